What follows belongs to an exercise in optimizing a design on an open flow for small area, a short achievable clock period and few clock cycles per item; a production flow would make more cautious choices.
RTL that was checked went through simulation tests only; none was proved equivalent to the original.
Order is by start time. A run may have started before the one above it ended, and the first run may already hold edits.
Not every run is shown, and edits may drop behaviour that the tests do not exercise.
No functional check of the RTL was part of run 4.
The flow treats the clock pin as an ideal source. Dropping or thinning the clock tree relies on that and would not hold on a real chip.

## design/flow/config.mk

```make
export PLATFORM = sky130hd
export DESIGN_NAME = stackTop
export DESIGN_NICKNAME = stackTop
export VERILOG_FILES = /design/flow/design.v
export SDC_FILE = /design/flow/constraint.sdc
export NUM_CORES = 4
export LEC_CHECK = 0
export CAP_MARGIN = 20
export CORE_MARGIN = 2
export CORE_UTILIZATION = 40
export SLEW_MARGIN = 20
```

## design/flow/constraint.sdc

```tcl
create_clock -name core_clock -period 6.0 [get_ports {clk}]
set_input_delay 1.2000 -clock core_clock [delete_from_list [all_inputs] [get_ports {clk}]]
set_output_delay 1.2000 -clock core_clock [all_outputs]
set_load 0.01 [all_outputs]
```

## design/flow/design.v

```verilog
package stackPkg;
    localparam int dataW = 8;
    localparam int addrW = 7;
    localparam logic [addrW-1:0] stackBase = '1;
    localparam logic [dataW-1:0] dvrInit = '1;
    typedef enum logic [2:0] {
        opClear,
        opPush,
        opPop,
        opAdd,
        opSub
    } stackOp_t;
    typedef enum logic [4:0] {
        stIdle,
        stClear,
        stPush,
        stSprDec,
        stDarSet,
        stRequest,
        stLoad,
        stPop,
        stAddIncB,
        stAddReqB,
        stAddLoadB,
        stAddIncA,
        stAddReqA,
        stAddLoadA,
        stAddStore,
        stSubIncB,
        stSubReqB,
        stSubLoadB,
        stSubIncA,
        stSubReqA,
        stSubLoadA,
        stSubStore
    } uState_t;
    typedef enum logic [1:0] {sprInit, sprDec, sprInc} sprSel_t;
    typedef enum logic {darInit, darSprPlusOne} darSel_t;
    typedef enum logic [1:0] {dvrSelInit, dvrMem, dvrAlu} dvrSel_t;
    typedef enum logic {aluAdd, aluSub} aluOp_t;
    typedef enum logic {addrSpr, addrDar} addrSel_t;
    typedef struct packed {
        sprSel_t sprSel;
        logic ldSpr;
        darSel_t darSel;
        logic ldDar;
        dvrSel_t dvrSel;
        logic ldDvr;
        addrSel_t addrSel;
        logic ldOpA;
        logic ldOpB;
        aluOp_t aluOp;
        logic wrAlu;
        logic cs;
        logic we;
    } ctrlWord_t;
endpackage
`timescale 1ns/1ps
module cmdIntake (
    input logic clk,
    input logic arstN,
    input logic req,
    input stackPkg::stackOp_t op,
    input logic [stackPkg::dataW-1:0] value,
    output logic ack,
    output logic cmdStart,
    output stackPkg::stackOp_t cmdOp,
    output logic [stackPkg::dataW-1:0] cmdValue,
    input logic cmdDone
);
    typedef enum logic [1:0] {hsIdle, hsBusy, hsAcked} hsState_t;
    hsState_t hsState;
    always_ff @(posedge clk or negedge arstN) begin
        if (!arstN) begin
            hsState <= hsIdle;
            cmdStart <= 1'b0;
            ack <= 1'b0;
        end else begin
            cmdStart <= 1'b0;
            case (hsState)
                hsIdle: begin
                    if (req) begin
                        cmdStart <= 1'b1;
                        hsState <= hsBusy;
                    end
                end
                hsBusy: begin
                    if (cmdDone) begin
                        ack <= 1'b1;
                        hsState <= hsAcked;
                    end
                end
                hsAcked: begin
                    if (!req) begin
                        ack <= 1'b0;
                        hsState <= hsIdle;
                    end
                end
                default: hsState <= hsIdle;
            endcase
        end
    end
    always_ff @(posedge clk) begin
        if (hsState == hsIdle && req) begin
            cmdOp <= op;
            cmdValue <= value;
        end
    end
endmodule
`timescale 1ns/1ps
module stackSequencer (
    input logic clk,
    input logic arstN,
    input logic cmdStart,
    input stackPkg::stackOp_t cmdOp,
    output logic cmdDone,
    output logic memCs,
    output logic memWe,
    output stackPkg::ctrlWord_t ctrl
);
    stackPkg::uState_t state;
    stackPkg::uState_t uNext;
    stackPkg::uState_t nextState;
    stackPkg::ctrlWord_t uCtrl;
    always_comb begin
        uCtrl = '0;
        uNext = stackPkg::stIdle;
        case (state)
            stackPkg::stIdle: uNext = stackPkg::stIdle;
            stackPkg::stClear: begin
                uCtrl.ldSpr = 1'b1;
                uCtrl.ldDar = 1'b1;
                uCtrl.ldDvr = 1'b1;
            end
            stackPkg::stPush: begin
                uCtrl.cs = 1'b1;
                uCtrl.we = 1'b1;
                uNext = stackPkg::stSprDec;
            end
            stackPkg::stSprDec: begin
                uCtrl.sprSel = stackPkg::sprDec;
                uCtrl.ldSpr = 1'b1;
                uNext = stackPkg::stDarSet;
            end
            stackPkg::stDarSet: begin
                uCtrl.darSel = stackPkg::darSprPlusOne;
                uCtrl.ldDar = 1'b1;
                uNext = stackPkg::stRequest;
            end
            stackPkg::stRequest: begin
                uCtrl.addrSel = stackPkg::addrDar;
                uCtrl.cs = 1'b1;
                uNext = stackPkg::stLoad;
            end
            stackPkg::stLoad: begin
                uCtrl.dvrSel = stackPkg::dvrMem;
                uCtrl.ldDvr = 1'b1;
            end
            stackPkg::stPop: begin
                uCtrl.sprSel = stackPkg::sprInc;
                uCtrl.ldSpr = 1'b1;
                uNext = stackPkg::stDarSet;
            end
            stackPkg::stAddIncB, stackPkg::stSubIncB,
            stackPkg::stAddIncA, stackPkg::stSubIncA: begin
                uCtrl.sprSel = stackPkg::sprInc;
                uCtrl.ldSpr = 1'b1;
                uNext = stackPkg::uState_t'(state + 5'd1);
            end
            stackPkg::stAddReqB, stackPkg::stSubReqB,
            stackPkg::stAddReqA, stackPkg::stSubReqA: begin
                uCtrl.cs = 1'b1;
                uNext = stackPkg::uState_t'(state + 5'd1);
            end
            stackPkg::stAddLoadB, stackPkg::stSubLoadB: begin
                uCtrl.ldOpB = 1'b1;
                uNext = stackPkg::uState_t'(state + 5'd1);
            end
            stackPkg::stAddLoadA, stackPkg::stSubLoadA: begin
                uCtrl.ldOpA = 1'b1;
                uNext = stackPkg::uState_t'(state + 5'd1);
            end
            stackPkg::stAddStore, stackPkg::stSubStore: begin
                uCtrl.aluOp = (state == stackPkg::stSubStore) ?
                              stackPkg::aluSub : stackPkg::aluAdd;
                uCtrl.wrAlu = 1'b1;
                uCtrl.cs = 1'b1;
                uCtrl.we = 1'b1;
                uCtrl.sprSel = stackPkg::sprDec;
                uCtrl.ldSpr = 1'b1;
                uCtrl.dvrSel = stackPkg::dvrAlu;
                uCtrl.ldDvr = 1'b1;
            end
            default: uNext = stackPkg::stIdle;
        endcase
    end
    always_comb begin
        nextState = uNext;
        if (state == stackPkg::stIdle && cmdStart) begin
            case (cmdOp)
                stackPkg::opClear: nextState = stackPkg::stClear;
                stackPkg::opPush: nextState = stackPkg::stPush;
                stackPkg::opPop: nextState = stackPkg::stPop;
                stackPkg::opAdd: nextState = stackPkg::stAddIncB;
                stackPkg::opSub: nextState = stackPkg::stSubIncB;
                default: nextState = stackPkg::stIdle;
            endcase
        end
    end
    always_ff @(posedge clk or negedge arstN) begin
        if (!arstN) begin
            state <= stackPkg::stIdle;
        end else begin
            state <= nextState;
        end
    end
    assign ctrl = uCtrl;
    assign memCs = uCtrl.cs;
    assign memWe = uCtrl.we;
    assign cmdDone = (state != stackPkg::stIdle) && (uNext == stackPkg::stIdle);
endmodule
`timescale 1ns/1ps
module stackDatapath (
    input logic clk,
    input logic arstN,
    input stackPkg::ctrlWord_t ctrl,
    input logic [stackPkg::dataW-1:0] cmdValue,
    output logic [stackPkg::addrW-1:0] memAddr,
    output logic [stackPkg::dataW-1:0] memWrData,
    input logic [stackPkg::dataW-1:0] memRdData,
    output logic [stackPkg::dataW-1:0] topValue,
    output logic stackEmpty
);
    logic [stackPkg::addrW-1:0] spr;
    logic [stackPkg::addrW-1:0] dar;
    logic [stackPkg::dataW-1:0] dvr;
    logic [stackPkg::dataW-1:0] opA;
    logic [stackPkg::dataW-1:0] opB;
    logic [stackPkg::addrW-1:0] sprNext;
    logic [stackPkg::addrW-1:0] darNext;
    logic [stackPkg::dataW-1:0] dvrNext;
    logic [stackPkg::dataW-1:0] aluOut;
    always_comb begin
        case (ctrl.sprSel)
            stackPkg::sprDec: sprNext = spr - 1'b1;
            stackPkg::sprInc: sprNext = spr + 1'b1;
            default: sprNext = stackPkg::stackBase;
        endcase
    end
    assign darNext = (ctrl.darSel == stackPkg::darSprPlusOne) ? spr + 1'b1 : '0;
    always_comb begin
        case (ctrl.dvrSel)
            stackPkg::dvrMem: dvrNext = memRdData;
            stackPkg::dvrAlu: dvrNext = aluOut;
            default: dvrNext = stackPkg::dvrInit;
        endcase
    end
    assign aluOut = (ctrl.aluOp == stackPkg::aluSub) ? opA - opB : opA + opB;
    always_ff @(posedge clk or negedge arstN) begin
        if (!arstN) begin
            spr <= stackPkg::stackBase;
            dar <= '0;
            dvr <= stackPkg::dvrInit;
        end else begin
            if (ctrl.ldSpr) spr <= sprNext;
            if (ctrl.ldDar) dar <= darNext;
            if (ctrl.ldDvr) dvr <= dvrNext;
        end
    end
    always_ff @(posedge clk) begin
        if (ctrl.ldOpA) opA <= memRdData;
        if (ctrl.ldOpB) opB <= memRdData;
    end
    assign memAddr = (ctrl.addrSel == stackPkg::addrDar) ? dar : spr;
    assign memWrData = ctrl.wrAlu ? aluOut : cmdValue;
    assign topValue = dvr;
    assign stackEmpty = (spr == stackPkg::stackBase);
endmodule
`timescale 1ns/1ps
module stackRam (
    input logic clk,
    input logic memCs,
    input logic memWe,
    input logic [stackPkg::addrW-1:0] memAddr,
    input logic [stackPkg::dataW-1:0] memWrData,
    output logic [stackPkg::dataW-1:0] memRdData
);
    logic [stackPkg::dataW-1:0] store [0:(1 << stackPkg::addrW)-1];
    always_ff @(posedge clk) begin
        if (memCs) begin
            if (memWe) begin
                store[memAddr] <= memWrData;
            end else begin
                memRdData <= store[memAddr];
            end
        end
    end
endmodule
`timescale 1ns/1ps
module stackTop (
    input logic clk,
    input logic arstN,
    input logic req,
    input stackPkg::stackOp_t op,
    input logic [stackPkg::dataW-1:0] value,
    output logic ack,
    output logic [stackPkg::dataW-1:0] topValue,
    output logic stackEmpty
);
    stackPkg::ctrlWord_t ctrl;
    logic cmdStart;
    stackPkg::stackOp_t cmdOp;
    logic [stackPkg::dataW-1:0] cmdValue;
    logic cmdDone;
    logic memCs;
    logic memWe;
    logic [stackPkg::addrW-1:0] memAddr;
    logic [stackPkg::dataW-1:0] memWrData;
    logic [stackPkg::dataW-1:0] memRdData;
    cmdIntake intake0 (
        .clk(clk),
        .arstN(arstN),
        .req(req),
        .op(op),
        .value(value),
        .ack(ack),
        .cmdStart(cmdStart),
        .cmdOp(cmdOp),
        .cmdValue(cmdValue),
        .cmdDone(cmdDone)
    );
    stackSequencer seq0 (
        .clk(clk),
        .arstN(arstN),
        .cmdStart(cmdStart),
        .cmdOp(cmdOp),
        .cmdDone(cmdDone),
        .memCs(memCs),
        .memWe(memWe),
        .ctrl(ctrl)
    );
    stackDatapath dp0 (
        .clk(clk),
        .arstN(arstN),
        .ctrl(ctrl),
        .cmdValue(cmdValue),
        .memAddr(memAddr),
        .memWrData(memWrData),
        .memRdData(memRdData),
        .topValue(topValue),
        .stackEmpty(stackEmpty)
    );
    stackRam ram0 (
        .clk(clk),
        .memCs(memCs),
        .memWe(memWe),
        .memAddr(memAddr),
        .memWrData(memWrData),
        .memRdData(memRdData)
    );
endmodule
```

## design/flow/run.sh

```bash
#!/bin/bash
# synth_recipe.tcl (not shown) runs the flow's synth.tcl, then flattens the netlist and writes it again
# the make line also repeats each setting of config.mk as NAME=value (left out here)
make -C /OpenROAD-flow-scripts/flow DESIGN_CONFIG=/design/flow/config.mk WORK_HOME=/design/flow/orfs CLKGATE_MAP_FILE= SYNTH_SCRIPT=/design/flow/synth_recipe.tcl finish
```

==> impl_summary.log, run 1 <==
INFO  metric syn_to_final_growth = 13.7%
INFO  metric timing.critical_path.to_type = flop
INFO  metric rsz0062_at_grt = no
INFO  metric yosysWarningCount = 4
INFO  metric setup.worst_path.class = flop to flop
INFO  metric status = complete, no violations
INFO  metric synth_edf_count = 1059
INFO  metric clkLatencyLatePin = 700 ps
INFO  metric finalWorstPathRequiredPeriod = 4970 ps
INFO  metric cts_made_buffers = 107
INFO  metric cts_setup_buffers = 0
INFO  metric finish.net_count = 2517
INFO  metric finalHoldWorstSlack = 501 ps
INFO  metric count_of_input_and_output_buffers = 23
INFO  metric worstHoldPathType = flop to flop
INFO  metric clockBufferDepth = 3
INFO  metric grt_util_all_layers = 0.212
INFO  metric dpl_worst_slack = 1180 ps
INFO  metric mappedNetlistArea = 41300 µm²
INFO  metric ctsHtreeMaxLevel = 3
INFO  metric critPathMaxFanout = 50
INFO  metric clk_root_buffer_cell = clkbuf_16
INFO  metric ctsResizeCount = 0
INFO  metric cts_tree = built
INFO  metric dieHeight = 325 µm
INFO  metric syn_inst = 2413
INFO  metric drv_slew = 0
INFO  metric clk_pin_slew = 60 ps
INFO  metric fmax = 0.201 GHz
INFO  metric final-setup-viol-count = 0
INFO  metric route.vias.total = 24200
INFO  metric drtIter0Drc = 3517
INFO  metric antenna_found_initial = 4
INFO  metric syn_avg_cell_area = 17.1 µm²
INFO  metric starting_density_of_the_core = 0.405
INFO  metric die_area = 106000 µm²
INFO  metric clock_skew = 61.0 ps
INFO  metric timing.critical_path.arrival = 5370 ps
INFO  metric place.detailed.hpwl = 65.7 mm
INFO  metric timing.max_slew.rel_slack = 0.291
INFO  metric worst_ep_required_time = 6400 ps
INFO  metric yosysTopAreaCell = edfxtp_1
INFO  metric grt_max_degree = 129
INFO  metric share_of_synthesized_area_occupied_by_flip_flops_and_latches = 0.789
INFO  metric number_of_global_route_vias_before_repair = 23500
INFO  metric finalHoldViolCount = 0
INFO  metric stdcell_count = 3939
INFO  metric yosys-top-cells-area = edfxtp_1 77%, a22oi_1 3.6%, a221oi_1 2.7%
INFO  metric setup.worst_path.start_class = flop
INFO  metric core.rowCount = 117
INFO  metric post_cts_hold_buffer_count = 0
INFO  metric ys_ff_latch = 1090
INFO  metric grt_pass1_wl = 166 mm
INFO  metric dominantRegCellSynth = edfxtp_1
INFO  metric core_region = 102000 µm²
INFO  metric floorplan.io_pins = 24
INFO  metric crit_path_setup_slack_layout = 1030 ps
INFO  metric yosys-top-cells-count = 1059 x edfxtp_1, 200 x a22oi_1, 170 x nor2_1
INFO  metric detail_route.first_pass.iterations = 6
INFO  metric max_cap_violations = 0
INFO  metric gr-total-overflow = 0
INFO  metric vias_per_cell = 6.14
INFO  metric synthMostInstantiatedCell = edfxtp_1
INFO  metric chipWidth = 325 µm
INFO  metric post_synth_num_cell_types = 64
INFO  metric clock-sinks = 1090
INFO  metric final_antenna_net_count = 0
INFO  metric final_util = 0.460
INFO  metric routedWlPerCell = 29.0 µm
INFO  metric post_route_cells_drive_above_1_share = 0.114
INFO  metric mappedNetlistNets = 2447
INFO  metric routed_wl = 114 mm
INFO  metric asyncSetResetFlopFracSynth = 0.0284
INFO  metric min_period_over_period = 0.829
INFO  metric synthDominantCellAreaShare = 0.770
INFO  metric routabilityCongestion = 0.863
INFO  metric detail_route.drc_violations = 0
INFO  metric numPlacedInstances = 3740
INFO  metric tightestPinTransition = 1050 ps
-- critical path: stages, from the launching register on --
cell and delay [ps]:
dfrtp_1 430, inv_1 130, ha_1 290, nor4bb_4 480, buf_4 470, mux2_4 680, buf_12 340, a22o_1 220
a221oi_1 200, a31oi_1 240, nor4_1 950, o2111ai_1 210
-- state kept, by name, indices dropped and copies added, names as in the netlist --
register,flops
dp0.dar,7
dp0.dvr,8
dp0.opA,8
dp0.opB,8
dp0.spr,7
intake0.ack,1
intake0.cmdOp,3
intake0.cmdStart,1
intake0.cmdValue,8
intake0.hsState,2
ram0.memRdData,8
ram0.store,1024
seq0.state,5
-- metrics by stage --
step | TNS, ps | area (µm²)
after floorplan | -72110 | 41300
after global placement | 0 | 43500
after detailed placement | 0 | 43500
after CTS | 0 | 46900
after global routing | 0 | 47000
final | 0 | 47000
-- routing by layer --
layer  GRT usage  up-vias  part of all wire
met3      0.0539      215             0.099
met2       0.324     1322              0.46
met4      0.0706        6             0.033
li1            -    10200                 -
met5           0        -           0.00034
met1       0.296    12500              0.41
-- cell type report --
type                            count  area [µm²]
Inverter                           24        90.1
Clock inverter                     53         549
Fill cell                        8579       55100
Sequential cell                  1090       32600
Multi-Input combinational cell   1140        8030
Timing Repair Buffer              120        1130
Clock buffer                      142        2850
Tap cell                         1368        1710
Antenna cell                        2        5.00
-- worst paths after layout --
path | startpoint | endpoint | slack, ps | cells after the start
setup / recovery | seq0.state[1] | ram0.memRdData[7] | 1030 | 11
hold / removal | dp0.dvr[3] | dp0.dvr[3] | 500 | 2
setup reg to reg | seq0.state[1] | ram0.memRdData[7] | 1030 | 11
hold reg to reg | dp0.dvr[3] | dp0.dvr[3] | 500 | 2
max in group asynchronous | arstN | dp0.spr[3] | 4690 | 2
min in group asynchronous | arstN | dp0.dar[5] | 940 | 2
-- cell usage in the layout (no fill, tap or decap), drive strengths merged, types with 4 or more instances in the layout --
| master | synthesis | routed |
|---|---|---|
| nand2 | 58 | 58 |
| a22o | 120 | 120 |
| a21o | 5 | 5 |
| a21oi | 60 | 60 |
| nor4 | 6 | 6 |
| a311oi | 6 | 6 |
| o31ai | 4 | 4 |
| a31oi | 65 | 65 |
| dfrtp | 16 | 16 |
| a221oi | 127 | 127 |
| ha | 19 | 19 |
| nor2b | 4 | 4 |
| clkinv | 0 | 40 |
| mux2i | 10 | 10 |
| nor3b | 8 | 8 |
| nor3 | 15 | 15 |
| nand3 | 37 | 37 |
| o21ai | 34 | 34 |
| xnor2 | 20 | 20 |
| and3 | 6 | 6 |
| mux2 | 13 | 13 |
| nand3b | 11 | 11 |
| nand4 | 55 | 55 |
| nor2 | 170 | 170 |
| bufinv | 0 | 9 |
| a222oi | 38 | 38 |
| inv | 24 | 25 |
| xor2 | 4 | 4 |
| clkdlybuf4s50 | 0 | 23 |
| a22oi | 200 | 200 |
| buf | 102 | 97 |
| or4 | 4 | 4 |
| dfstp | 15 | 15 |
| edfxtp | 1059 | 1059 |
| a211oi | 9 | 9 |
| clkbuf | 57 | 142 |
-- cells by family (layout without fill, tap and decap cells) --
kind of cell | count (synthesis) | in the layout | synth area share
other cells | 0 | 2 | 0
mux | 23 | 23 | 0.00615
xor+xnor | 24 | 24 | 0.00509
fa+ha+maj | 20 | 20 | 0.00624
flops | 1090 | 1090 | 0.789
simple gates | 384 | 384 | 0.0442
buf+inv | 183 | 339 | 0.0202
compound gates | 689 | 689 | 0.129
Testbench counts, summed over its fixed seeds: cycles 98,588, items 12,000.
Power of run 1 is not shown: the default activity estimate is doubtful for this run.
==> run 2, diff against run 1 <==
==> design/flow/design.v (replaced) <==
package stackPkg;
    localparam int dataW = 8;
    localparam int addrW = 7;
    localparam int ringN = (1 << addrW) - 2;
    typedef enum logic [2:0] {
        opClear,
        opPush,
        opPop,
        opAdd,
        opSub
    } stackOp_t;
endpackage
`timescale 1ns/1ps
module stackTop (
    input logic clk,
    input logic arstN,
    input logic req,
    input stackPkg::stackOp_t op,
    input logic [stackPkg::dataW-1:0] value,
    output logic ack,
    output logic [stackPkg::dataW-1:0] topValue,
    output logic stackEmpty
);
    localparam int W = stackPkg::dataW;
    localparam int N = stackPkg::ringN;
    logic [W-1:0] top;
    logic [W-1:0] ring [0:N-1];
    logic pol;
    logic [1:0] pos;
    logic [1:0] posNext;
    logic [stackPkg::addrW-1:0] depth;
    logic empty;
    logic exec;
    logic isPush;
    logic isPop;
    logic isAdd;
    logic isSub;
    logic isClear;
    logic rotUp;
    logic rotDown;
    logic [W-1:0] second;
    logic [W-1:0] secR;
    logic [W-1:0] sumR;
    logic [W-1:0] diffR;
    logic [W-1:0] wrData;
    assign exec = req && !ack;
    assign isClear = exec && (op == stackPkg::opClear);
    assign isPush = exec && (op == stackPkg::opPush);
    assign isPop = exec && (op == stackPkg::opPop);
    assign isAdd = exec && (op == stackPkg::opAdd);
    assign isSub = exec && (op == stackPkg::opSub);
    always_comb begin
        case (pos)
            2'd0: second = ring[N-1];
            2'd1: second = ring[0];
            2'd2: second = ring[1];
            default: second = ring[2];
        endcase
        second = second ^ {W{pol}};
    end
    always_ff @(posedge clk) begin
        secR <= second;
        sumR <= second + top;
        diffR <= second - top;
    end
    assign wrData = ~(top ^ {W{pol}});
    always_comb begin
        if (isPush) posNext = rotUp ? pos : pos - 2'd2;
        else if (isPop || isAdd || isSub) posNext = rotUp ? pos + 2'd2 : pos;
        else posNext = rotUp ? pos + 2'd1 : pos - 2'd1;
    end
    always_ff @(posedge clk or negedge arstN) begin
        if (!arstN) begin
            ack <= 1'b0;
            depth <= '0;
            empty <= 1'b1;
            pol <= 1'b0;
            pos <= 2'd1;
            rotUp <= 1'b1;
            rotDown <= 1'b0;
        end else begin
            if (exec) ack <= 1'b1;
            else if (!req) ack <= 1'b0;
            pol <= !pol;
            pos <= posNext;
            rotUp <= !posNext[1];
            rotDown <= posNext[1];
            if (isClear) begin
                depth <= '0;
                empty <= 1'b1;
            end else if (isPush) begin
                depth <= depth + 1'b1;
                empty <= 1'b0;
            end else if (isPop || isAdd || isSub) begin
                depth <= depth - 1'b1;
                empty <= (depth == 1);
            end
        end
    end
    always_ff @(posedge clk) begin
        if (isPush) top <= value;
        else if (isPop) top <= secR;
        else if (isAdd) top <= sumR;
        else if (isSub) top <= diffR;
    end
    for (genvar i = 0; i < N; i++) begin : g_ring
        logic [W-1:0] fromBelow;
        logic [W-1:0] fromAbove;
        logic [W-1:0] rotated;
        assign fromBelow = ring[(i + N - 1) % N];
        assign fromAbove = ring[(i + 1) % N];
        assign rotated = ~((fromAbove | {W{rotUp}}) & (fromBelow | {W{rotDown}}));
        if (i == 0 || i == N - 1) begin : g_write
            logic wrHere;
            assign wrHere = isPush && (pos[0] == (i == 0));
            always_ff @(posedge clk) begin
                ring[i] <= wrHere ? wrData : rotated;
            end
        end else begin : g_plain
            always_ff @(posedge clk) begin
                ring[i] <= rotated;
            end
        end
    end
    assign topValue = top;
    assign stackEmpty = empty;
endmodule
==> run 2 against run 1 <==
  * Non-clock buffer count is 81 lower
  * Final cell count is 11% lower
  * Final area is 27% lower
  * First-iteration DRC count is 65% lower
==> impl_summary.log, run 2 <==
INFO  metric status = complete, no violations
INFO  metric grt_max_degree = 296
INFO  metric drv_slew = 0
INFO  metric mappedNetlistArea = 30300 µm²
INFO  metric ctsResizeCount = 0
INFO  metric final_antenna_net_count = 0
INFO  metric dr_wl_met2 = 23.9 mm
INFO  metric routed-wl-met3 = 1.62 mm
INFO  metric max_reg_flops = 1008
INFO  metric detail_route.wirelength.met1 = 25.5 mm
INFO  metric cts_tree = built
INFO  metric finalHoldWorstSlack = 429 ps
INFO  metric chipWidth = 279 µm
INFO  metric worst_ep_required_time = 6520 ps
INFO  metric numPlacedInstances = 3328
INFO  metric final-setup-viol-count = 0
INFO  metric timing.max_slew.rel_slack = 0.199
INFO  metric route.vias.total = 19100
INFO  metric placement.cell_area = 31000 µm²
INFO  metric syn_avg_cell_area = 11.8 µm²
INFO  metric routedWlPerCell = 14.8 µm
INFO  metric share_of_synthesized_area_occupied_by_flip_flops_and_latches = 0.701
INFO  metric worstHoldPathType = flop to flop
INFO  metric clk_pin_slew = 60 ps
INFO  metric synthMostInstantiatedCell = dfxtp_1
INFO  metric clock_skew = 23.0 ps
INFO  metric cts_setup_buffers = 0
INFO  metric mostFrequentLayoutCell = dfxtp_1
INFO  metric antennaDiodeCount = 0
INFO  metric regMostFlops = ring
INFO  metric post_route_cells_drive_above_1_share = 0.0786
INFO  metric fmax = 0.257 GHz
INFO  metric routabilityCongestion = 0.790
INFO  metric max_cap_violations = 0
INFO  metric synthDominantCellAreaShare = 0.682
INFO  metric die_area = 77900 µm²
INFO  metric post_cts_hold_buffer_count = 0
INFO  metric place.detailed.hpwl = 29.6 mm
INFO  metric drtIter0Drc = 1223
INFO  metric critPathMaxFanout = 83
INFO  metric highest_layer = met4
INFO  metric clock-sinks = 1052
INFO  metric starting_density_of_the_core = 0.405
INFO  metric grt_pass1_wl = 88.8 mm
INFO  metric number_of_global_route_vias_before_repair = 18300
INFO  metric synth_edf_count = 8
INFO  metric stdcell_count = 3513
INFO  metric rsz0062_at_grt = no
INFO  metric core.rowCount = 100
INFO  metric post_synth_num_cell_types = 57
INFO  metric dominantRegCellSynth = dfxtp_1
INFO  metric final_standard_cell_area_without_fillers = 34400 µm²
INFO  metric clkLatencyLatePin = 650 ps
INFO  metric ys_ff_latch = 1052
INFO  metric yosys-top-cells-area = dfxtp_1 68%, o22ai_1 21%, clkbuf_1 2.5%
INFO  metric syn_inst = 2559
INFO  metric yosys-top-cells-count = 1031 x dfxtp_1, 1000 x o22ai_1, 199 x clkbuf_1
INFO  metric tightestPinTransition = 1200 ps
INFO  metric vias_per_cell = 5.43
INFO  metric cts_made_buffers = 100
INFO  metric floorplan.io_pins = 24
INFO  metric totalNegativeSetupSlack = 0 ps
INFO  metric grt_util_all_layers = 0.131
INFO  metric mappedNetlistNets = 2595
INFO  metric count_of_input_and_output_buffers = 23
INFO  metric yosysWarningCount = 2
INFO  metric final_cell_mix = 1031 x dfxtp_1, 1000 x o22ai_1, 102 x clkbuf_16
INFO  metric detail_route.first_pass.iterations = 5
INFO  metric finalHoldViolCount = 0
INFO  metric timing.critical_path.to_type = flop
INFO  metric gr-total-overflow = 0
INFO  metric routed_wl = 51.9 mm
INFO  metric clk_root_buffer_cell = clkbuf_16
INFO  metric core_region = 74700 µm²
INFO  metric ctsHtreeMaxLevel = 3
INFO  metric setup.worst_path.class = flop to flop
INFO  metric setup.worst_path.start_class = flop
INFO  metric min_period_over_period = 0.648
INFO  metric syn_to_final_growth = 13.8%
INFO  metric clockBufferDepth = 3
INFO  metric yosysTopAreaCell = dfxtp_1
INFO  metric antenna_found_initial = 0
INFO  metric finish.net_count = 2499
INFO  metric dieHeight = 279 µm
INFO  metric detail_route.drc_violations = 0
INFO  metric asyncSetResetFlopFracSynth = 0.0124
INFO  metric finalWorstPathRequiredPeriod = 3890 ps
INFO  metric timing.critical_path.arrival = 4410 ps
[run 2: path summary, 6_finish.rpt]
path                                  start          end  slack [ps]  cells past startpoint
worst max-delay path                 pos[1]     diffR[6]        2110                     12
worst min-delay path            ring[42][4]  ring[43][4]         430                      1
worst max register to register       pos[1]     diffR[6]        2110                     12
worst min register to register  ring[42][4]  ring[43][4]         430                      1
max in group asynchronous             arstN       pos[1]        4620                      1
min in group asynchronous             arstN     depth[6]         940                      1
[run 2: metal layers]
| layer | vias up | GRT usage |
|---|---|---|
| met2 | 237 | 0.206 |
| met1 | 9081 | 0.180 |
| met3 | 71 | 0.0259 |
| met4 | 0 | 0.0426 |
| met5 | - | 0 |
| li1 | 9697 | - |
[run 2: cells by family after synthesis]
kind of cell / synth area share
adder cells (fa/ha/maj): 0.00959
AO/OA/AOI/OAI: 0.226
flip-flops: 0.701
buffers and inverters: 0.0331
XOR/XNOR: 0.0101
multiplexers: 0.00562
AND/OR/NAND/NOR: 0.0148
[run 2: critical path, cell delays in order (launching register included)]
cell	delay (ps)
dfrtp_4	950
inv_1	180
ha_1	340
a222oi_1	380
a21oi_1	140
xnor2_1	420
inv_1	120
fa_1	430
nor2b_1	110
o21ai_0	100
a21boi_0	350
or4_1	170
nand3_1	60
[run 2: layout make-up]
| type | instances | area [µm²] |
|---|---|---|
| inverters | 24 | 90.1 |
| multi-input cells | 1246 | 8060 |
| repair buffers | 39 | 440 |
| well taps | 969 | 1210 |
| fillers | 6537 | 40300 |
| clock inverters | 45 | 573 |
| flip-flops and latches | 1052 | 21200 |
| clock buffers | 138 | 2850 |
[run 2: metrics by stage]
stage / util / setup slack, ps
6_report: 0.461 / 2110
5_1_grt: 0.461 / 1740
4_1_cts: 0.460 / 2050
3_5_place_dp: 0.415 / 2080
3_3_place_gp: 0.415 / 2240
2_1_floorplan: - / 2830
Testbench counts for the RTL of run 2, summed over its fixed seeds: cycles 24,000, items 12,000.
Power of run 2 is not shown: the default activity estimate is doubtful for this run.
==> run 3, diff against run 2 <==
--- a/design/flow/design.v
+++ b/design/flow/design.v
@@ -27,6 +27,6 @@
     logic [W-1:0] ring [0:N-1];
     logic pol;
-    logic [1:0] pos;
-    logic [1:0] posNext;
+    logic [3:0] pos;
+    logic [3:0] posNext;
     logic [stackPkg::addrW-1:0] depth;
     logic empty;
@@ -51,10 +51,8 @@
     assign isSub = exec && (op == stackPkg::opSub);
     always_comb begin
-        case (pos)
-            2'd0: second = ring[N-1];
-            2'd1: second = ring[0];
-            2'd2: second = ring[1];
-            default: second = ring[2];
-        endcase
+        second = ({W{pos[0]}} & ring[N-1])
+               | ({W{pos[1]}} & ring[0])
+               | ({W{pos[2]}} & ring[1])
+               | ({W{pos[3]}} & ring[2]);
         second = second ^ {W{pol}};
     end
@@ -66,7 +64,7 @@
     assign wrData = ~(top ^ {W{pol}});
     always_comb begin
-        if (isPush) posNext = rotUp ? pos : pos - 2'd2;
-        else if (isPop || isAdd || isSub) posNext = rotUp ? pos + 2'd2 : pos;
-        else posNext = rotUp ? pos + 2'd1 : pos - 2'd1;
+        if (isPush) posNext = rotUp ? pos : {2'b00, pos[3:2]};
+        else if (isPop || isAdd || isSub) posNext = rotUp ? {pos[1:0], 2'b00} : pos;
+        else posNext = rotUp ? {pos[2:0], 1'b0} : {1'b0, pos[3:1]};
     end
     always_ff @(posedge clk or negedge arstN) begin
@@ -76,5 +74,5 @@
             empty <= 1'b1;
             pol <= 1'b0;
-            pos <= 2'd1;
+            pos <= 4'b0010;
             rotUp <= 1'b1;
             rotDown <= 1'b0;
@@ -84,6 +82,6 @@
             pol <= !pol;
             pos <= posNext;
-            rotUp <= !posNext[1];
-            rotDown <= posNext[1];
+            rotUp <= posNext[0] || posNext[1];
+            rotDown <= posNext[2] || posNext[3];
             if (isClear) begin
                 depth <= '0;
@@ -113,5 +111,5 @@
         if (i == 0 || i == N - 1) begin : g_write
             logic wrHere;
-            assign wrHere = isPush && (pos[0] == (i == 0));
+            assign wrHere = isPush && ((i == 0) ? (pos[1] || pos[3]) : (pos[0] || pos[2]));
             always_ff @(posedge clk) begin
                 ring[i] <= wrHere ? wrData : rotated;
--- a/design/flow/config.mk
+++ b/design/flow/config.mk
@@ -9,3 +9,4 @@
 export CORE_MARGIN = 2
 export CORE_UTILIZATION = 40
+export SETUP_SLACK_MARGIN = 3.6
 export SLEW_MARGIN = 20
==> run 3 against run 2 <==
  * Register-to-register slack improved by 1400 ps
  * Largest cell class unchanged
  * Clock skew decreased by 1.9 ps
  * Still clean on timing, DRC and antenna
  * Synthesized cell count increased by 1.4%
  * Critical path depth decreased by 1
  * Count of clock-buffer cells in the layout increased by 12
==> impl_summary.log, run 3 <==
INFO  metric drv_slew = 0
INFO  metric finalHoldViolCount = 0
INFO  metric mappedNetlistNets = 2626
INFO  metric dominantRegCellSynth = dfxtp_1
INFO  metric synthDominantCellAreaShare = 0.677
INFO  metric place.detailed.hpwl = 30.5 mm
INFO  metric numPlacedInstances = 3366
INFO  metric asyncSetResetFlopFracSynth = 0.0152
INFO  metric tightestPinTransition = 1100 ps
INFO  metric final_cell_mix = 1031 x dfxtp_1, 1011 x o22ai_1, 102 x clkbuf_16
INFO  metric vias_per_cell = 5.47
INFO  metric fmax = 0.405 GHz
INFO  metric gr-total-overflow = 0
INFO  metric synthMostInstantiatedCell = dfxtp_1
INFO  metric synth_edf_count = 8
INFO  metric finalWorstPathRequiredPeriod = 2470 ps
INFO  metric syn_inst = 2594
INFO  metric post_synth_num_cell_types = 60
INFO  metric starting_density_of_the_core = 0.403
INFO  metric post_route_cells_drive_above_1_share = 0.120
INFO  metric timing.critical_path.to_type = flop
INFO  metric max_reg_flops = 1008
INFO  metric stdcell_count = 3606
INFO  metric detail_route.drc_violations = 0
INFO  metric min_period_over_period = 0.412
INFO  metric yosys-top-cells-count = 1031 x dfxtp_1, 1011 x o22ai_1, 220 x clkbuf_1
INFO  metric grt_util_all_layers = 0.136
INFO  metric number_of_global_route_vias_before_repair = 19000
INFO  metric chipWidth = 280 µm
INFO  metric routabilityCongestion = 0.749
INFO  metric route.vias.total = 19700
INFO  metric worstHoldPathType = flop to flop
INFO  metric grt_pass1_wl = 92.7 mm
INFO  metric final_antenna_net_count = 0
INFO  metric rsz0062_at_grt = yes
INFO  metric clk_root_buffer_cell = clkbuf_16
INFO  metric timing.max_slew.rel_slack = 0.264
INFO  metric max_cap_violations = 0
INFO  metric totalNegativeSetupSlack = 0 ps
INFO  metric finish.net_count = 2581
INFO  metric clockBufferDepth = 3
INFO  metric worstSetupStartpoint = pos[2]
INFO  metric mostFrequentLayoutCell = dfxtp_1
INFO  metric cts_made_buffers = 98
INFO  metric syn_avg_cell_area = 11.8 µm²
INFO  metric yosys-top-cells-area = dfxtp_1 68%, o22ai_1 21%, clkbuf_1 2.7%
INFO  metric clock_skew = 21.1 ps
INFO  metric timing.critical_path.arrival = 3060 ps
INFO  metric floorplan.io_pins = 24
INFO  metric status = complete, no violations
INFO  metric routedWlPerCell = 15.3 µm
INFO  metric antenna_found_initial = 0
INFO  metric dieHeight = 280 µm
INFO  metric clock-sinks = 1055
INFO  metric drtIter0Drc = 1219
INFO  metric core.rowCount = 101
INFO  metric hold_path_startpoint = ring[106][5]
INFO  metric core_region = 75700 µm²
INFO  metric antennaDiodeCount = 0
INFO  metric clk_pin_slew = 60 ps
INFO  metric grt_max_degree = 258
INFO  metric ctsHtreeMaxLevel = 3
INFO  metric post_cts_hold_buffer_count = 0
INFO  metric critPathMaxFanout = 5
INFO  metric share_of_synthesized_area_occupied_by_flip_flops_and_latches = 0.698
INFO  metric cts_tree = built
INFO  metric die_area = 78500 µm²
INFO  metric count_of_input_and_output_buffers = 23
INFO  metric detail_route.first_pass.iterations = 4
INFO  metric syn_to_final_growth = 16.0%
INFO  metric regMostFlops = ring
INFO  metric mappedNetlistArea = 30500 µm²
INFO  metric yosysTopAreaCell = dfxtp_1
INFO  metric clkLatencyLatePin = 640 ps
INFO  metric final-setup-viol-count = 0
INFO  metric setup.worst_path.class = flop to flop
INFO  metric routed_wl = 55.2 mm
INFO  metric ys_ff_latch = 1055
INFO  metric yosysWarningCount = 2
INFO  metric worst_ep_required_time = 6590 ps
INFO  metric worstReg2RegStart = pos[2]
INFO  metric setup.worst_path.start_class = flop
## run 3: final timing paths
kind	slack (ps)	end	cells past startpoint
max	3530	sumR[6]	11
min	420	ring[105][5]	1
max reg2reg	3530	sumR[6]	11
min reg2reg	420	ring[105][5]	1
max in group asynchronous	4420	pol	1
min in group asynchronous	1010	depth[2]	1
## run 3: per-stage QoR
| stage | hold slack, ps | setup slack (ps) | util | cell area [µm²] |
|---|---|---|---|---|
| 5_1_grt | 446 | 3420 | 0.467 | 35400 |
| 6_report | 425 | 3530 | 0.467 | 35400 |
| 3_3_place_gp | 423 | 2040 | 0.412 | 31200 |
| 4_1_cts | 420 | 3480 | 0.463 | 35100 |
| 3_5_place_dp | 431 | 2050 | 0.412 | 31200 |
| 2_1_floorplan | 412 | 3470 | - | 30500 |
## run 3: cells by family (layout without fill, tap and decap cells)
logic type      count (synthesis)  count (layout)  share of synthesized area
compound gates               1104            1104                      0.230
xor+xnor                       29              29                    0.00833
fa+ha+maj                      18              18                    0.00788
buf+inv                       267             301                     0.0335
flops                        1055            1055                      0.698
mux                            15              15                    0.00505
simple gates                  106             106                     0.0178
## run 3: final cells by class
class                           instances  area (µm²)
Clock buffer                          150        2970
Clock inverter                         29         374
Fill cell                            6716       40300
Inverter                               22        83.8
Multi-Input combinational cell       1272        8470
Sequential cell                      1055       21300
Tap cell                              978        1220
Timing Repair Buffer                  100         945
## run 3: what timing repair did
item	4_1_cts	5_1_grt
cloned	1	1
setup buffers	45	14
resized for setup	83	29
endpoints found under the setup margin	398	164
pin swaps	15	9
## run 3: per-layer routing
layer  vias to the layer above  global-route usage  part of all wire
li1                       9919                   -                 -
met1                      9493               0.187              0.49
met2                       210               0.217              0.46
met3                        87              0.0284             0.032
met4                         0              0.0381             0.019
met5                         -                   0                 0
## run 3: critical path, cell delays in order, from the launching register on
cell and delay (ps):
dfrtp_2 450, buf_4 150, a22o_1 220, a221oi_4 240
xnor2_2 130, buf_4 150, ha_1 210, inv_1 60
a21oi_1 80, o21ba_2 230, or4_1 400, nand3_1 90
Testbench counts for the RTL of run 3, summed over its fixed seeds: cycles 24,000, items 12,000.
Power of run 3 is not shown: the default activity estimate is doubtful for this run.
==> run 4, diff against run 3 <==
--- a/design/flow/design.v
+++ b/design/flow/design.v
@@ -41,6 +41,6 @@
     logic [W-1:0] second;
     logic [W-1:0] secR;
-    logic [W-1:0] sumR;
-    logic [W-1:0] diffR;
+    logic [W-1:0] sum;
+    logic [W-1:0] diff;
     logic [W-1:0] wrData;
     assign exec = req && !ack;
@@ -59,7 +59,7 @@
     always_ff @(posedge clk) begin
         secR <= second;
-        sumR <= second + top;
-        diffR <= second - top;
     end
+    assign sum = secR + top;
+    assign diff = secR - top;
     assign wrData = ~(top ^ {W{pol}});
     always_comb begin
@@ -99,6 +99,6 @@
         if (isPush) top <= value;
         else if (isPop) top <= secR;
-        else if (isAdd) top <= sumR;
-        else if (isSub) top <= diffR;
+        else if (isAdd) top <= sum;
+        else if (isSub) top <= diff;
     end
     for (genvar i = 0; i < N; i++) begin : g_ring
--- a/design/flow/config.mk
+++ b/design/flow/config.mk
@@ -9,4 +9,7 @@
 export CORE_MARGIN = 2
 export CORE_UTILIZATION = 40
+export CTS_BUF_LIST = sky130_fd_sc_hd__clkbuf_8 sky130_fd_sc_hd__clkbuf_16
+export CTS_CLUSTER_DIAMETER = 60
+export CTS_CLUSTER_SIZE = 20
 export SETUP_SLACK_MARGIN = 3.6
 export SLEW_MARGIN = 20
==> run 4 against run 3 <==
  * Final cell count fell by 6.2%
  * Worst setup slack got worse by 490 ps
  * Synthesized cell count fell by 3.0%
  * Die area fell by 2.5%
  * Sequential share of layout area rose by 3.9 points
  * Clock skew rose by 11 ps
  * Register-to-register slack got worse by 270 ps
  * Final area fell by 7.4%
  * Fmax fell by 17%
  * Global-route usage fell by 0.36 points
  * Core utilization fell by 2.1 points
  * First-iteration DRC count fell by 9.6%
==> impl_summary.log, run 4 <==
INFO  metric setup.worst_path.class = primary input to flop
INFO  metric number_of_global_route_vias_before_repair = 18100
INFO  metric clock-sinks = 1040
INFO  metric min_period_over_period = 0.493
INFO  metric setup.worst_path.start_class = primary input
INFO  metric final-setup-viol-count = 0
INFO  metric clockBufferDepth = 3
INFO  metric critPathTopFamily = simple AND/OR/NAND/NOR gates
INFO  metric syn_inst = 2515
INFO  metric grt_util_all_layers = 0.132
INFO  metric highest_layer = met4
INFO  metric antenna_found_initial = 0
INFO  metric routed-wl-met3 = 1.48 mm
INFO  metric route.vias.total = 18800
INFO  metric cp_slowest_cell = or4b_4
INFO  metric timing.max_slew.rel_slack = 0.336
INFO  metric clkLatencyLatePin = 620 ps
INFO  metric tightestPinTransition = 996 ps
INFO  metric critical_path.n_buffers_inverters = 1
INFO  metric vias_per_cell = 5.55
INFO  metric finalHoldWorstSlack = 437 ps
INFO  metric post_synth_num_cell_types = 53
INFO  metric synthMostInstantiatedCell = dfxtp_1
INFO  metric cts_tree = built
INFO  metric routabilityCongestion = 0.745
INFO  metric clk_pin_slew = 80 ps
INFO  metric drtIter0Drc = 1102
INFO  metric max_reg_flops = 1008
INFO  metric share_of_synthesized_area_occupied_by_flip_flops_and_latches = 0.706
INFO  metric yosys-top-cells-area = dfxtp_1 68%, o22ai_1 21%, clkbuf_1 2.6%
INFO  metric mappedNetlistNets = 2543
INFO  metric rrSetupSlack = 3260 ps
INFO  metric synthDominantCellAreaShare = 0.684
INFO  metric count_of_input_and_output_buffers = 23
INFO  metric final_cell_mix = 1016 x dfxtp_1, 1010 x o22ai_1, 70 x clkbuf_16
INFO  metric dr_wl_met2 = 24.1 mm
INFO  metric finalWorstPathRequiredPeriod = 2960 ps
INFO  metric core.rowCount = 99
INFO  metric dominantRegCellSynth = dfxtp_1
INFO  metric dieHeight = 277 µm
INFO  metric timing.critical_path.arrival = 3430 ps
INFO  metric clock_skew = 31.6 ps
INFO  metric drv_slew = 0
INFO  metric syn_avg_cell_area = 11.8 µm²
INFO  metric detail_route.first_pass.iterations = 5
INFO  metric ys_ff_latch = 1040
INFO  metric final_antenna_net_count = 0
INFO  metric starting_density_of_the_core = 0.405
INFO  metric mostFrequentLayoutCell = dfxtp_1
INFO  metric routed_wl = 52.5 mm
INFO  metric worstHoldPathType = flop to flop
INFO  metric slowest_delay = 490 ps
INFO  metric path_common_cell = a21oi_2
INFO  metric detail_route.drc_violations = 0
INFO  metric floorplan.io_pins = 24
INFO  metric max_cap_violations = 0
INFO  metric antennaDiodeCount = 0
INFO  metric post_route_cells_drive_above_1_share = 0.0722
INFO  metric grt_max_degree = 226
INFO  metric fmax = 0.338 GHz
INFO  metric cell_chain_of_the_critical_path = buf_2, and3b_2, and2_4, a21oi_2, xor2_1, ha_2, a21oi_2, o21ai_2, or4b_4, nor3_2, nor3_1, nand3_1
INFO  metric yosysTopAreaCell = dfxtp_1
INFO  metric asyncSetResetFlopFracSynth = 0.0154
INFO  metric yosys-top-cells-count = 1016 x dfxtp_1, 1010 x o22ai_1, 204 x clkbuf_1
INFO  metric clk_root_buffer_cell = clkbuf_16
INFO  metric rsz0062_at_grt = yes
INFO  metric totalNegativeSetupSlack = 0 ps
INFO  metric cts_made_buffers = 66
INFO  metric synth_edf_count = 8
INFO  metric syn_to_final_growth = 10.1%
INFO  metric mappedNetlistArea = 29700 µm²
INFO  metric place.detailed.hpwl = 28.8 mm
INFO  metric ctsHtreeMaxLevel = 3
INFO  metric chipWidth = 277 µm
INFO  metric detail_route.wirelength.met1 = 25.8 mm
INFO  metric status = complete, no violations
INFO  metric post_cts_hold_buffer_count = 0
INFO  metric die_area = 76500 µm²
INFO  metric critPathMaxFanout = 7
INFO  metric finalHoldViolCount = 0
INFO  metric grt_pass1_wl = 88.8 mm
INFO  metric finish.net_count = 2438
INFO  metric yosysWarningCount = 2
INFO  metric worst_ep_required_time = 6470 ps
INFO  metric timing.critical_path.to_type = flop
INFO  metric regMostFlops = ring
INFO  metric core_region = 73300 µm²
INFO  metric routedWlPerCell = 15.5 µm
INFO  metric largest_registers = ring (1008), secR (8), top (8)
INFO  metric gr-total-overflow = 0
[run 4: changes by cell type after synthesis, moves of 7 or more]
| cell | change |
|---|---|
| a22oi_1 | -7 |
| buf_2 | +10 |
| mux2i_1 | -9 |
| dfxtp_1 | -15 |
| clkbuf_1 | -16 |
| o221a_2 | -8 |
| inv_1 | -15 |
| nor2_1 | -10 |
[run 4: cell families after synthesis]
kind of cell / Yosys count / share of synthesized area
AOI/OAI and AO/OA: 1086 / 0.229
xor gates and xnor gates: 32 / 0.00943
adders and majority gates: 14 / 0.00614
buffers and inverters: 246 / 0.0321
DFF: 1040 / 0.706
muxes: 8 / 0.00282
and+or+nand+nor: 89 / 0.0148
[run 4: worst reg2reg max path: cells and delay by family, from the launching register on]
kind	cells	cell delay, ps
compound gates	3	500
flops	1	360
fa+ha+maj	2	600
xor+xnor	1	170
simple gates	4	750
buf+inv	2	230
[run 4: path summary, 6_finish.rpt]
path / start / to / cells after the start
max in group asynchronous: arstN / rotDown / 1
max: op[0] / top[7] / 12
max reg2reg: top[0] / top[7] / 12
min: ring[99][2] / ring[100][2] / 1
min in group asynchronous: arstN / rotDown / 1
min reg2reg: ring[99][2] / ring[100][2] / 1
[run 4: layout make-up]
class | instances | area, µm²
Clock buffer | 71 | 1750
Timing Repair Buffer | 67 | 726
Tap cell | 959 | 1200
Clock inverter | 11 | 133
Multi-Input combinational cell | 1229 | 7910
Inverter | 6 | 22.5
Sequential cell | 1040 | 21000
Fill cell | 6670 | 40600
[run 4: metal layers]
metal,vias to the layer above,global-route usage
li1,9450,-
met1,9050,0.185
met2,193,0.211
met3,78,0.0252
met4,0,0.0355
met5,-,0
[run 4: stage by stage]
step,std cells,setup slack [ps],cell area [µm²],util
2_1_floorplan,2515,2650,29800,-
3_3_place_gp,3269,2040,30400,0.415
3_5_place_dp,3269,2040,30400,0.415
4_1_cts,3370,3070,32500,0.443
5_1_grt,3383,2980,32700,0.446
6_report,3383,3040,32700,0.446
[run 4: repair_timing]
item / in CTS / in global routing
setup buffers: 18 / 12
cloned: 1 / 1
setup endpoints to repair: 692 / 296
pin swaps: 9 / 17
gates resized for setup: 73 / 30
Power of run 4 is not shown: the default activity estimate is doubtful for this run.
==> run 5, diff against run 4 <==
--- a/design/flow/design.v
+++ b/design/flow/design.v
@@ -41,6 +41,6 @@
     logic [W-1:0] second;
     logic [W-1:0] secR;
-    logic [W-1:0] sum;
-    logic [W-1:0] diff;
+    logic [W-1:0] sumR;
+    logic [W-1:0] diffR;
     logic [W-1:0] wrData;
     assign exec = req && !ack;
@@ -59,7 +59,7 @@
     always_ff @(posedge clk) begin
         secR <= second;
+        sumR <= second + top;
+        diffR <= second - top;
     end
-    assign sum = secR + top;
-    assign diff = secR - top;
     assign wrData = ~(top ^ {W{pol}});
     always_comb begin
@@ -99,6 +99,6 @@
         if (isPush) top <= value;
         else if (isPop) top <= secR;
-        else if (isAdd) top <= sum;
-        else if (isSub) top <= diff;
+        else if (isAdd) top <= sumR;
+        else if (isSub) top <= diffR;
     end
     for (genvar i = 0; i < N; i++) begin : g_ring
--- a/design/flow/config.mk
+++ b/design/flow/config.mk
@@ -8,8 +8,8 @@
 export CAP_MARGIN = 20
 export CORE_MARGIN = 2
-export CORE_UTILIZATION = 40
-export CTS_BUF_LIST = sky130_fd_sc_hd__clkbuf_8 sky130_fd_sc_hd__clkbuf_16
+export CORE_UTILIZATION = 60
+export CTS_BUF_LIST = sky130_fd_sc_hd__clkbuf_16
 export CTS_CLUSTER_DIAMETER = 60
-export CTS_CLUSTER_SIZE = 20
+export CTS_CLUSTER_SIZE = 25
 export SETUP_SLACK_MARGIN = 3.6
 export SLEW_MARGIN = 20
==> run 5 against run 4 <==
  * Routed wire length down 1.6%
  * Critical path depth down 1
  * Register-to-register slack better by 260 ps
  * Flip-flop and latch count up 15
  * Global-route usage up 6.0 points
  * Hold slack better by 2.2 ps
  * Synthesized area up 2.6%
  * Synthesized cell count up 3.1%
  * Core utilization up 21 points
  * Critical endpoint is now sumR[6]
==> impl_summary.log, run 5 <==
INFO  metric synth_edf_count = 8
INFO  metric fmax = 0.403 GHz
INFO  metric status = complete, no violations
INFO  metric chipWidth = 229 µm
INFO  metric totalNegativeSetupSlack = 0 ps
INFO  metric ctsHtreeMaxLevel = 2
INFO  metric syn_inst = 2594
INFO  metric grt_pass1_wl = 88.1 mm
INFO  metric post_route_cells_drive_above_1_share = 0.0817
INFO  metric dominantRegCellSynth = dfxtp_1
INFO  metric crit_path_setup_slack_layout = 3520 ps
INFO  metric synthDominantCellAreaShare = 0.677
INFO  metric detail_route.drc_violations = 0
INFO  metric final-setup-viol-count = 0
INFO  metric cp_slowest_cell = dfrtp_2
INFO  metric rr_worst_depth = 11
INFO  metric cts_made_buffers = 52
INFO  metric rsz0062_at_grt = yes
INFO  metric min_period_over_period = 0.414
INFO  metric clockBufferDepth = 3
INFO  metric critical_path_cell_count = 11
INFO  metric grt_max_degree = 272
INFO  metric route.vias.total = 19200
INFO  metric antennaDiodeCount = 0
INFO  metric dpl_worst_slack = 2590 ps
INFO  metric die_area = 52700 µm²
INFO  metric final_util = 0.659
INFO  metric final_antenna_net_count = 0
INFO  metric yosys-top-cells-area = dfxtp_1 68%, o22ai_1 21%, clkbuf_1 2.7%
INFO  metric yosysWarningCount = 2
INFO  metric timing.max_slew.rel_slack = 0.241
INFO  metric place.detailed.hpwl = 29.0 mm
INFO  metric max_cap_violations = 0
INFO  metric cell_chain_of_the_critical_path = buf_6, a22oi_2, nand2_2, xnor2_2, buf_4, fa_2, nand2b_1, a21oi_2, o21ba_2, or4_1, nand3_1
INFO  metric clkLatencyLatePin = 630 ps
INFO  metric timing.critical_path.arrival = 3050 ps
INFO  metric ys_ff_latch = 1055
INFO  metric number_of_global_route_vias_before_repair = 18200
INFO  metric setup.worst_path.start_class = flop
INFO  metric post_cts_hold_buffer_count = 0
INFO  metric detail_route.first_pass.iterations = 5
INFO  metric holdPathStages = 1
INFO  metric timing.critical_path.to_type = flop
INFO  metric cts_tree = built
INFO  metric routed_wl = 51.6 mm
INFO  metric vias_per_cell = 6.03
INFO  metric count_of_input_and_output_buffers = 23
INFO  metric routedWlPerCell = 16.2 µm
INFO  metric tightestPinTransition = 1140 ps
INFO  metric asyncSetResetFlopFracSynth = 0.0152
INFO  metric synthMostInstantiatedCell = dfxtp_1
INFO  metric syn_avg_cell_area = 11.8 µm²
INFO  metric dieHeight = 229 µm
INFO  metric core.rowCount = 82
INFO  metric worstHoldPathType = flop to flop
INFO  metric gr-total-overflow = 0
INFO  metric clk_root_buffer_cell = clkbuf_16
INFO  metric core_region = 50200 µm²
INFO  metric clk_pin_slew = 90 ps
INFO  metric regMostFlops = ring
INFO  metric yosysTopAreaCell = dfxtp_1
INFO  metric clock-sinks = 1055
INFO  metric nFillCells = 3901
INFO  metric critical_path.n_buffers_inverters = 2
INFO  metric mappedNetlistNets = 2626
INFO  metric share_of_synthesized_area_occupied_by_flip_flops_and_latches = 0.698
INFO  metric finalHoldViolCount = 0
INFO  metric drv_slew = 0
INFO  metric mostFrequentLayoutCell = dfxtp_1
INFO  metric max_reg_flops = 1008
INFO  metric finalHoldWorstSlack = 439 ps
INFO  metric clock_skew = 11.8 ps
INFO  metric grt_util_all_layers = 0.192
INFO  metric critPathTopFamily = simple AND/OR/NAND/NOR gates
INFO  metric drtIter0Drc = 1187
INFO  metric final_cell_mix = 1031 x dfxtp_1, 1011 x o22ai_1, 54 x clkbuf_16
INFO  metric yosys-top-cells-count = 1031 x dfxtp_1, 1011 x o22ai_1, 220 x clkbuf_1
INFO  metric finalWorstPathRequiredPeriod = 2480 ps
INFO  metric post_synth_num_cell_types = 60
INFO  metric mappedNetlistArea = 30500 µm²
INFO  metric worst_ep_required_time = 6570 ps
INFO  metric antenna_found_initial = 0
INFO  metric slowest_delay = 460 ps
INFO  metric floorplan.io_pins = 24
INFO  metric routabilityCongestion = 0.782
INFO  metric critPathMaxFanout = 5
INFO  metric setup.worst_path.class = flop to flop
INFO  metric finish.net_count = 2516
INFO  metric starting_density_of_the_core = 0.608
INFO  metric syn_to_final_growth = 8.41%
-- run 5: path summary, 6_finish.rpt --
path	slack [ps]	to	start
setup reg to reg	3520	sumR[6]	pos[2]
max in group asynchronous	4440	rotDown	arstN
setup / recovery	3520	sumR[6]	pos[2]
hold / removal	440	ring[73][1]	ring[72][1]
hold reg to reg	440	ring[73][1]	ring[72][1]
min in group asynchronous	1010	pol	arstN
-- run 5: cells by family after synthesis --
group / share of synthesized area
buffers and inverters: 0.0335
and+or+nand+nor: 0.0178
xor gates and xnor gates: 0.00833
AOI/OAI and AO/OA: 0.230
muxes: 0.00505
DFF: 0.698
adders and majority gates: 0.00788
-- run 5: metal layers --
layer / wire, µm / global-route usage / vias up / share of wire
met5: 0 / 0 / - / 0
met4: 1210 / 0.0607 / 0 / 0.023
met3: 1520 / 0.0247 / 73 / 0.029
met2: 23300 / 0.297 / 219 / 0.45
met1: 25500 / 0.281 / 9139 / 0.49
li1: - / - / 9736 / -
-- run 5: per-stage QoR --
| stage | instances | instance area (µm²) |
|---|---|---|
| floorplan | 2594 | 30500 |
| global placement | 3055 | 30800 |
| detailed placement | 3055 | 30800 |
| CTS | 3167 | 32800 |
| global route | 3180 | 33100 |
| finish | 3180 | 33100 |
-- run 5: timing repair --
item | CTS | global route
pin swaps | 10 | 12
setup buffers | 33 | 12
endpoints found under the setup margin | 629 | 34
gates cloned | 1 | 1
resized for setup | 79 | 26
-- run 5: layout make-up --
cell class / instances / area, µm² / share of cell area
clock buffer: 53 / 1330 / 0.0401
clock inverter: 25 / 244 / 0.00738
inverter: 22 / 83.8 / 0.00254
multi-input combinational: 1272 / 8450 / 0.256
sequential: 1055 / 21300 / 0.644
tap: 672 / 841 / 0.0254
timing repair buffer: 81 / 818 / 0.0247
Testbench counts for the RTL of run 5, summed over its fixed seeds: cycles 24,000, items 12,000.
Power of run 5 is not shown: the default activity estimate is doubtful for this run.
==> run 6, diff against run 5 <==
--- a/design/flow/config.mk
+++ b/design/flow/config.mk
@@ -8,8 +8,8 @@
 export CAP_MARGIN = 20
 export CORE_MARGIN = 2
-export CORE_UTILIZATION = 60
+export CORE_UTILIZATION = 40
 export CTS_BUF_LIST = sky130_fd_sc_hd__clkbuf_16
-export CTS_CLUSTER_DIAMETER = 60
-export CTS_CLUSTER_SIZE = 25
+export CTS_CLUSTER_DIAMETER = 80
+export CTS_CLUSTER_SIZE = 30
 export SETUP_SLACK_MARGIN = 3.6
 export SLEW_MARGIN = 20
==> run 6 against run 5 <==
  * Critical path type unchanged
  * Register-to-register slack improved by 30 ps
  * Flip-flop and latch count did not move
  * Core utilization down 22 points
  * Final area increased by 0.36%
  * Largest cell class unchanged
  * Still clean
  * Critical path depth decreased by 1
  * Highest routed layer unchanged
  * Final cell count is 9.2% higher
==> impl_summary.log, run 6 <==
INFO  metric hold_path_startpoint = ring[31][2]
INFO  metric grt_pass1_wl = 89.7 mm
INFO  metric synth.mux.area_fraction = 0.00505
INFO  metric yosys.area_share.xor_xnor = 0.00833
INFO  metric final-setup-viol-count = 0
INFO  metric critical_path.n_buffers_inverters = 0
INFO  metric yosys-top-cells-count = 1031 x dfxtp_1, 1011 x o22ai_1, 220 x clkbuf_1
INFO  metric critPathTopFamily = simple AND/OR/NAND/NOR gates
INFO  metric timing.hold.worst_endpoint = ring[32][2]
INFO  metric core_region = 75700 µm²
INFO  metric syn_inst = 2594
INFO  metric timing.max_slew.rel_slack = 0.268
INFO  metric antennaDiodeCount = 0
INFO  metric routed_wl = 53.8 mm
INFO  metric share_of_synthesized_area_occupied_by_flip_flops_and_latches = 0.698
INFO  metric rr_worst_depth = 10
INFO  metric worstReg2RegStart = pos[2]
INFO  metric mostFrequentLayoutCell = dfxtp_1
INFO  metric finalHoldViolCount = 0
INFO  metric core.rowCount = 101
INFO  metric synth_edf_count = 8
INFO  metric clkLatencyLatePin = 610 ps
INFO  metric holdPathStages = 1
INFO  metric fmax = 0.407 GHz
INFO  metric clock-sinks = 1055
INFO  metric post_cts_hold_buffer_count = 0
INFO  metric detail_route.first_pass.iterations = 4
INFO  metric max_cap_violations = 0
INFO  metric synth_adder_area_share = 0.00788
INFO  metric syn_to_final_growth = 8.80%
INFO  metric clk_root_buffer_cell = clkbuf_16
INFO  metric setup.worst_path.class = flop to flop
INFO  metric synth_simple_gate_area_frac = 0.0178
INFO  metric drtIter0Drc = 1216
INFO  metric synth_compound_area_frac = 0.230
INFO  metric tightestPinTransition = 1100 ps
INFO  metric finish.net_count = 2518
INFO  metric yosysWarningCount = 2
INFO  metric synthMostInstantiatedCell = dfxtp_1
INFO  metric critPathMaxFanout = 7
INFO  metric antenna_found_initial = 0
INFO  metric timing.critical_path.arrival = 2990 ps
INFO  metric status = complete, no violations
INFO  metric worstHoldPathType = flop to flop
INFO  metric ctsHtreeMaxLevel = 2
INFO  metric number_of_global_route_vias_before_repair = 18400
INFO  metric clk_pin_slew = 110 ps
INFO  metric main_combinational_cell_family_by_area_after_synthesis = compound AO/OA/AOI/OAI gates
INFO  metric dieHeight = 280 µm
INFO  metric final_util = 0.438
INFO  metric min_period_over_period = 0.409
INFO  metric syn_avg_cell_area = 11.8 µm²
INFO  metric slowest_delay = 490 ps
INFO  metric cts_made_buffers = 43
INFO  metric post_route_cells_drive_above_1_share = 0.0826
INFO  metric worst_ep_required_time = 6540 ps
INFO  metric setup.worst_path.start_class = flop
INFO  metric clockBufferDepth = 3
INFO  metric detail_route.drc_violations = 0
INFO  metric cts_tree = built
INFO  metric grt_max_degree = 258
INFO  metric yosysTopAreaCell = dfxtp_1
INFO  metric synthDominantCellAreaShare = 0.677
INFO  metric post_synth_num_cell_types = 60
INFO  metric floorplan.io_pins = 24
INFO  metric max_reg_flops = 1008
INFO  metric yosys-top-cells-area = dfxtp_1 68%, o22ai_1 21%, clkbuf_1 2.7%
INFO  metric starting_density_of_the_core = 0.403
INFO  metric regToRegEndpoint = sumR[6]
INFO  metric routabilityCongestion = 0.749
INFO  metric regMostFlops = ring
INFO  metric grt_util_all_layers = 0.131
INFO  metric ys_ff_latch = 1055
INFO  metric count_of_input_and_output_buffers = 23
INFO  metric chipWidth = 280 µm
INFO  metric drv_slew = 0
INFO  metric die_area = 78500 µm²
INFO  metric rsz0062_at_grt = yes
INFO  metric route.vias.total = 19300
INFO  metric mappedNetlistArea = 30500 µm²
INFO  metric totalNegativeSetupSlack = 0 ps
INFO  metric finalWorstPathRequiredPeriod = 2460 ps
INFO  metric place.detailed.hpwl = 30.5 mm
INFO  metric gr-total-overflow = 0
INFO  metric vias_per_cell = 5.55
INFO  metric asyncSetResetFlopFracSynth = 0.0152
INFO  metric rrSetupSlack = 3540 ps
INFO  metric cp_slowest_cell = dfrtp_2
INFO  metric cell_chain_of_the_critical_path = a22oi_2, nand2_2, xnor2_1, ha_2, fa_2, nand2b_1, a21oi_1, o21ba_2, or4_1, nand3_1
INFO  metric mappedNetlistNets = 2626
INFO  metric dominantRegCellSynth = dfxtp_1
INFO  metric clock_skew = 21.3 ps
INFO  metric final_antenna_net_count = 0
INFO  metric timing.critical_path.to_type = flop
INFO  metric final_cell_mix = 1031 x dfxtp_1, 1011 x o22ai_1, 53 x buf_4
INFO  metric routedWlPerCell = 15.5 µm
## run 6: cell count changes in the layout (fill, tap and decap cells not counted), moves of 3 or more
cell / delta
buf_4: +10
clkbuf_16: -9
inv_1: -5
clkinv_4: -4
clkinvlp_4: -4
clkinv_1: -3
ha_2: +3
## run 6: worst register-to-register path, delay by kind of cell (launching register included)
kind	cells	cell delay, ps
AND/OR/NAND/NOR	4	670
flip-flops	1	490
XOR/XNOR	1	160
adder cells (fa/ha/maj)	2	550
AO/OA/AOI/OAI	3	530
## run 6: worst max path at each step
stage,endpoint,start,cells after the start
finish,sumR[6],pos[2],10
global route,sumR[6],pos[0],10
CTS,sumR[6],pos[2],10
detailed placement,ring[125][7],op[2],6
global placement,ring[125][7],op[2],6
floorplan,depth[4],op[2],6
## run 6: per-stage QoR
stage / instances / cell area, µm² / worst slack [ps] / hold WS (ps)
after floorplan: 2594 / 30500 / 3470 / 412
after detailed placement: 3366 / 31200 / 2050 / 431
after CTS: 3461 / 32900 / 3500 / 442
after global routing: 3473 / 33200 / 3470 / 452
after global placement: 3366 / 31200 / 2040 / 423
final: 3473 / 33200 / 3540 / 436
## run 6: area by class of cell
type	instances	area [µm²]
Clock buffer	44	1100
Fill cell	6885	42500
Tap cell	978	1220
Clock inverter	10	128
Inverter	22	83.8
Timing Repair Buffer	92	885
Multi-Input combinational cell	1272	8460
Sequential cell	1055	21300
## run 6: layer usage
layer  routed length (µm)  GRT usage
met5                    0          0
met4                  872     0.0344
met3                 1260     0.0184
met2                24800      0.211
met1                26900      0.184
## run 6: kinds of logic after synthesis
kind of cell	after synthesis
mux	15
fa+ha+maj	18
buf+inv	267
compound gates	1104
xor+xnor	29
simple gates	106
flops	1055
## run 6: timing repair
| action | in CTS | in global routing |
|---|---|---|
| setup buffers | 40 | 11 |
| endpoints found under the setup margin | 337 | 145 |
| gates resized for setup | 86 | 27 |
| pin swaps | 15 | 10 |
| cloned | 1 | 1 |
Power of run 6 is not shown: the default activity estimate is doubtful for this run.
==> run 7, diff against run 6 <==
--- a/design/flow/config.mk
+++ b/design/flow/config.mk
@@ -6,4 +6,5 @@
 export NUM_CORES = 4
 export LEC_CHECK = 0
+export ABC_AREA = 1
 export CAP_MARGIN = 20
 export CORE_MARGIN = 2
==> run 7 against run 6 <==
  * Highest routed layer unchanged
  * Non-clock buffer count decreased by 18
  * Worst setup slack worse by 47 ps
  * Core utilization decreased by 0.34 points
  * Fmax decreased by 1.9%
  * Hold slack got worse by 13 ps
  * Clock skew is 11 ps higher
  * Largest cell class unchanged
  * Final cell count is 0.78% higher
  * Count of clock-buffer cells in the layout is the same
  * Synthesized area grew 0.38%
  * Sequential share of layout area increased by 0.38 points
  * Via count increased by 0.60%
  * Final area shrank 0.60%
==> impl_summary.log, run 7 <==
INFO  metric final-setup-viol-count = 0
INFO  metric crit_path_setup_slack_layout = 3500 ps
INFO  metric count_of_input_and_output_buffers = 23
INFO  metric antennaDiodeCount = 0
INFO  metric rsz0062_at_grt = yes
INFO  metric chipWidth = 281 µm
INFO  metric detail_route.first_pass.iterations = 5
INFO  metric clkLatencyLatePin = 620 ps
INFO  metric totalNegativeSetupSlack = 0 ps
INFO  metric routed_wl = 53.7 mm
INFO  metric clk_pin_slew = 100 ps
INFO  metric post_synth_num_cell_types = 39
INFO  metric grt_pass1_wl = 89.8 mm
INFO  metric cp_slowest_cell = edfxtp_1
INFO  metric cts_made_buffers = 44
INFO  metric drtIter0Drc = 1026
INFO  metric route.vias.total = 19400
INFO  metric timing.critical_path.to_type = output port
INFO  metric mappedNetlistArea = 30600 µm²
INFO  metric final_antenna_net_count = 0
INFO  metric clockBufferDepth = 3
INFO  metric core_region = 75800 µm²
INFO  metric cts_tree = built
INFO  metric mappedNetlistNets = 2658
INFO  metric nFillCells = 6966
INFO  metric dieHeight = 281 µm
INFO  metric finish.net_count = 2540
INFO  metric routedWlPerCell = 15.3 µm
INFO  metric asyncSetResetFlopFracSynth = 0.0152
INFO  metric cell_chain_of_the_critical_path = buf_6
INFO  metric syn_to_final_growth = 7.74%
INFO  metric ctsHtreeMaxLevel = 2
INFO  metric synthMostInstantiatedCell = dfxtp_1
INFO  metric final_util = 0.435
INFO  metric placement.cell_area = 31100 µm²
INFO  metric synth_edf_count = 8
INFO  metric yosys-top-cells-area = dfxtp_1 67%, o22ai_1 21%, buf_2 2.6%
INFO  metric critPathMaxFanout = 4
INFO  metric antenna_found_initial = 0
INFO  metric routabilityCongestion = 0.751
INFO  metric slowest_delay = 510 ps
INFO  metric post_route_cells_drive_above_1_share = 0.0698
INFO  metric dominantRegCellSynth = dfxtp_1
INFO  metric timing.max_slew.rel_slack = 0.366
INFO  metric synthDominantCellAreaShare = 0.674
INFO  metric clock-sinks = 1055
INFO  metric post_cts_hold_buffer_count = 0
INFO  metric final_cell_mix = 1031 x dfxtp_1, 1008 x o22ai_1, 80 x nand2_1
INFO  metric grt_util_all_layers = 0.132
INFO  metric fmax = 0.400 GHz
INFO  metric setup.worst_path.start_class = flop
INFO  metric syn_inst = 2626
INFO  metric setup.worst_path.class = flop to output port
INFO  metric final_standard_cell_area_without_fillers = 33000 µm²
INFO  metric clock_skew = 32.6 ps
INFO  metric finalWorstPathRequiredPeriod = 2500 ps
INFO  metric vias_per_cell = 5.54
INFO  metric ys_ff_latch = 1055
INFO  metric floorplan.io_pins = 24
INFO  metric core.rowCount = 101
INFO  metric critPathTopFamily = flip-flops
INFO  metric number_of_global_route_vias_before_repair = 18600
INFO  metric regMostFlops = ring
INFO  metric status = complete, no violations
INFO  metric die_area = 78800 µm²
INFO  metric gr-total-overflow = 0
INFO  metric starting_density_of_the_core = 0.404
INFO  metric worstHoldPathType = flop to flop
INFO  metric timing.critical_path.arrival = 1300 ps
INFO  metric tightestPinTransition = 951 ps
INFO  metric drv_slew = 0
INFO  metric mostFrequentLayoutCell = dfxtp_1
INFO  metric share_of_synthesized_area_occupied_by_flip_flops_and_latches = 0.695
INFO  metric yosys-top-cells-count = 1031 x dfxtp_1, 1008 x o22ai_1, 161 x buf_2
INFO  metric max_cap_violations = 0
INFO  metric finalHoldViolCount = 0
INFO  metric detail_route.drc_violations = 0
INFO  metric max_reg_flops = 1008
INFO  metric yosysTopAreaCell = dfxtp_1
INFO  metric worst_ep_required_time = 4800 ps
INFO  metric critical_path.n_buffers_inverters = 1
INFO  metric min_period_over_period = 0.417
INFO  metric place.detailed.hpwl = 31.1 mm
INFO  metric grt_max_degree = 212
INFO  metric yosysWarningCount = 2
INFO  metric clk_root_buffer_cell = clkbuf_16
INFO  metric syn_avg_cell_area = 11.7 µm²
INFO  metric dpl_worst_slack = 2860 ps
[run 7: cell types whose count changed after synthesis, moves of 12 or more]
cell / change
a21oi_1: -24
o21ai_0: +17
buf_2: +152
xnor2_1: -13
clkbuf_1: -174
nor2_1: -13
inv_1: +25
mux2i_1: -14
nand2_1: +63
o211ai_1: +12
[run 7: area by class of cell]
cell class                      count  area (µm²)  area share
Sequential cell                  1055       21300       0.646
Inverter                           48         186     0.00565
Timing Repair Buffer               74         747      0.0226
Tap cell                          978        1220      0.0371
Multi-Input combinational cell   1285        8190       0.248
Clock inverter                     16         243     0.00736
Clock buffer                       44        1100      0.0334
[run 7: layer usage]
layer / GRT usage / vias up / wire length (µm)
li1: - / 9778 / -
met1: 0.179 / 9349 / 25800
met2: 0.220 / 216 / 25300
met3: 0.0204 / 62 / 1550
met4: 0.0339 / 0 / 994
met5: 0 / - / 0
[run 7: final timing paths]
check | start | to | slack, ps | cells past startpoint
worst max-delay path | top[6] | topValue[6] | 3500 | 1
worst min-delay path | ring[94][1] | ring[95][1] | 420 | 1
worst max register to register | pos[0] | sumR[7] | 3700 | 11
worst min register to register | ring[94][1] | ring[95][1] | 420 | 1
max in group asynchronous | arstN | rotDown | 4410 | 1
min in group asynchronous | arstN | depth[1] | 1030 | 1
[run 7: stage by stage]
step	hold WS, ps	instances
floorplan	412	2626
global placement	421	3400
detailed placement	422	3400
CTS	419	3477
global route	440	3500
finish	422	3500
[run 7: logic make-up after synthesis]
kind of cell / Yosys count / share of synthesized area
AOI/OAI and AO/OA: 1096 / 0.225
DFF: 1055 / 0.695
buffers and inverters: 287 / 0.0439
and+or+nand+nor: 143 / 0.0204
xor gates and xnor gates: 27 / 0.00772
adders and majority gates: 18 / 0.00785
[run 7: timing repair]
action / in CTS / in global routing
setup buffers: 16 / 23
setup endpoints to repair: 648 / 36
gates resized for setup: 65 / 32
pin swaps: 1 / 4
cloned: 1 / 0
Power of run 7 is not shown: the default activity estimate is doubtful for this run.
==> run 8, diff against run 7 <==
--- a/design/flow/design.v
+++ b/design/flow/design.v
@@ -2,5 +2,5 @@
     localparam int dataW = 8;
     localparam int addrW = 7;
-    localparam int ringN = (1 << addrW) - 2;
+    localparam int ringN = (1 << addrW) - 3;
     typedef enum logic [2:0] {
         opClear,
@@ -25,4 +25,5 @@
     localparam int N = stackPkg::ringN;
     logic [W-1:0] top;
+    logic [W-1:0] second;
     logic [W-1:0] ring [0:N-1];
     logic pol;
@@ -30,5 +31,5 @@
     logic [3:0] posNext;
     logic [stackPkg::addrW-1:0] depth;
-    logic empty;
+    logic nonEmpty;
     logic exec;
     logic isPush;
@@ -37,8 +38,8 @@
     logic isSub;
     logic isClear;
+    logic shrink;
     logic rotUp;
     logic rotDown;
-    logic [W-1:0] second;
-    logic [W-1:0] secR;
+    logic [W-1:0] third;
     logic [W-1:0] sumR;
     logic [W-1:0] diffR;
@@ -50,20 +51,20 @@
     assign isAdd = exec && (op == stackPkg::opAdd);
     assign isSub = exec && (op == stackPkg::opSub);
+    assign shrink = isPop || isAdd || isSub;
     always_comb begin
-        second = ({W{pos[0]}} & ring[N-1])
-               | ({W{pos[1]}} & ring[0])
-               | ({W{pos[2]}} & ring[1])
-               | ({W{pos[3]}} & ring[2]);
-        second = second ^ {W{pol}};
+        third = ({W{pos[0]}} & ring[N-1])
+              | ({W{pos[1]}} & ring[0])
+              | ({W{pos[2]}} & ring[1])
+              | ({W{pos[3]}} & ring[2]);
+        third = third ^ {W{pol}};
     end
     always_ff @(posedge clk) begin
-        secR <= second;
         sumR <= second + top;
         diffR <= second - top;
     end
-    assign wrData = ~(top ^ {W{pol}});
+    assign wrData = ~(second ^ {W{pol}});
     always_comb begin
         if (isPush) posNext = rotUp ? pos : {2'b00, pos[3:2]};
-        else if (isPop || isAdd || isSub) posNext = rotUp ? {pos[1:0], 2'b00} : pos;
+        else if (shrink) posNext = rotUp ? {pos[1:0], 2'b00} : pos;
         else posNext = rotUp ? {pos[2:0], 1'b0} : {1'b0, pos[3:1]};
     end
@@ -72,5 +73,5 @@
             ack <= 1'b0;
             depth <= '0;
-            empty <= 1'b1;
+            nonEmpty <= 1'b0;
             pol <= 1'b0;
             pos <= 4'b0010;
@@ -86,11 +87,11 @@
             if (isClear) begin
                 depth <= '0;
-                empty <= 1'b1;
+                nonEmpty <= 1'b0;
             end else if (isPush) begin
                 depth <= depth + 1'b1;
-                empty <= 1'b0;
-            end else if (isPop || isAdd || isSub) begin
+                nonEmpty <= 1'b1;
+            end else if (shrink) begin
                 depth <= depth - 1'b1;
-                empty <= (depth == 1);
+                nonEmpty <= (depth != 1);
             end
         end
@@ -98,7 +99,9 @@
     always_ff @(posedge clk) begin
         if (isPush) top <= value;
-        else if (isPop) top <= secR;
+        else if (isPop) top <= second;
         else if (isAdd) top <= sumR;
         else if (isSub) top <= diffR;
+        if (isPush) second <= top;
+        else if (shrink) second <= third;
     end
     for (genvar i = 0; i < N; i++) begin : g_ring
@@ -122,4 +125,4 @@
     end
     assign topValue = top;
-    assign stackEmpty = empty;
+    assign stackEmpty = !nonEmpty;
 endmodule
==> run 8 against run 7 <==
  * Critical endpoint is now topValue[0]
  * Routed wire length fell by 0.26%
  * Final area fell by 0.29%
  * Global-route usage fell by 0.24 points
  * Non-clock buffer count fell by 18
  * Die area rose by 0.66%
  * Hold slack improved by 9.1 ps
  * Clock skew rose by 3.1 ps
  * Final cell count rose by 3.0%
  * Core utilization fell by 0.27 points
  * Synthesized area rose by 0.67%
  * First-iteration DRC count rose by 36%
  * Count of clock-buffer cells in the layout did not move
==> impl_summary.log, run 8 <==
INFO  metric route.vias.total = 19500
INFO  metric post_cts_hold_buffer_count = 0
INFO  metric mappedNetlistArea = 30800 µm²
INFO  metric clk_root_buffer_cell = clkbuf_16
INFO  metric share_of_synthesized_area_occupied_by_flip_flops_and_latches = 0.688
INFO  metric critPathMaxFanout = 2
INFO  metric synth_edf_count = 16
INFO  metric synthDominantCellAreaShare = 0.659
INFO  metric critPathTopFamily = flip-flops
INFO  metric yosys.area_share.xor_xnor = 0.00682
INFO  metric clock_skew = 35.7 ps
INFO  metric tightestPinTransition = 1290 ps
INFO  metric totalNegativeSetupSlack = 0 ps
INFO  metric cts_made_buffers = 43
INFO  metric numPlacedInstances = 3524
INFO  metric cp_slowest_cell = edfxtp_1
INFO  metric mostFrequentLayoutCell = dfxtp_1
INFO  metric worstHoldPathType = flop to flop
INFO  metric dieHeight = 282 µm
INFO  metric routedWlPerCell = 14.8 µm
INFO  metric routabilityCongestion = 0.786
INFO  metric grt_max_degree = 272
INFO  metric detail_route.first_pass.iterations = 5
INFO  metric clockBufferDepth = 3
INFO  metric core.rowCount = 101
INFO  metric yosys-top-cells-area = dfxtp_1 66%, o22ai_1 21%, buf_2 2.5%
INFO  metric ys_ff_latch = 1047
INFO  metric clk_pin_slew = 110 ps
INFO  metric post_route_cells_drive_above_1_share = 0.0540
INFO  metric worst_ep_required_time = 4800 ps
INFO  metric min_period_over_period = 0.411
INFO  metric max_cap_violations = 0
INFO  metric final_cell_mix = 1015 x dfxtp_1, 1014 x o22ai_1, 126 x nand2_1
INFO  metric drtIter0Drc = 1393
INFO  metric chipWidth = 282 µm
INFO  metric synth_adder_area_share = 0.00820
INFO  metric place.detailed.hpwl = 30.8 mm
INFO  metric count_of_input_and_output_buffers = 23
INFO  metric vias_per_cell = 5.41
INFO  metric yosys-top-cells-count = 1015 x dfxtp_1, 1014 x o22ai_1, 155 x buf_2
INFO  metric mappedNetlistNets = 2734
INFO  metric synth_compound_area_frac = 0.217
INFO  metric slowest_delay = 460 ps
INFO  metric grt_util_all_layers = 0.129
INFO  metric max_reg_flops = 1000
INFO  metric drv_slew = 0
INFO  metric regMostFlops = ring
INFO  metric die_area = 79300 µm²
INFO  metric cts_tree = built
INFO  metric routed_wl = 53.5 mm
INFO  metric detail_route.drc_violations = 0
INFO  metric yosysWarningCount = 2
INFO  metric timing.critical_path.arrival = 1270 ps
INFO  metric post_synth_num_cell_types = 41
INFO  metric finalHoldViolCount = 0
INFO  metric syn_to_final_growth = 6.71%
INFO  metric rsz0062_at_grt = yes
INFO  metric stdcell_count = 3606
INFO  metric final_util = 0.432
INFO  metric setup.worst_path.class = flop to output port
INFO  metric grt_pass1_wl = 88.8 mm
INFO  metric setup.worst_path.start_class = flop
INFO  metric finalWorstPathRequiredPeriod = 2470 ps
INFO  metric core_region = 76100 µm²
INFO  metric dominantRegCellSynth = dfxtp_1
INFO  metric finish.net_count = 2597
INFO  metric clock-sinks = 1047
INFO  metric timing.max_slew.rel_slack = 0.139
INFO  metric syn_avg_cell_area = 11.4 µm²
INFO  metric final-setup-viol-count = 0
INFO  metric clkLatencyLatePin = 630 ps
INFO  metric antennaDiodeCount = 0
INFO  metric number_of_global_route_vias_before_repair = 18500
INFO  metric floorplan.io_pins = 24
INFO  metric syn_inst = 2701
INFO  metric asyncSetResetFlopFracSynth = 0.0153
INFO  metric synthMostInstantiatedCell = dfxtp_1
INFO  metric antenna_found_initial = 0
INFO  metric gr-total-overflow = 0
INFO  metric synth.mux.area_fraction = 0
INFO  metric critical_path.n_buffers_inverters = 1
INFO  metric synth_simple_gate_area_frac = 0.0334
INFO  metric timing.critical_path.to_type = output port
INFO  metric nFillCells = 7139
INFO  metric yosysTopAreaCell = dfxtp_1
INFO  metric cell_chain_of_the_critical_path = buf_2
INFO  metric fmax = 0.406 GHz
INFO  metric main_combinational_cell_family_by_area_after_synthesis = compound AO/OA/AOI/OAI gates
INFO  metric ctsHtreeMaxLevel = 2
INFO  metric status = complete, no violations
INFO  metric starting_density_of_the_core = 0.405
INFO  metric final_antenna_net_count = 0
run 8: cell count changes after synthesis, moves of 7 or more:
cell / delta
edfxtp_1: +8
nand4_1: +10
a21oi_1: -7
a22o_1: -13
clkbuf_1: +14
o211ai_1: -12
nand2_1: +45
dfxtp_1: -16
nand3_1: +28
or2_2: +7
nor2_1: -8
inv_1: +24
run 8: path summary, 6_finish.rpt:
kind	cells after the start	startpoint	slack, ps	endpoint
min	1	ring[121][6]	430	ring[122][6]
max reg2reg	2	rotUp	3710	ring[67][3]
max in group asynchronous	1	arstN	4250	rotDown
min in group asynchronous	1	arstN	1080	depth[5]
max	1	top[0]	3530	topValue[0]
min reg2reg	1	ring[121][6]	430	ring[122][6]
run 8: layout make-up:
type,count,area [µm²],share of cell area
inverter,75,282,0.00856
clock buffer,44,1100,0.0335
timing repair buffer,56,596,0.0181
tap,1030,1290,0.0392
clock inverter,13,161,0.00491
sequential,1047,21200,0.645
multi-input combinational,1341,8250,0.251
run 8: stage by stage:
step                hold slack, ps  setup slack (ps)  instance area [µm²]
floorplan                      412              3720                30800
global placement               420              2420                31400
detailed placement             423              2370                31400
CTS                            419              3470                32800
global route                   443              3480                32900
finish                         431              3530                32900
run 8: cell families (layout without fill, tap and decap cells):
logic type | after synthesis | in the layout
AO/OA/AOI/OAI | 1069 | 1069
flip-flops | 1047 | 1047
buffers and inverters | 316 | 188
AND/OR/NAND/NOR | 226 | 229
XOR/XNOR | 24 | 24
adder cells (fa/ha/maj) | 19 | 19
run 8: layer usage:
| layer | track usage | up-vias | share of wire |
|---|---|---|---|
| met2 | 0.207 | 272 | 0.45 |
| met4 | 0.0374 | 0 | 0.019 |
| met3 | 0.0201 | 64 | 0.034 |
| met5 | 0 | - | 0 |
| met1 | 0.181 | 9234 | 0.50 |
| li1 | - | 9928 | - |
run 8: repair_timing:
action                                  4_1_cts  5_1_grt
endpoints found under the setup margin      686      146
cloned                                        3        2
resized for setup                            52        3
pin swaps                                     1        2
setup buffers                                14        6
Testbench counts for the RTL of run 8, summed over its fixed seeds: cycles 24,000, items 12,000.
Power of run 8 is not shown: the default activity estimate is doubtful for this run.
==> run 9, diff against run 8 <==
==> design/flow/flow/run.sh (new file) <==
#!/bin/bash
set -euo pipefail
CTS="-sink_clustering_enable -repair_clock_nets -buf_list sky130_fd_sc_hd__clkbuf_16"
CTS="$CTS -dont_use_dummy_load -sink_clustering_size 30 -sink_clustering_max_diameter 80"
bash standard.sh "CTS_ARGS=$CTS" \
  "BUFFER_PORTS_ARGS=-buffer_cell sky130_fd_sc_hd__buf_4" finish > standard.log 2>&1
==> design/flow/standard.sh (new file) <==
#!/bin/bash
# synth_recipe.tcl (not shown) runs the flow's synth.tcl, then flattens the netlist and writes it again
# the make line also repeats each setting of config.mk as NAME=value (left out here)
make -C /OpenROAD-flow-scripts/flow DESIGN_CONFIG=/design/flow/config.mk WORK_HOME=/design/flow/orfs CLKGATE_MAP_FILE= SYNTH_SCRIPT=/design/flow/synth_recipe.tcl "${@:-finish}"
--- a/design/flow/config.mk
+++ b/design/flow/config.mk
@@ -10,7 +10,4 @@
 export CORE_MARGIN = 2
 export CORE_UTILIZATION = 40
-export CTS_BUF_LIST = sky130_fd_sc_hd__clkbuf_16
-export CTS_CLUSTER_DIAMETER = 80
-export CTS_CLUSTER_SIZE = 30
-export SETUP_SLACK_MARGIN = 3.6
+export SETUP_SLACK_MARGIN = 3.8
 export SLEW_MARGIN = 20
removed: design/flow/run.sh
==> run 9 against run 8 <==
  * Core utilization fell by 0.22 points
  * Count of clock-buffer cells in the layout did not move
  * Non-clock buffer count is 4 lower
  * Fmax grew 3.3%
  * Synthesized cell count stayed put
  * Final area fell by 0.52%
  * Global-route usage fell by 0.38 points
  * Register-to-register slack improved by 140 ps
  * Final cell count decreased by 0.55%
  * First-iteration DRC count down 6.2%
  * Critical path type unchanged
  * Highest routed layer unchanged
==> impl_summary.log, run 9 <==
INFO  metric status = complete, no violations
INFO  metric dominantRegCellSynth = dfxtp_1
INFO  metric totalNegativeSetupSlack = 0 ps
INFO  metric finalHoldViolCount = 0
INFO  metric antennaDiodeCount = 0
INFO  metric syn_inst = 2701
INFO  metric clk_root_buffer_cell = clkbuf_16
INFO  metric numPlacedInstances = 3526
INFO  metric clock-sinks = 1047
INFO  metric critical_path.n_buffers_inverters = 1
INFO  metric nFillCells = 7074
INFO  metric min_period_over_period = 0.398
INFO  metric place.detailed.hpwl = 30.5 mm
INFO  metric ctsHtreeMaxLevel = 2
INFO  metric worst_ep_required_time = 4800 ps
INFO  metric worstReg2RegStart = rotDown
INFO  metric vias_per_cell = 5.40
INFO  metric routabilityCongestion = 0.793
INFO  metric syn_avg_cell_area = 11.4 µm²
INFO  metric tightestPinTransition = 1170 ps
INFO  metric hold_path_startpoint = ring[121][6]
INFO  metric rsz0062_at_grt = yes
INFO  metric count_of_input_and_output_buffers = 23
INFO  metric detail_route.drc_violations = 0
INFO  metric finish.net_count = 2591
INFO  metric syn_to_final_growth = 6.16%
INFO  metric yosys-top-cells-count = 1015 x dfxtp_1, 1014 x o22ai_1, 155 x buf_2
INFO  metric starting_density_of_the_core = 0.405
INFO  metric routed_wl = 52.7 mm
INFO  metric timing.max_slew.rel_slack = 0.221
INFO  metric max_cap_violations = 0
INFO  metric finalHoldWorstSlack = 377 ps
INFO  metric core.rowCount = 101
INFO  metric cp_slowest_cell = edfxtp_1
INFO  metric cell_chain_of_the_critical_path = buf_6
INFO  metric drv_slew = 0
INFO  metric critPathMaxFanout = 2
INFO  metric yosys-top-cells-area = dfxtp_1 66%, o22ai_1 21%, buf_2 2.5%
INFO  metric post_synth_num_cell_types = 41
INFO  metric stdcell_count = 3586
INFO  metric regToRegEndpoint = ring[53][3]
INFO  metric critPathTopFamily = flip-flops
INFO  metric cts_made_buffers = 44
INFO  metric detail_route.first_pass.iterations = 5
INFO  metric core_region = 76100 µm²
INFO  metric synth_edf_count = 16
INFO  metric grt_util_all_layers = 0.126
INFO  metric clk_pin_slew = 100 ps
INFO  metric multi_input_comb_area = 8200 µm²
INFO  metric asyncSetResetFlopFracSynth = 0.0153
INFO  metric finalWorstPathRequiredPeriod = 2390 ps
INFO  metric ys_ff_latch = 1047
INFO  metric max_reg_flops = 1000
INFO  metric dieHeight = 282 µm
INFO  metric holdPathStages = 1
INFO  metric final_antenna_net_count = 0
INFO  metric area.sequential = 21200 µm²
INFO  metric clockBufferDepth = 3
INFO  metric timing.critical_path.to_type = output port
INFO  metric clock_skew = 82.7 ps
INFO  metric die_area = 79300 µm²
INFO  metric timing.critical_path.arrival = 1190 ps
INFO  metric grt_max_degree = 268
INFO  metric final_cell_mix = 1015 x dfxtp_1, 1014 x o22ai_1, 126 x nand2_1
INFO  metric chipWidth = 282 µm
INFO  metric rr_worst_depth = 2
INFO  metric drtIter0Drc = 1307
INFO  metric mappedNetlistArea = 30800 µm²
INFO  metric mappedNetlistNets = 2734
INFO  metric synthMostInstantiatedCell = dfxtp_1
INFO  metric synthDominantCellAreaShare = 0.659
INFO  metric grt_pass1_wl = 86.8 mm
INFO  metric worstHoldPathType = flop to flop
INFO  metric final-setup-viol-count = 0
INFO  metric routedWlPerCell = 14.7 µm
INFO  metric yosysTopAreaCell = dfxtp_1
INFO  metric timing.hold.worst_endpoint = ring[122][6]
INFO  metric route.vias.total = 19400
INFO  metric share_of_synthesized_area_occupied_by_flip_flops_and_latches = 0.688
INFO  metric setup.worst_path.class = flop to output port
INFO  metric final_standard_cell_area_without_fillers = 32700 µm²
INFO  metric setup.worst_path.start_class = flop
INFO  metric cts_tree = built
INFO  metric fmax = 0.419 GHz
INFO  metric yosysWarningCount = 2
INFO  metric mostFrequentLayoutCell = dfxtp_1
INFO  metric antenna_found_initial = 0
INFO  metric regMostFlops = ring
INFO  metric slowest_delay = 470 ps
INFO  metric gr-total-overflow = 0
INFO  metric post_route_cells_drive_above_1_share = 0.0520
INFO  metric floorplan.io_pins = 24
INFO  metric placement.cell_area = 31300 µm²
INFO  metric rrSetupSlack = 3850 ps
INFO  metric clkLatencyLatePin = 580 ps
INFO  metric number_of_global_route_vias_before_repair = 18000
run 9: how the worst max path moves through the flow:
stage            from  depth (start not counted)  slack (ps)          end
4_1_cts        top[7]                          1        3570  topValue[7]
5_1_grt        top[7]                          1        3560  topValue[7]
6_report       top[2]                          1        3610  topValue[2]
2_1_floorplan     req                          6        3800    second[0]
3_3_place_gp    op[1]                          4        3140       top[4]
3_5_place_dp    op[1]                          4        3090       top[4]
run 9: timing repair:
| item | CTS | global route |
|---|---|---|
| setup buffers | 10 | 4 |
| hold endpoints to repair | 0 | 0 |
| cloned | 0 | 2 |
| hold buffers | 0 | 0 |
| endpoints found under the setup margin | 940 | 208 |
| resized for setup | 18 | 5 |
run 9: routing by layer:
metal / track usage / vias up / routed length (µm)
met5: 0 / - / 0
met4: 0.0299 / 0 / 794
met3: 0.0189 / 52 / 1570
met2: 0.198 / 218 / 23500
met1: 0.181 / 9179 / 26800
li1: - / 9910 / -
run 9: per-stage QoR:
step	utilization	worst slack (ps)
after global routing	0.430	3560
after floorplan	-	3800
after detailed placement	0.412	3090
final	0.430	3610
after global placement	0.412	3140
after CTS	0.428	3570
run 9: cell families after synthesis:
family                     share of synthesized area
DFF                                            0.688
buffers and inverters                         0.0464
xor gates and xnor gates                     0.00682
adders and majority gates                    0.00820
AOI/OAI and AO/OA                              0.217
and+or+nand+nor                               0.0334
run 9: area by class of cell:
type                            count  share of cell area
Multi-Input combinational cell   1338               0.251
Tap cell                         1030              0.0394
Sequential cell                  1047               0.648
Clock buffer                       44              0.0337
Timing Repair Buffer               52              0.0195
Inverter                           75             0.00860
Power of run 9 is not shown: the default activity estimate is doubtful for this run.
==> run 10, diff against run 9 <==
--- a/design/flow/design.v
+++ b/design/flow/design.v
@@ -25,4 +25,5 @@
     localparam int N = stackPkg::ringN;
     logic [W-1:0] top;
+    logic [W-1:0] topOut;
     logic [W-1:0] second;
     logic [W-1:0] ring [0:N-1];
@@ -97,4 +98,14 @@
         end
     end
+    always_ff @(posedge clk or negedge arstN) begin
+        if (!arstN) begin
+            topOut <= '0;
+        end else begin
+            if (isPush) topOut <= value;
+            else if (isPop) topOut <= second;
+            else if (isAdd) topOut <= sumR;
+            else if (isSub) topOut <= diffR;
+        end
+    end
     always_ff @(posedge clk) begin
         if (isPush) top <= value;
@@ -124,5 +135,5 @@
         end
     end
-    assign topValue = top;
+    assign topValue = topOut;
     assign stackEmpty = !nonEmpty;
 endmodule
==> design/flow/flow/run.sh (replaced) <==
#!/bin/bash
# The standard layout (standard.sh, standard synthesis unchanged), with these
# changes to how the layout is made:
# - port buffers are buf_4 cells; by default buffer_ports picks clkdlybuf4s50_1, a delay
#   cell of about 0.5 ns that repair_timing never swaps out on the input side;
# - clock tree: clkbuf_16 only, sink clusters of up to 30 flip-flops within 80 um, and no
#   dummy loads;
# - after CTS, noroot.tcl removes the tree's root buffer, which only fans out to the 4
#   buffers of the next level: the clock port drives those 4 pins directly.
# Each tool's full output goes to a log in the work folder (standard_cts.log,
# noroot.log, standard_finish.log); ORFS's per-step logs stay under orfs/logs/.
set -euo pipefail
CTS="-sink_clustering_enable -repair_clock_nets -buf_list sky130_fd_sc_hd__clkbuf_16"
CTS="$CTS -dont_use_dummy_load -sink_clustering_size 30 -sink_clustering_max_diameter 80"
ARGS=("CTS_ARGS=$CTS" "BUFFER_PORTS_ARGS=-buffer_cell sky130_fd_sc_hd__buf_4")
bash standard.sh "${ARGS[@]}" cts > standard_cts.log 2>&1
R="$PWD/orfs/results/$FLOW_PLATFORM/stackTop/base"
IN_ODB="$R/4_cts.odb" OUT_ODB="$R/4_cts.odb" openroad -no_init -exit flow/noroot.tcl > noroot.log 2>&1
bash standard.sh "${ARGS[@]}" finish > standard_finish.log 2>&1
==> design/flow/flow/noroot.tcl (new file) <==
read_db $::env(IN_ODB)
set block [ord::get_db_block]
set clkNet [$block findNet clk]
set rootInst ""
foreach it [$clkNet getITerms] { set rootInst [$it getInst] }
set nLoads [llength [$clkNet getITerms]]
if {$nLoads != 1} { puts "noroot: clk feeds $nLoads pins, left as it is"; write_db $::env(OUT_ODB); exit 0 }
set master [[$rootInst getMaster] getName]
set outNet ""
foreach it [$rootInst getITerms] { if {[$it isOutputSignal]} { set outNet [$it getNet] } }
set loads {}
foreach it [$outNet getITerms] { if {[$it getInst] ne $rootInst} { lappend loads $it } }
if {[llength $loads] > 4 || ![string match "*clkbuf*" $master]} {
  puts "noroot: root $master drives [llength $loads] pins, left as it is"; write_db $::env(OUT_ODB); exit 0
}
puts "noroot: removing [$rootInst getName] ($master), clk now drives [llength $loads] pins"
foreach it $loads { $it disconnect; $it connect $clkNet }
foreach it [$rootInst getITerms] { $it disconnect }
odb::dbInst_destroy $rootInst
odb::dbNet_destroy $outNet
write_db $::env(OUT_ODB)
==> run 10 against run 9 <==
  * Worst setup slack improved by 240 ps
  * Die area increased by 0.50%
  * Critical endpoint is now depth[5]
  * Sequential share of layout area decreased by 0.15 points
  * First-iteration DRC count increased by 0.84%
  * Synthesized area increased by 0.51%
  * Largest cell class unchanged
  * Global-route usage increased by 0.62 points
==> impl_summary.log, run 10 <==
INFO  metric status = complete, no violations
INFO  metric final_antenna_net_count = 0
INFO  metric drv_slew = 0
INFO  metric grt_pass1_wl = 91.9 mm
INFO  metric worstHoldPathType = flop to flop
INFO  metric yosys.area_share.xor_xnor = 0.00679
INFO  metric worst_ep_required_time = 6290 ps
INFO  metric finalHoldViolCount = 0
INFO  metric min_period_over_period = 0.358
INFO  metric die_area = 79700 µm²
INFO  metric count_of_input_and_output_buffers = 23
INFO  metric drtIter0Drc = 1318
INFO  metric place.detailed.hpwl = 31.0 mm
INFO  metric critPathMaxFanout = 20
INFO  metric setup.worst_path.class = primary input to flop
INFO  metric vias_per_cell = 5.48
INFO  metric chipWidth = 282 µm
INFO  metric syn_avg_cell_area = 11.3 µm²
INFO  metric yosysTopAreaCell = dfxtp_1
INFO  metric setup.worst_path.start_class = primary input
INFO  metric final_cell_mix = 1015 x dfxtp_1, 1011 x o22ai_1, 170 x nand2_1
INFO  metric clock-sinks = 1055
INFO  metric detail_route.drc_violations = 0
INFO  metric dominantRegCellSynth = dfxtp_1
INFO  metric dr_wl_met2 = 25.6 mm
INFO  metric route.vias.total = 20000
INFO  metric number_of_global_route_vias_before_repair = 18900
INFO  metric synth_edf_count = 16
INFO  metric synth_simple_gate_area_frac = 0.0372
INFO  metric area.sequential = 21400 µm²
INFO  metric detail_route.first_pass.iterations = 5
INFO  metric routed_wl = 55.2 mm
INFO  metric rsz0062_at_grt = yes
INFO  metric syn_to_final_growth = 6.87%
INFO  metric synthDominantCellAreaShare = 0.656
INFO  metric multi_input_comb_area = 8330 µm²
INFO  metric clk_pin_slew = 100 ps
INFO  metric gr-total-overflow = 0
INFO  metric share_of_synthesized_area_occupied_by_flip_flops_and_latches = 0.691
INFO  metric timing.critical_path.arrival = 2430 ps
INFO  metric syn_inst = 2750
INFO  metric timing.max_slew.rel_slack = 0.283
INFO  metric detail_route.wirelength.met1 = 27.1 mm
INFO  metric final-setup-viol-count = 0
INFO  metric finish.net_count = 2643
INFO  metric timing.critical_path.to_type = flop
INFO  metric tightestPinTransition = 1080 ps
INFO  metric mappedNetlistNets = 2783
INFO  metric asyncSetResetFlopFracSynth = 0.0227
INFO  metric core_region = 77100 µm²
INFO  metric regMostFlops = ring
INFO  metric ys_ff_latch = 1055
INFO  metric antennaDiodeCount = 0
INFO  metric clock_skew = 49.5 ps
INFO  metric routabilityCongestion = 0.790
INFO  metric starting_density_of_the_core = 0.402
INFO  metric routed-wl-met3 = 1.73 mm
INFO  metric fmax = 0.466 GHz
INFO  metric synth_adder_area_share = 0.00816
INFO  metric synth_compound_area_frac = 0.214
INFO  metric dieHeight = 282 µm
INFO  metric synthMostInstantiatedCell = dfxtp_1
INFO  metric grt_util_all_layers = 0.132
INFO  metric max_cap_violations = 0
INFO  metric core.rowCount = 102
INFO  metric yosysWarningCount = 2
INFO  metric post_synth_num_cell_types = 38
INFO  metric routedWlPerCell = 15.1 µm
INFO  metric antenna_found_initial = 0
INFO  metric post_route_cells_drive_above_1_share = 0.0475
INFO  metric main_combinational_cell_family_by_area_after_synthesis = compound AO/OA/AOI/OAI gates
INFO  metric yosys-top-cells-area = dfxtp_1 66%, o22ai_1 20%, nand2_1 2.1%
INFO  metric highest_layer = met4
INFO  metric mostFrequentLayoutCell = dfxtp_1
INFO  metric max_reg_flops = 1000
INFO  metric nFillCells = 7181
INFO  metric totalNegativeSetupSlack = 0 ps
INFO  metric synth.mux.area_fraction = 0
INFO  metric clkLatencyLatePin = 400 ps
INFO  metric mappedNetlistArea = 31000 µm²
INFO  metric floorplan.io_pins = 24
INFO  metric yosys-top-cells-count = 1015 x dfxtp_1, 1011 x o22ai_1, 172 x nand2_1
INFO  metric grt_max_degree = 255
INFO  metric finalWorstPathRequiredPeriod = 2150 ps
[run 10: changes by cell type in the layout (fill, tap and decap cells not counted), moves of 3 or more]
cell / delta
inv_1: +5
nor2_4: +7
buf_6: -3
o22ai_1: -3
or2_2: -6
dfrtp_1: +8
nand4_1: -6
nand2_1: +44
nand3_1: +9
o21ai_1: +9
o21ai_2: -6
[run 10: final cells by class]
class / count / area share
sequential: 1055 / 0.647
multi-input combinational: 1379 / 0.252
tap: 1040 / 0.0393
clock buffer: 43 / 0.0325
timing repair buffer: 52 / 0.0205
inverter: 79 / 0.00918
[run 10: path summary, 6_finish.rpt]
kind	startpoint	endpoint	slack, ps	cells past startpoint
max in group asynchronous	arstN	pos[1]	4990	1
hold reg to reg	ring[4][2]	ring[5][2]	380	1
setup reg to reg	rotDown	ring[71][6]	3940	2
setup / recovery	req	depth[5]	3850	9
hold / removal	ring[4][2]	ring[5][2]	380	1
min in group asynchronous	arstN	depth[2]	710	1
[run 10: cells by family (layout without fill, tap and decap cells)]
family | count (synthesis) | count (layout)
compound gates | 1067 | 1067
simple gates | 267 | 269
fa+ha+maj | 19 | 19
flops | 1055 | 1055
buf+inv | 318 | 174
xor+xnor | 24 | 24
[run 10: stage by stage]
stage	cell area [µm²]	worst slack [ps]	std cells	utilization	hold slack (ps)
final	33100	3850	3648	0.429	383
after global routing	33100	3750	3648	0.429	383
after CTS	32900	3650	3634	0.427	385
after detailed placement	31600	2610	3585	0.410	423
after global placement	31600	2660	3585	0.410	419
after floorplan	31000	3780	2750	-	412
[run 10: what timing repair did]
action                     4_1_cts  5_1_grt
gates cloned                     3        3
pin swaps                        1        3
hold buffers                     0        0
setup buffers                    2       12
gates resized for setup         16       12
setup endpoints to repair      484      745
[run 10: per-layer routing]
| layer | track usage | vias to the layer above |
|---|---|---|
| li1 | - | 10100 |
| met1 | 0.187 | 9626 |
| met2 | 0.216 | 232 |
| met3 | 0.0190 | 57 |
| met4 | 0.0247 | 0 |
| met5 | 0 | - |
[run 10: worst max-delay path, cell delays in order]
cell	delay, ps
buf_4	130
nand2_2	170
nor2_4	180
nand2_2	190
nand2_8	210
nand3_1	120
nand2_1	80
nand2_1	50
nor2_1	110
Testbench counts for the RTL of run 10, summed over its fixed seeds: cycles 24,000, items 12,000.
Power of run 10 is not shown: the default activity estimate is doubtful for this run.
==> run 11, diff against run 10 <==
--- a/design/flow/design.v
+++ b/design/flow/design.v
@@ -26,4 +26,6 @@
     logic [W-1:0] top;
     logic [W-1:0] topOut;
+    logic [W-1:0] topNext;
+    logic topLoad;
     logic [W-1:0] second;
     logic [W-1:0] ring [0:N-1];
@@ -40,4 +42,7 @@
     logic isClear;
     logic shrink;
+    logic pendPush;
+    logic pendShrink;
+    logic pendClear;
     logic rotUp;
     logic rotDown;
@@ -66,6 +71,6 @@
     assign wrData = ~(second ^ {W{pol}});
     always_comb begin
-        if (isPush) posNext = rotUp ? pos : {2'b00, pos[3:2]};
-        else if (shrink) posNext = rotUp ? {pos[1:0], 2'b00} : pos;
+        if (pendPush) posNext = rotUp ? pos : {2'b00, pos[3:2]};
+        else if (pendShrink) posNext = rotUp ? {pos[1:0], 2'b00} : pos;
         else posNext = rotUp ? {pos[2:0], 1'b0} : {1'b0, pos[3:1]};
     end
@@ -79,4 +84,7 @@
             rotUp <= 1'b1;
             rotDown <= 1'b0;
+            pendPush <= 1'b0;
+            pendShrink <= 1'b0;
+            pendClear <= 1'b0;
         end else begin
             if (exec) ack <= 1'b1;
@@ -86,31 +94,25 @@
             rotUp <= posNext[0] || posNext[1];
             rotDown <= posNext[2] || posNext[3];
-            if (isClear) begin
-                depth <= '0;
-                nonEmpty <= 1'b0;
-            end else if (isPush) begin
-                depth <= depth + 1'b1;
-                nonEmpty <= 1'b1;
-            end else if (shrink) begin
-                depth <= depth - 1'b1;
-                nonEmpty <= (depth != 1);
-            end
+            pendPush <= isPush;
+            pendShrink <= shrink;
+            pendClear <= isClear;
+            if (pendClear) depth <= '0;
+            else if (pendPush) depth <= depth + 1'b1;
+            else if (pendShrink) depth <= depth - 1'b1;
+            if (isClear) nonEmpty <= 1'b0;
+            else if (isPush) nonEmpty <= 1'b1;
+            else if (shrink) nonEmpty <= (depth != 1);
         end
     end
-    always_ff @(posedge clk or negedge arstN) begin
-        if (!arstN) begin
-            topOut <= '0;
-        end else begin
-            if (isPush) topOut <= value;
-            else if (isPop) topOut <= second;
-            else if (isAdd) topOut <= sumR;
-            else if (isSub) topOut <= diffR;
-        end
+    assign topLoad = isPush || isPop || isAdd || isSub;
+    always_comb begin
+        topNext = value;
+        if (isPop) topNext = second;
+        else if (isAdd) topNext = sumR;
+        else if (isSub) topNext = diffR;
     end
     always_ff @(posedge clk) begin
-        if (isPush) top <= value;
-        else if (isPop) top <= second;
-        else if (isAdd) top <= sumR;
-        else if (isSub) top <= diffR;
+        top <= topLoad ? topNext : topOut;
+        topOut <= topLoad ? topNext : top;
         if (isPush) second <= top;
         else if (shrink) second <= third;
==> run 11 against run 10 <==
  * Register-to-register slack about the same
  * Routed wire length shrank 3.6%
  * Die area rose by 0.66%
  * First-iteration DRC count grew 0.83%
  * Final cell count up 0.71%
  * Count of clock-buffer cells in the layout stayed put
  * Core utilization is 0.22 points lower
  * Non-clock buffer count down 10
  * Via count down 0.35%
  * Sequential share of layout area hardly changed
  * Worst setup slack improved by 17 ps
  * Global-route usage decreased by 0.54 points
  * Critical path type is now flop to output port
  * Largest cell class unchanged
  * Highest routed layer unchanged
==> impl_summary.log, run 11 <==
INFO  metric place.detailed.hpwl = 31.3 mm
INFO  metric rrSetupSlack = 3930 ps
INFO  metric dpl_worst_slack = 3250 ps
INFO  metric clk_pin_slew = 110 ps
INFO  metric rr_worst_depth = 2
INFO  metric finish.net_count = 2669
INFO  metric floorplan.io_pins = 24
INFO  metric finalHoldViolCount = 0
INFO  metric placement.cell_area = 31700 µm²
INFO  metric mappedNetlistArea = 31200 µm²
INFO  metric clkLatencyLatePin = 430 ps
INFO  metric die_area = 80200 µm²
INFO  metric vias_per_cell = 5.42
INFO  metric timing.hold.worst_endpoint = ring[122][3]
INFO  metric final-setup-viol-count = 0
INFO  metric count_of_input_and_output_buffers = 23
INFO  metric synth_edf_count = 8
INFO  metric synthDominantCellAreaShare = 0.662
INFO  metric worstReg2RegStart = rotUp
INFO  metric antenna_found_initial = 0
INFO  metric max_reg_flops = 1000
INFO  metric hold_path_startpoint = ring[121][3]
INFO  metric mappedNetlistNets = 2826
INFO  metric yosys-top-cells-area = dfxtp_1 66%, o22ai_1 20%, nand2_1 2.3%
INFO  metric chipWidth = 283 µm
INFO  metric fmax = 0.470 GHz
INFO  metric drv_slew = 0
INFO  metric timing.critical_path.to_type = output port
INFO  metric grt_max_degree = 280
INFO  metric regToRegEndpoint = ring[73][0]
INFO  metric regMostFlops = ring
INFO  metric drtIter0Drc = 1329
INFO  metric detail_route.first_pass.iterations = 4
INFO  metric share_of_synthesized_area_occupied_by_flip_flops_and_latches = 0.685
INFO  metric final_standard_cell_area_without_fillers = 33000 µm²
INFO  metric asyncSetResetFlopFracSynth = 0.0180
INFO  metric critPathMaxFanout = 2
INFO  metric starting_density_of_the_core = 0.403
INFO  metric synthMostInstantiatedCell = dfxtp_1
INFO  metric yosysTopAreaCell = dfxtp_1
INFO  metric status = complete, no violations
INFO  metric core.rowCount = 102
INFO  metric worst_ep_required_time = 4800 ps
INFO  metric holdPathStages = 1
INFO  metric tightestPinTransition = 1040 ps
INFO  metric route.vias.total = 19900
INFO  metric syn_inst = 2793
INFO  metric yosys-top-cells-count = 1031 x dfxtp_1, 1000 x o22ai_1, 190 x nand2_1
INFO  metric gr-total-overflow = 0
INFO  metric timing.max_slew.rel_slack = 0.303
INFO  metric routedWlPerCell = 14.5 µm
INFO  metric number_of_global_route_vias_before_repair = 18700
INFO  metric setup.worst_path.start_class = flop
INFO  metric post_cts_hold_buffer_count = 0
INFO  metric routabilityCongestion = 0.741
INFO  metric finalWorstPathRequiredPeriod = 2130 ps
INFO  metric antennaDiodeCount = 0
INFO  metric mostFrequentLayoutCell = dfxtp_1
INFO  metric setup.worst_path.class = flop to output port
INFO  metric routed_wl = 53.2 mm
INFO  metric core_region = 77300 µm²
INFO  metric syn_avg_cell_area = 11.2 µm²
INFO  metric dieHeight = 283 µm
INFO  metric rsz0062_at_grt = no
INFO  metric nFillCells = 7273
INFO  metric post_synth_num_cell_types = 38
INFO  metric post_route_cells_drive_above_1_share = 0.0501
INFO  metric ys_ff_latch = 1058
INFO  metric grt_pass1_wl = 91.0 mm
INFO  metric yosysWarningCount = 2
INFO  metric min_period_over_period = 0.355
INFO  metric crit_path_setup_slack_layout = 3870 ps
INFO  metric detail_route.drc_violations = 0
INFO  metric clock-sinks = 1058
INFO  metric final_cell_mix = 1023 x dfxtp_1, 1000 x o22ai_1, 190 x nand2_1
INFO  metric clock_skew = 49.4 ps
INFO  metric timing.critical_path.arrival = 930 ps
INFO  metric final_antenna_net_count = 0
INFO  metric dominantRegCellSynth = dfxtp_1
INFO  metric worstHoldPathType = flop to flop
INFO  metric max_cap_violations = 0
INFO  metric grt_util_all_layers = 0.127
INFO  metric totalNegativeSetupSlack = 0 ps
INFO  metric syn_to_final_growth = 5.98%
==> run 11: how the worst max path moves through the flow <==
stage,from,endpoint,cells past startpoint
6_report,nonEmpty,stackEmpty,2
5_1_grt,rotUp,ring[62][7],2
2_1_floorplan,op[2],second[4],7
3_3_place_gp,op[1],topOut[7],7
4_1_cts,nonEmpty,stackEmpty,2
3_5_place_dp,op[1],topOut[7],7
==> run 11: area by class of cell <==
class                      instances  area (µm²)  area share
multi-input combinational       1402        8380       0.254
tap                             1040        1300      0.0394
sequential                      1058       21400       0.647
clock buffer                      43        1080      0.0326
timing repair buffer              42         571      0.0173
inverter                          89         339      0.0103
==> run 11: logic make-up (layout without fill, tap and decap cells) <==
| group | after synthesis | after routing | synth area share |
|---|---|---|---|
| AO/OA/AOI/OAI | 1060 | 1060 | 0.213 |
| flip-flops | 1058 | 1058 | 0.685 |
| buffers and inverters | 333 | 174 | 0.0469 |
| AND/OR/NAND/NOR | 307 | 307 | 0.0426 |
| adder cells (fa/ha/maj) | 19 | 19 | 0.00811 |
| XOR/XNOR | 16 | 16 | 0.00449 |
==> run 11: critical path, stage by stage (launching register included) <==
cell     delay (ps)
dfrtp_1         380
inv_1            60
buf_4           110
==> run 11: stage by stage <==
| stage | utilization | std cells | hold WS, ps |
|---|---|---|---|
| final | 0.427 | 3674 | 394 |
| after global routing | 0.427 | 3674 | 400 |
| after CTS | 0.426 | 3672 | 400 |
| after detailed placement | 0.410 | 3623 | 419 |
| after global placement | 0.410 | 3623 | 414 |
| after floorplan | - | 2793 | 403 |
==> run 11: repair_timing <==
action | CTS | global route
cloned | 1 | 1
endpoints found under the setup margin | 903 | 565
setup buffers | 4 | 2
resized for setup | 25 | 3
==> run 11: routing by layer <==
layer / global-route usage / vias to the layer above / share of wire
li1: - / 10100 / -
met1: 0.180 / 9536 / 0.50
met2: 0.205 / 202 / 0.46
met3: 0.0159 / 58 / 0.025
met4: 0.0300 / 0 / 0.017
met5: 0 / - / 0
Testbench counts for the RTL of run 11, summed over its fixed seeds: cycles 24,000, items 12,000.
Power of run 11 is not shown: the default activity estimate is doubtful for this run.
==> run 12, diff against run 11 <==
==> design/flow/run.sh (new file) <==
#!/bin/bash
# synth_recipe.tcl (not shown) runs the flow's synth.tcl, then flattens the netlist and writes it again
# the make line also repeats each setting of config.mk as NAME=value (left out here)
make -C /OpenROAD-flow-scripts/flow DESIGN_CONFIG=/design/flow/config.mk WORK_HOME=/design/flow/orfs CLKGATE_MAP_FILE= SYNTH_SCRIPT=/design/flow/synth_recipe.tcl finish
--- a/design/flow/config.mk
+++ b/design/flow/config.mk
@@ -10,4 +10,7 @@
 export CORE_MARGIN = 2
 export CORE_UTILIZATION = 40
-export SETUP_SLACK_MARGIN = 3.8
+export CTS_BUF_LIST = sky130_fd_sc_hd__clkbuf_16
+export CTS_CLUSTER_DIAMETER = 80
+export CTS_CLUSTER_SIZE = 30
+export SETUP_SLACK_MARGIN = 3.6
 export SLEW_MARGIN = 20
removed: design/flow/flow/run.sh
removed: design/flow/flow/noroot.tcl
removed: design/flow/standard.sh
==> run 12 against run 11 <==
  * Still clean on timing, DRC and antenna
  * Clock skew is 15 ps lower
  * Register-to-register slack worse by 210 ps
  * Final area grew 0.78%
  * Non-clock buffer count decreased by 1
  * Final cell count is 0.57% higher
  * Synthesized cell count unchanged
  * Critical path depth did not move
  * Worst setup slack lost 250 ps
  * Routed wire length is 1.8% higher
==> impl_summary.log, run 12 <==
INFO  metric yosys-top-cells-count = 1031 x dfxtp_1, 1000 x o22ai_1, 190 x nand2_1
INFO  metric synthDominantCellAreaShare = 0.662
INFO  metric antennaDiodeCount = 0
INFO  metric main_combinational_cell_family_by_area_after_synthesis = compound AO/OA/AOI/OAI gates
INFO  metric clock_skew = 34.4 ps
INFO  metric setup.worst_path.class = flop to output port
INFO  metric gr-total-overflow = 0
INFO  metric synth_edf_count = 8
INFO  metric finalHoldViolCount = 0
INFO  metric totalNegativeSetupSlack = 0 ps
INFO  metric clock-sinks = 1058
INFO  metric mappedNetlistArea = 31200 µm²
INFO  metric dieHeight = 283 µm
INFO  metric drtIter0Drc = 1157
INFO  metric rr_worst_depth = 3
INFO  metric final-setup-viol-count = 0
INFO  metric count_of_input_and_output_buffers = 23
INFO  metric worstHoldPathType = flop to flop
INFO  metric finalWorstPathRequiredPeriod = 2380 ps
INFO  metric routabilityCongestion = 0.764
INFO  metric cts_made_buffers = 46
INFO  metric post_synth_num_cell_types = 38
INFO  metric die_area = 80200 µm²
INFO  metric timing.hold.worst_endpoint = ring[38][6]
INFO  metric clk_root_buffer_cell = clkbuf_16
INFO  metric grt_pass1_wl = 91.9 mm
INFO  metric grt_util_all_layers = 0.130
INFO  metric rsz0062_at_grt = yes
INFO  metric routedWlPerCell = 14.7 µm
INFO  metric holdPathStages = 1
INFO  metric nFillCells = 7252
INFO  metric worstSetupStartpoint = nonEmpty
INFO  metric regMostFlops = ring
INFO  metric number_of_global_route_vias_before_repair = 19000
INFO  metric numPlacedInstances = 3626
INFO  metric asyncSetResetFlopFracSynth = 0.0180
INFO  metric syn_avg_cell_area = 11.2 µm²
INFO  metric yosysTopAreaCell = dfxtp_1
INFO  metric routed_wl = 54.2 mm
INFO  metric syn_to_final_growth = 6.81%
INFO  metric antenna_found_initial = 0
INFO  metric fmax = 0.421 GHz
INFO  metric core_region = 77300 µm²
INFO  metric detail_route.first_pass.iterations = 5
INFO  metric stdcell_count = 3695
INFO  metric detail_route.drc_violations = 0
INFO  metric area.sequential = 21400 µm²
INFO  metric clk_pin_slew = 100 ps
INFO  metric syn_inst = 2793
INFO  metric drv_slew = 0
INFO  metric synth.mux.area_fraction = 0
INFO  metric critPathMaxFanout = 2
INFO  metric max_cap_violations = 0
INFO  metric dominantRegCellSynth = dfxtp_1
INFO  metric setup.worst_path.start_class = flop
INFO  metric final_antenna_net_count = 0
INFO  metric tightestPinTransition = 1070 ps
INFO  metric status = complete, no violations
INFO  metric cts_tree = built
INFO  metric synth_compound_area_frac = 0.213
INFO  metric multi_input_comb_area = 8380 µm²
INFO  metric yosysWarningCount = 2
INFO  metric rrSetupSlack = 3720 ps
INFO  metric route.vias.total = 19800
INFO  metric place.detailed.hpwl = 32.6 mm
INFO  metric worstReg2RegStart = rotDown
INFO  metric clkLatencyLatePin = 630 ps
INFO  metric mappedNetlistNets = 2826
INFO  metric min_period_over_period = 0.396
INFO  metric chipWidth = 283 µm
INFO  metric hold_path_startpoint = ring[37][6]
INFO  metric mostFrequentLayoutCell = dfxtp_1
INFO  metric max_reg_flops = 1000
INFO  metric final_cell_mix = 1023 x dfxtp_1, 1000 x o22ai_1, 190 x nand2_1
INFO  metric regToRegEndpoint = ring[55][1]
INFO  metric floorplan.io_pins = 24
INFO  metric finish.net_count = 2671
INFO  metric core.rowCount = 102
INFO  metric worst_ep_required_time = 4800 ps
INFO  metric yosys-top-cells-area = dfxtp_1 66%, o22ai_1 20%, nand2_1 2.3%
INFO  metric synthMostInstantiatedCell = dfxtp_1
INFO  metric starting_density_of_the_core = 0.403
INFO  metric synth_adder_area_share = 0.00811
INFO  metric vias_per_cell = 5.36
INFO  metric timing.critical_path.to_type = output port
INFO  metric grt_max_degree = 246
INFO  metric timing.critical_path.arrival = 1180 ps
INFO  metric ys_ff_latch = 1058
INFO  metric clockBufferDepth = 3
INFO  metric synth_simple_gate_area_frac = 0.0426
INFO  metric yosys.area_share.xor_xnor = 0.00449
INFO  metric ctsHtreeMaxLevel = 2
INFO  metric timing.max_slew.rel_slack = 0.285
INFO  metric finalHoldWorstSlack = 411 ps
INFO  metric post_route_cells_drive_above_1_share = 0.0512
INFO  metric share_of_synthesized_area_occupied_by_flip_flops_and_latches = 0.685
[run 12: cell counts after synthesis]
Identical to the previous run, type by type.
[run 12: area by class of cell]
| cell class | count | area share |
|---|---|---|
| sequential | 1058 | 0.642 |
| tap | 1040 | 0.0391 |
| clock buffer | 46 | 0.0346 |
| inverter | 89 | 0.0102 |
| multi-input combinational | 1402 | 0.252 |
| timing repair buffer | 41 | 0.0150 |
| clock inverter | 19 | 0.00759 |
[run 12: worst max-delay path, stage by stage (launching register included)]
cell and delay (ps):
dfrtp_1 410, inv_2 60, buf_6 90
[run 12: cell families after synthesis]
| family | Yosys count |
|---|---|
| DFF | 1058 |
| xor gates and xnor gates | 16 |
| AOI/OAI and AO/OA | 1060 |
| buffers and inverters | 333 |
| adders and majority gates | 19 |
| and+or+nand+nor | 307 |
[run 12: per-layer routing]
| metal | vias up | wire [µm] | global-route usage | part of all wire |
|---|---|---|---|---|
| met2 | 173 | 24600 | 0.206 | 0.45 |
| met4 | 0 | 989 | 0.0349 | 0.018 |
| met3 | 62 | 1520 | 0.0189 | 0.028 |
| met5 | - | 0 | 0 | 0 |
| li1 | 10200 | - | - | - |
| met1 | 9436 | 27100 | 0.186 | 0.50 |
[run 12: worst max path at each step]
stage                             to  slack [ps]  cells after the start
after floorplan            second[4]        3890                      7
after global placement     topOut[7]        2840                      8
after detailed placement      top[1]        2760                      7
after CTS                 stackEmpty        3550                      2
after global routing      stackEmpty        3550                      2
final                     stackEmpty        3620                      2
[run 12: metrics by stage]
step,utilization,worst slack (ps),instance area (µm²)
6_report,0.431,3620,33300
5_1_grt,0.431,3550,33300
4_1_cts,0.430,3550,33200
3_5_place_dp,0.411,2760,31800
3_3_place_gp,0.411,2840,31800
2_1_floorplan,-,3890,31200
[run 12: what timing repair did]
| item | CTS | global route |
|---|---|---|
| hold buffers | 0 | 0 |
| resized for setup | 54 | 6 |
| endpoints found under the setup margin | 456 | 81 |
| setup buffers | 3 | 0 |
| endpoints found under the hold margin | 0 | 0 |
Power of run 12 is not shown: the default activity estimate is doubtful for this run.
==> run 13, diff against run 12 <==
==> design/flow/flow/run.sh (new file) <==
#!/bin/bash
set -euo pipefail
CTS="-sink_clustering_enable -repair_clock_nets -buf_list sky130_fd_sc_hd__clkbuf_16"
CTS="$CTS -dont_use_dummy_load -sink_clustering_size 30 -sink_clustering_max_diameter 80"
bash standard.sh "CTS_ARGS=$CTS" \
  "BUFFER_PORTS_ARGS=-buffer_cell sky130_fd_sc_hd__buf_4" finish > standard.log 2>&1
==> design/flow/standard.sh (new file) <==
#!/bin/bash
# synth_recipe.tcl (not shown) runs the flow's synth.tcl, then flattens the netlist and writes it again
# the make line also repeats each setting of config.mk as NAME=value (left out here)
make -C /OpenROAD-flow-scripts/flow DESIGN_CONFIG=/design/flow/config.mk WORK_HOME=/design/flow/orfs CLKGATE_MAP_FILE= SYNTH_SCRIPT=/design/flow/synth_recipe.tcl "${@:-finish}"
--- a/design/flow/config.mk
+++ b/design/flow/config.mk
@@ -10,7 +10,4 @@
 export CORE_MARGIN = 2
 export CORE_UTILIZATION = 40
-export CTS_BUF_LIST = sky130_fd_sc_hd__clkbuf_16
-export CTS_CLUSTER_DIAMETER = 80
-export CTS_CLUSTER_SIZE = 30
-export SETUP_SLACK_MARGIN = 3.6
+export SETUP_SLACK_MARGIN = 3.8
 export SLEW_MARGIN = 20
removed: design/flow/run.sh
==> run 13 against run 12 <==
  * Fmax increased by 3.1%
  * Routed wire length decreased by 1.6%
  * First-iteration DRC count increased by 14%
  * Via count increased by 0.27%
  * Critical path type unchanged
==> impl_summary.log, run 13 <==
INFO  metric yosysTopAreaCell = dfxtp_1
INFO  metric synth_adder_area_share = 0.00811
INFO  metric post_route_cells_drive_above_1_share = 0.0509
INFO  metric rr_worst_depth = 2
INFO  metric finalHoldViolCount = 0
INFO  metric grtUsageMet1 = 0.180
INFO  metric synth_compound_area_frac = 0.213
INFO  metric grt_util_all_layers = 0.127
INFO  metric status = complete, no violations
INFO  metric hold_path_startpoint = ring[121][3]
INFO  metric clkLatencyLatePin = 620 ps
INFO  metric post_synth_num_cell_types = 38
INFO  metric detail_route.drc_violations = 0
INFO  metric drv_slew = 0
INFO  metric critPathMaxFanout = 2
INFO  metric max_reg_flops = 1000
INFO  metric post_cts_hold_buffer_count = 0
INFO  metric yosys-top-cells-count = 1031 x dfxtp_1, 1000 x o22ai_1, 190 x nand2_1
INFO  metric drtIter0Drc = 1319
INFO  metric share_of_synthesized_area_occupied_by_flip_flops_and_latches = 0.685
INFO  metric max_cap_violations = 0
INFO  metric clockBufferDepth = 3
INFO  metric grt_max_degree = 280
INFO  metric clock-sinks = 1058
INFO  metric synth.mux.area_fraction = 0
INFO  metric final_util = 0.428
INFO  metric routedWlPerCell = 14.5 µm
INFO  metric route.vias.total = 19900
INFO  metric routed_wl = 53.3 mm
INFO  metric worst_ep_required_time = 4800 ps
INFO  metric dieHeight = 283 µm
INFO  metric synthMostInstantiatedCell = dfxtp_1
INFO  metric regToRegEndpoint = ring[73][0]
INFO  metric timing.max_slew.rel_slack = 0.351
INFO  metric nFillCells = 7269
INFO  metric routabilityCongestion = 0.741
INFO  metric cts_made_buffers = 44
INFO  metric mappedNetlistNets = 2826
INFO  metric mappedNetlistArea = 31200 µm²
INFO  metric clk_pin_slew = 110 ps
INFO  metric antenna_found_initial = 0
INFO  metric ys_ff_latch = 1058
INFO  metric starting_density_of_the_core = 0.403
INFO  metric worstReg2RegStart = rotUp
INFO  metric chipWidth = 283 µm
INFO  metric timing.critical_path.arrival = 1110 ps
INFO  metric mostFrequentLayoutCell = dfxtp_1
INFO  metric finalWorstPathRequiredPeriod = 2310 ps
INFO  metric floorplan.io_pins = 24
INFO  metric yosys-top-cells-area = dfxtp_1 66%, o22ai_1 20%, nand2_1 2.3%
INFO  metric detail_route.first_pass.iterations = 5
INFO  metric yosysWarningCount = 2
INFO  metric count_of_input_and_output_buffers = 23
INFO  metric synthDominantCellAreaShare = 0.662
INFO  metric number_of_global_route_vias_before_repair = 18800
INFO  metric dominantRegCellSynth = dfxtp_1
INFO  metric die_area = 80200 µm²
INFO  metric rrSetupSlack = 3900 ps
INFO  metric timing.critical_path.to_type = output port
INFO  metric totalNegativeSetupSlack = 0 ps
INFO  metric worstHoldPathType = flop to flop
INFO  metric vias_per_cell = 5.41
INFO  metric synth_simple_gate_area_frac = 0.0426
INFO  metric asyncSetResetFlopFracSynth = 0.0180
INFO  metric setup.worst_path.start_class = flop
INFO  metric setup.worst_path.class = flop to output port
INFO  metric min_period_over_period = 0.384
INFO  metric rsz0062_at_grt = yes
INFO  metric met3_usage = 0.0180
INFO  metric main_combinational_cell_family_by_area_after_synthesis = compound AO/OA/AOI/OAI gates
INFO  metric cell_chain_of_the_critical_path = inv_2, buf_6
INFO  metric final-setup-viol-count = 0
INFO  metric slowest_delay = 390 ps
INFO  metric synth_edf_count = 8
INFO  metric cts_tree = built
INFO  metric grt_pass1_wl = 91.1 mm
INFO  metric gr-max-usage-layer = met2
INFO  metric yosys.area_share.xor_xnor = 0.00449
INFO  metric cp_slowest_cell = dfrtp_1
INFO  metric clock_skew = 49.7 ps
INFO  metric antennaDiodeCount = 0
INFO  metric fmax = 0.433 GHz
INFO  metric final_antenna_net_count = 0
INFO  metric final_cell_mix = 1023 x dfxtp_1, 1000 x o22ai_1, 190 x nand2_1
INFO  metric core.rowCount = 102
INFO  metric ctsHtreeMaxLevel = 2
INFO  metric regMostFlops = ring
INFO  metric finish.net_count = 2670
INFO  metric tightestPinTransition = 973 ps
INFO  metric timing.hold.worst_endpoint = ring[122][3]
INFO  metric clk_root_buffer_cell = clkbuf_16
INFO  metric syn_inst = 2793
INFO  metric holdPathStages = 1
INFO  metric core_region = 77300 µm²
INFO  metric place.detailed.hpwl = 31.3 mm
INFO  metric grt_use_met2 = 0.205
INFO  metric syn_to_final_growth = 6.05%
INFO  metric gr-total-overflow = 0
INFO  metric syn_avg_cell_area = 11.2 µm²
-- run 13: cell counts after synthesis --
Identical to the previous run, type by type.
-- run 13: final cells by class --
class,instances,area (µm²),area share
Clock buffer,44,1100,0.0333
Inverter,89,339,0.0103
Multi-Input combinational cell,1402,8370,0.253
Sequential cell,1058,21400,0.647
Tap cell,1040,1300,0.0393
Timing Repair Buffer,42,582,0.0176
-- run 13: timing repair --
action | in CTS | in global routing
cloned | 1 | 1
endpoints found under the setup margin | 903 | 583
setup buffers | 4 | 2
resized for setup | 25 | 5
endpoints found under the hold margin | 0 | 0
-- run 13: metal layers --
metal,wire length [µm],vias up
met3,1310,58
met5,0,-
met2,24200,166
li1,-,10100
met4,926,0
met1,26800,9526
-- run 13: worst max-delay path by stage --
| stage | from | end | slack, ps |
|---|---|---|---|
| after floorplan | op[2] | second[4] | 3890 |
| after global placement | op[1] | topOut[7] | 3320 |
| after detailed placement | op[1] | topOut[7] | 3250 |
| after CTS | nonEmpty | stackEmpty | 3630 |
| after global routing | nonEmpty | stackEmpty | 3640 |
| final | nonEmpty | stackEmpty | 3690 |
-- run 13: kinds of logic (layout without fill, tap and decap cells) --
group,count (synthesis),count (layout)
AO/OA/AOI/OAI,1060,1060
flip-flops,1058,1058
buffers and inverters,333,175
AND/OR/NAND/NOR,307,307
adder cells (fa/ha/maj),19,19
XOR/XNOR,16,16
-- run 13: through the flow --
stage / setup slack (ps) / instances / cell area [µm²] / hold WS, ps
floorplan: 3890 / 2793 / 31200 / 403
global placement: 3320 / 3623 / 31700 / 414
detailed placement: 3250 / 3623 / 31700 / 419
CTS: 3630 / 3672 / 33000 / 400
global route: 3640 / 3675 / 33100 / 400
finish: 3690 / 3675 / 33100 / 391
-- run 13: worst max-delay path: cells and delay by family, from the launching register on --
family	cells	cell delay [ps]
DFF	1	390
buffers and inverters	2	150
Power of run 13 is not shown: the default activity estimate is doubtful for this run.

[separate check: timing with driven ports]
No port has a modelled driver above. Below, the same layouts with a new extraction and two added sets of constraints.
Step 1 (the two cells are an assumption about what drives the block):
set clk [get_ports {clk}]
set_driving_cell -lib_cell sky130_fd_sc_hd__clkbuf_16 $clk
set_driving_cell -lib_cell sky130_fd_sc_hd__buf_2 [delete_from_list [all_inputs] $clk]
Step 2 adds t to the input delays and takes it off the output delays; t is the mean of the earliest and latest rising clock arrival at the registers after step 1. Input paths then give back, and output paths get back, about the clock's delay inside the block.
a / b / c = no drivers / after step 1 / after step 2; a / b = the first two.
run | t, ns | setup WS [ns] | worst setup path at the end
run 1 | 0.737 | 1.026 / 1.026 / 1.026 | register to register
run 2 | 0.692 | 2.115 / 2.115 / 2.115 | register to register
run 3 | 0.695 | 3.529 / 3.470 / 3.093 | input to register
run 4 | 0.661 | 3.040 / 3.078 / 2.418 | input to register
run 5 | 0.678 | 3.518 / 3.483 / 3.080 | input to register
run 6 | 0.655 | 3.544 / 3.500 / 3.087 | input to register
run 7 | 0.663 | 3.497 / 3.435 / 3.020 | input to register
run 8 | 0.677 | 3.535 / 3.471 / 3.027 | input to register
run 9 | 0.617 | 3.613 / 3.552 / 3.351 | input to register
run 10 | 0.506 | 3.853 / 3.750 / 3.443 | input to register
run 11 | 0.522 | 3.871 / 3.745 / 3.559 | input to register
run 12 | 0.678 | 3.622 / 3.559 / 3.064 | input to register
run 13 | 0.647 | 3.693 / 3.629 / 3.382 | input to register
After both steps every run listed still meets setup and hold. The setup slack of run 4, which loses most, moves by +0.038 ns with the drivers and by -0.622 ns with both steps.
